This design comes from an exercise in tuning for small area on the open sky130 flow, not from production work.
At most, simulation tests tie the RTL to the original design; equivalence was not proved.
The runs stand in the order in which they began. Some may have run side by side, so a run need not build on the results above it, and the first need not be the original design.
Some runs may be left out. An edit can pass the tests and still lose a function that they never use.
No functional check of the RTL was part of run 2.
No activity file was given, so power comes from the tool's default toggle rates.

File: flow/constraint.sdc
create_clock -name core_clock -period 10.0 [get_ports {clk}]
set_input_delay 2.0000 -clock core_clock [delete_from_list [all_inputs] [get_ports {clk}]]
set_output_delay 2.0000 -clock core_clock [all_outputs]
set_load 0.01 [all_outputs]
File: flow/design.v
package exe_pkg;
        localparam int XLEN       = 32;
        localparam int REG_ADDR_W = 5;
        localparam logic [6:0] OPC_OP     = 7'b0110011;
        localparam logic [6:0] OPC_OP_IMM = 7'b0010011;
        localparam logic [6:0] OPC_BRANCH = 7'b1100011;
        localparam logic [6:0] OPC_LUI    = 7'b0110111;
        localparam logic [6:0] OPC_AUIPC  = 7'b0010111;
        typedef enum logic [2:0] {
                ALU_ADD_SUB = 3'b000,
                ALU_SLL     = 3'b001,
                ALU_SLT     = 3'b010,
                ALU_SLTU    = 3'b011,
                ALU_XOR     = 3'b100,
                ALU_SRL_SRA = 3'b101,
                ALU_OR      = 3'b110,
                ALU_AND     = 3'b111
        } alu_f3_t;
        typedef enum logic [2:0] {
                BR_BEQ  = 3'b000,
                BR_BNE  = 3'b001,
                BR_BLT  = 3'b100,
                BR_BGE  = 3'b101,
                BR_BLTU = 3'b110,
                BR_BGEU = 3'b111
        } br_f3_t;
        typedef enum logic [1:0] {
                KIND_ALU    = 2'd0,
                KIND_BRANCH = 2'd1,
                KIND_UPPER  = 2'd2,
                KIND_NONE   = 2'd3
        } op_kind_t;
        typedef struct packed {
                op_kind_t                kind;
                logic [2:0]              funct3;
                logic                    alt;      
                logic [XLEN-1:0]         x;        
                logic [XLEN-1:0]         y;        
                logic [XLEN-1:0]         upper;    
                logic [XLEN-1:0]         target;   
                logic [REG_ADDR_W-1:0]   rd;
        } op_rec_t;
endpackage
`timescale 1ns/100ps
module operand_decode (
        input  logic                        clk,
        input  logic                        reset_n,
        input  logic                        in_req_i,
        input  logic [31:0]                 instr_i,
        input  logic [exe_pkg::XLEN-1:0]    pc_i,
        input  logic [exe_pkg::XLEN-1:0]    rs1_i,
        input  logic [exe_pkg::XLEN-1:0]    rs2_i,
        output logic                        in_ack_o,
        input  logic                        fifo_full_i,
        output logic                        push_o,
        output exe_pkg::op_rec_t            rec_o
);
        logic [6:0]                 opcode;
        logic [2:0]                 funct3;
        logic [exe_pkg::XLEN-1:0]   imm_i;
        logic [exe_pkg::XLEN-1:0]   imm_b;
        logic [exe_pkg::XLEN-1:0]   imm_u;
        logic                       is_op;
        logic                       is_op_imm;
        assign push_o = in_req_i & ~in_ack_o & ~fifo_full_i;
        always_ff @(posedge clk or negedge reset_n) begin
                if (!reset_n) begin
                        in_ack_o <= 1'b0;
                end else if (push_o) begin
                        in_ack_o <= 1'b1;
                end else if (!in_req_i) begin
                        in_ack_o <= 1'b0;
                end
        end
        assign opcode = instr_i[6:0];
        assign funct3 = instr_i[14:12];
        assign imm_i = {{20{instr_i[31]}}, instr_i[31:20]};
        assign imm_b = {{20{instr_i[31]}}, instr_i[7], instr_i[30:25], instr_i[11:8], 1'b0};
        assign imm_u = {instr_i[31:12], 12'd0};
        assign is_op     = (opcode == exe_pkg::OPC_OP);
        assign is_op_imm = (opcode == exe_pkg::OPC_OP_IMM);
        always_comb begin
                if (is_op || is_op_imm) begin
                        rec_o.kind = exe_pkg::KIND_ALU;
                end else if (opcode == exe_pkg::OPC_BRANCH) begin
                        rec_o.kind = exe_pkg::KIND_BRANCH;
                end else if (opcode == exe_pkg::OPC_LUI || opcode == exe_pkg::OPC_AUIPC) begin
                        rec_o.kind = exe_pkg::KIND_UPPER;
                end else begin
                        rec_o.kind = exe_pkg::KIND_NONE;
                end
                rec_o.funct3 = funct3;
                rec_o.alt    = instr_i[30] & (is_op |
                               (is_op_imm & (funct3 == exe_pkg::ALU_SRL_SRA)));
                rec_o.x      = rs1_i;
                rec_o.y      = is_op_imm ? imm_i : rs2_i;
                rec_o.upper  = (opcode == exe_pkg::OPC_AUIPC) ? pc_i + imm_u : imm_u;
                rec_o.target = pc_i + imm_b;
                rec_o.rd     = instr_i[11:7];
        end
endmodule
`timescale 1ns/100ps
module op_fifo #(
        parameter int DEPTH = 4
) (
        input  logic                clk,
        input  logic                reset_n,
        input  logic                push_i,
        input  exe_pkg::op_rec_t    wdata_i,
        input  logic                pop_i,
        output exe_pkg::op_rec_t    rdata_o,
        output logic                full_o,
        output logic                empty_o
);
        localparam int AW = $clog2(DEPTH);
        localparam int W  = $bits(wdata_i);
        logic [W-1:0]       mem [DEPTH];
        logic [AW-1:0]      wr_ptr;
        logic [AW-1:0]      rd_ptr;
        logic [AW:0]        count;
        assign full_o  = (count == (AW+1)'(DEPTH));
        assign empty_o = (count == '0);
        assign rdata_o = mem[rd_ptr];
        always_ff @(posedge clk) begin
                if (push_i) begin
                        mem[wr_ptr] <= wdata_i;
                end
        end
        always_ff @(posedge clk or negedge reset_n) begin
                if (!reset_n) begin
                        wr_ptr <= '0;
                        rd_ptr <= '0;
                        count  <= '0;
                end else begin
                        if (push_i) begin
                                wr_ptr <= wr_ptr + 1'b1;
                        end
                        if (pop_i) begin
                                rd_ptr <= rd_ptr + 1'b1;
                        end
                        if (push_i && !pop_i) begin
                                count <= count + 1'b1;
                        end else if (pop_i && !push_i) begin
                                count <= count - 1'b1;
                        end
                end
        end
endmodule
`timescale 1ns/100ps
module alu_branch_exec (
        input  logic                                clk,
        input  logic                                reset_n,
        input  logic                                empty_i,
        input  exe_pkg::op_rec_t                    rec_i,
        output logic                                pop_o,
        output logic                                res_req_o,
        input  logic                                res_ack_i,
        output logic [exe_pkg::REG_ADDR_W-1:0]      rd_addr_o,
        output logic                                write_rd_o,
        output logic [exe_pkg::XLEN-1:0]            result_o,
        output logic                                branch_taken_o,
        output logic [exe_pkg::XLEN-1:0]            branch_target_o
);
        typedef enum logic [1:0] {
                OUT_IDLE,
                OUT_REQ,
                OUT_RELEASE
        } out_state_t;
        out_state_t                 state;
        logic [4:0]                 shamt;
        logic                       eq;
        logic                       lt;
        logic                       ltu;
        logic [exe_pkg::XLEN-1:0]   sra_out;
        logic [exe_pkg::XLEN-1:0]   alu_out;
        logic                       br_taken;
        logic [exe_pkg::XLEN-1:0]   res_d;
        logic                       wr_d;
        assign shamt = rec_i.y[4:0];
        assign eq    = (rec_i.x == rec_i.y);
        assign lt    = ($signed(rec_i.x) < $signed(rec_i.y));
        assign ltu   = (rec_i.x < rec_i.y);
        assign sra_out = $signed(rec_i.x) >>> shamt;
        always_comb begin
                case (rec_i.funct3)
                        exe_pkg::ALU_ADD_SUB: alu_out = rec_i.alt ? rec_i.x - rec_i.y
                                                                  : rec_i.x + rec_i.y;
                        exe_pkg::ALU_SLL:     alu_out = rec_i.x << shamt;
                        exe_pkg::ALU_SLT:     alu_out = {31'd0, lt};
                        exe_pkg::ALU_SLTU:    alu_out = {31'd0, ltu};
                        exe_pkg::ALU_XOR:     alu_out = rec_i.x ^ rec_i.y;
                        exe_pkg::ALU_SRL_SRA: alu_out = rec_i.alt ? sra_out
                                                                  : rec_i.x >> shamt;
                        exe_pkg::ALU_OR:      alu_out = rec_i.x | rec_i.y;
                        default:              alu_out = rec_i.x & rec_i.y;
                endcase
        end
        always_comb begin
                case (rec_i.funct3)
                        exe_pkg::BR_BEQ:  br_taken = eq;
                        exe_pkg::BR_BNE:  br_taken = ~eq;
                        exe_pkg::BR_BLT:  br_taken = lt;
                        exe_pkg::BR_BGE:  br_taken = ~lt;
                        exe_pkg::BR_BLTU: br_taken = ltu;
                        exe_pkg::BR_BGEU: br_taken = ~ltu;
                        default:          br_taken = 1'b0;
                endcase
        end
        always_comb begin
                case (rec_i.kind)
                        exe_pkg::KIND_ALU:   res_d = alu_out;
                        exe_pkg::KIND_UPPER: res_d = rec_i.upper;
                        default:             res_d = '0;
                endcase
                wr_d = (rec_i.kind == exe_pkg::KIND_ALU) || (rec_i.kind == exe_pkg::KIND_UPPER);
        end
        assign pop_o = (state == OUT_IDLE) & ~empty_i;
        always_ff @(posedge clk or negedge reset_n) begin
                if (!reset_n) begin
                        state           <= OUT_IDLE;
                        res_req_o       <= 1'b0;
                        rd_addr_o       <= '0;
                        write_rd_o      <= 1'b0;
                        result_o        <= '0;
                        branch_taken_o  <= 1'b0;
                        branch_target_o <= '0;
                end else begin
                        case (state)
                                OUT_IDLE: begin
                                        if (pop_o) begin
                                                state           <= OUT_REQ;
                                                res_req_o       <= 1'b1;
                                                rd_addr_o       <= wr_d ? rec_i.rd : '0;
                                                write_rd_o      <= wr_d;
                                                result_o        <= res_d;
                                                branch_taken_o  <= (rec_i.kind == exe_pkg::KIND_BRANCH)
                                                                   & br_taken;
                                                branch_target_o <= (rec_i.kind == exe_pkg::KIND_BRANCH)
                                                                   ? rec_i.target : '0;
                                        end
                                end
                                OUT_REQ: begin
                                        if (res_ack_i) begin
                                                state     <= OUT_RELEASE;
                                                res_req_o <= 1'b0;
                                        end
                                end
                                default: begin
                                        if (!res_ack_i) begin
                                                state <= OUT_IDLE;
                                        end
                                end
                        endcase
                end
        end
endmodule
`timescale 1ns/100ps
module exe_top #(
        parameter int DEPTH = 4
) (
        input  logic                                clk,
        input  logic                                reset_n,
        input  logic                                in_req_i,
        output logic                                in_ack_o,
        input  logic [31:0]                         instr_i,
        input  logic [exe_pkg::XLEN-1:0]            pc_i,
        input  logic [exe_pkg::XLEN-1:0]            rs1_i,
        input  logic [exe_pkg::XLEN-1:0]            rs2_i,
        output logic                                res_req_o,
        input  logic                                res_ack_i,
        output logic [exe_pkg::REG_ADDR_W-1:0]      rd_addr_o,
        output logic                                write_rd_o,
        output logic [exe_pkg::XLEN-1:0]            result_o,
        output logic                                branch_taken_o,
        output logic [exe_pkg::XLEN-1:0]            branch_target_o
);
        logic               push;
        logic               pop;
        logic               fifo_full;
        logic               fifo_empty;
        exe_pkg::op_rec_t   push_rec;
        exe_pkg::op_rec_t   head_rec;
        operand_decode u_decode (
                .clk         (clk),
                .reset_n     (reset_n),
                .in_req_i    (in_req_i),
                .instr_i     (instr_i),
                .pc_i        (pc_i),
                .rs1_i       (rs1_i),
                .rs2_i       (rs2_i),
                .in_ack_o    (in_ack_o),
                .fifo_full_i (fifo_full),
                .push_o      (push),
                .rec_o       (push_rec)
        );
        op_fifo #(
                .DEPTH (DEPTH)
        ) u_fifo (
                .clk     (clk),
                .reset_n (reset_n),
                .push_i  (push),
                .wdata_i (push_rec),
                .pop_i   (pop),
                .rdata_o (head_rec),
                .full_o  (fifo_full),
                .empty_o (fifo_empty)
        );
        alu_branch_exec u_exec (
                .clk             (clk),
                .reset_n         (reset_n),
                .empty_i         (fifo_empty),
                .rec_i           (head_rec),
                .pop_o           (pop),
                .res_req_o       (res_req_o),
                .res_ack_i       (res_ack_i),
                .rd_addr_o       (rd_addr_o),
                .write_rd_o      (write_rd_o),
                .result_o        (result_o),
                .branch_taken_o  (branch_taken_o),
                .branch_target_o (branch_target_o)
        );
endmodule
File: flow/config.mk
export PLATFORM = sky130hd
export DESIGN_NAME = exe_top
export DESIGN_NICKNAME = exe_top
export VERILOG_FILES = /design/flow/design.v
export SDC_FILE = /design/flow/constraint.sdc
export NUM_CORES = 4
export LEC_CHECK = 0
export CAP_MARGIN = 20
export CORE_MARGIN = 2
export CORE_UTILIZATION = 40
export SLEW_MARGIN = 20
File: flow/run.sh
#!/bin/bash
# synth_recipe.tcl (not shown) runs the flow's synth.tcl, then flattens the netlist and writes it again
# the make line also repeats each setting of config.mk as NAME=value (left out here)
make -C /OpenROAD-flow-scripts/flow DESIGN_CONFIG=/design/flow/config.mk WORK_HOME=/design/flow/orfs CLKGATE_MAP_FILE= SYNTH_SCRIPT=/design/flow/synth_recipe.tcl finish
==> impl_metrics.toml, run 1 <==
[sta]
tightest_slew_ns = 1.053
hold_viol_final = 0
maxSlewViolCount = 0
skew_ns = 0.02178
rsz0062_at_grt = "no"
relSlewSlack = 0.2983
period_minus_slack_ns = 6.141
final.period_utilization = 0.6141
setup_tns_ns = 0
hold_slack_ns = 0.4783
finalSetupViolations = 0
timing.fmax_ghz = 0.1628

[worst_setup_path]
worstReg2RegEnd = "u_exec.result_o[30]$_DFFE_PN0P_"
timing.reg2reg.setup_slack_ns = 3.86
end_kind = "register"
reg2reg_from = "u_fifo.rd_ptr[0]$_DFFE_PN0P_"
slowest_stage = "dfrtp_4"
reg2reg_depth = 16
worstPathCellList = "buf_4 -> mux4_4 -> ha_1 -> inv_1 -> fa_1 -> nand2b_1 -> a21oi_1 -> o21ai_0 -> a21oi_1 -> a311oi_1 -> buf_4 -> o311ai_0 -> o211ai_1 -> o311a_1 -> o22a_1 -> o311ai_1"
cp.required_ns = 10.55
arrival_ns = 6.69
critPathLaunchType = "register"
cp_max_fo = 37
slowest_delay_ns = 0.80
critPathKind = "reg -> reg"

[finish]
final_layout_size_suffix_gt1_frac = 0.1223
final_common_cell = "edfxtp_1"
multi_input_area_um2 = 15050
layout.nets = 3283
seq_area_um2 = 18760
layout.cells.non_filler = 4208
final_cell_mix = "edfxtp_1 (556), nand2_1 (232), a21oi_1 (210)"
area_growth_pct = 16.28
utilization = 0.4689
fillers = 7757

[route]
viasPerCell = 6.140
wirelength_um = 121900
wl_per_cell_um = 28.97
drtIter0Drc = 2919
drtPass1Iterations = 5
detail-route-antenna-nets = 0
via_count = 25840
remaining_drc_errors = 0

[global_routing]
grt_use_total = 0.2680
grt-ovfl-total = 0
grt_max_degree = 140
antenna_found_initial = 1
grt_pass1_wl_um = 176700
grt_pass1_vias = 25490

[yosys]
ys_warn_count = 3
synth_area_um2 = 34930
synth-edff-count = 556
postSynthNetCount = 3125
ys_types = 88
seq_area_frac_synth = 0.5367
yosys_register_bits = 638
syn_area_per_cell_um2 = 12.31
synthFlopType = "edfxtp_1"
syn_inst = 2837
async_flop_share = 0.1285

[placement]
port_buffers = 204
dp_hpwl_um = 87030
globalplace.congestion = 1.053
dpl.cell_count = 4076

[die]
core_um2 = 86620
rows = 108
initial_utilization = 0.4033
fp.dieH_um = 299.5
die_area_um2 = 89710
fp.dieW_um = 299.5
boundaryPins = 205

[power_and_ir_drop]
switching_share = 0.4814
cellLeakagePower_nw = 14.79
powerDensity_nw_per_um2 = 372.9
p_clk_frac = 0.183
power_frac_seq = 0.234
power.total_mw = 15.15
p_switching_mw = 7.291
p_int_mw = 7.854
ir_drop_v = 0.0001915
comb_power_share = 0.583

[cts]
cts_resized = 0
worstSkewPairLatency_ns = 0.65
htree_levels = 3
cts.sinks = 638
clk_pin_slew_ns = 0.06
cts_setup_buffers = 0
cts_tree = "built"
cts-root-buf = "clkbuf_16"
ctsHoldBuffers = 0
clock_path_buffers = 3
numCtsBuffers = 72

[worst_hold_path]
hold_class = "reg -> reg"
hp-start = "u_exec.rd_addr_o[0]$_DFFE_PN0P_"
hold_depth = 2
hold_path_end = "u_exec.rd_addr_o[0]$_DFFE_PN0P_"

[status]
status = "finished clean"

[run]
max_cap_viol_count = 0
## synthesized netlist by cell type, types with 46 or more instances
master | number | share of area
buf_2 | 51 | 0.0073
mux2i_1 | 69 | 0.020
o211ai_1 | 46 | 0.0099
nor2_1 | 185 | 0.020
a21oi_1 | 210 | 0.030
ha_1 | 151 | 0.054
mux4_2 | 132 | 0.085
clkbuf_1 | 84 | 0.0090
o21ai_0 | 164 | 0.023
dfrtp_1 | 82 | 0.059
a21o_1 | 52 | 0.011
edfxtp_1 | 556 | 0.48
inv_1 | 116 | 0.012
nand2_1 | 232 | 0.025
## kinds of logic (layout without fill, tap and decap cells)
| group | count (synthesis) | count (layout) | share of synthesized area |
|---|---|---|---|
| compound gates | 803 | 803 | 0.1512 |
| flops | 638 | 638 | 0.5367 |
| xor+xnor | 74 | 74 | 0.01855 |
| simple gates | 641 | 641 | 0.08310 |
| buf+inv | 284 | 498 | 0.03428 |
| other cells | 0 | 2 | 0 |
| mux | 241 | 241 | 0.1193 |
| fa+ha+maj | 156 | 156 | 0.05695 |
## flip-flops by register name, summed over array words and instances (netlist names)
register / cells
u_decode.in_ack_o: 1
u_exec.branch_taken_o: 1
u_exec.branch_target_o: 32
u_exec.rd_addr_o: 5
u_exec.res_req_o: 1
u_exec.result_o: 32
u_exec.state: 2
u_exec.write_rd_o: 1
u_fifo.count: 3
u_fifo.mem: 556
u_fifo.rd_ptr: 2
u_fifo.wr_ptr: 2
## worst max path at each step
stage,startpoint,endpoint,slack (ns),depth (start not counted)
2_1_floorplan,in_req_i,u_fifo.mem[0][0]$_DFFE_PP_,3.70,2
3_3_place_gp,u_fifo.rd_ptr[0]$_DFFE_PN0P_,u_exec.result_o[30]$_DFFE_PN0P_,4.05,16
3_5_place_dp,u_fifo.rd_ptr[0]$_DFFE_PN0P_,u_exec.result_o[30]$_DFFE_PN0P_,3.96,16
4_1_cts,u_fifo.rd_ptr[0]$_DFFE_PN0P_,u_exec.result_o[30]$_DFFE_PN0P_,3.92,16
5_1_grt,u_fifo.rd_ptr[0]$_DFFE_PN0P_,u_exec.result_o[30]$_DFFE_PN0P_,3.41,16
6_report,u_fifo.rd_ptr[0]$_DFFE_PN0P_,u_exec.result_o[30]$_DFFE_PN0P_,3.86,16
## metrics by stage
stage          worst slack, ns  cell area, um^2
2_1_floorplan            3.703            34930
3_3_place_gp             4.047            38110
3_5_place_dp             3.961            38130
4_1_cts                  3.924            40610
5_1_grt                  3.415            40610
6_report                 3.859            40620
## cell type report
class	instances	share of cell area
Inverter	118	0.01090
Tap cell	1155	0.03558
Clock buffer	93	0.04778
Sequential cell	638	0.4617
Timing Repair Buffer	250	0.05994
Antenna cell	2	0.0001232
Multi-Input combinational cell	1915	0.3705
Clock inverter	37	0.01343
## layer usage
layer	vias to the layer above	wire length, um	global-route usage
met5	-	0	0
li1	11230	-	-
met2	1248	56620	0.4282
met1	13120	51900	0.3686
met3	239	8589	0.04102
met4	0	4804	0.1051
## critical path: cells and delay by family (launching register included)
kind,cells,cell delay (ns)
AOI/OAI and AO/OA,9,2.52
muxes,1,0.75
DFF,1,0.80
buffers and inverters,3,1.02
and+or+nand+nor,1,0.17
adders and majority gates,2,0.74
## power by group through the flow
stage | registers, mW | logic, mW | clock network, mW
5_1_grt | 3.58 | 9.30 | 2.92
3_5_place_dp | 3.60 | 8.56 | 0
2_1_floorplan | 3.53 | 5.60 | 0
4_1_cts | 3.55 | 8.61 | 2.82
3_3_place_gp | 3.58 | 8.62 | 0
6_report | 3.55 | 8.83 | 2.77
==> run 2, diff against run 1 <==
==> flow/design.v (replaced) <==
package exe_pkg;
        localparam int XLEN       = 32;
        localparam int REG_ADDR_W = 5;
        localparam logic [6:0] OPC_OP     = 7'b0110011;
        localparam logic [6:0] OPC_OP_IMM = 7'b0010011;
        localparam logic [6:0] OPC_BRANCH = 7'b1100011;
        localparam logic [6:0] OPC_LUI    = 7'b0110111;
        localparam logic [6:0] OPC_AUIPC  = 7'b0010111;
        typedef struct packed {
                logic                    wr;
                logic [REG_ADDR_W-1:0]   rd;
                logic [XLEN-1:0]         val;
        } res_rec_t;
endpackage
`timescale 1ns/100ps
module operand_decode (
        input  logic                        clk,
        input  logic                        reset_n,
        input  logic                        in_req_i,
        input  logic [31:0]                 instr_i,
        input  logic [exe_pkg::XLEN-1:0]    pc_i,
        input  logic [exe_pkg::XLEN-1:0]    rs1_i,
        input  logic [exe_pkg::XLEN-1:0]    rs2_i,
        output logic                        in_ack_o,
        input  logic                        fifo_full_i,
        output logic                        push_o,
        output exe_pkg::res_rec_t           rec_o
);
        logic [6:0]                 opcode;
        logic [2:0]                 funct3;
        logic                       is_op;
        logic                       is_op_imm;
        logic                       is_alu;
        logic                       is_branch;
        logic                       is_lui;
        logic                       is_auipc;
        logic                       alt;
        logic                       sub;
        logic [31:0]                y;
        logic [31:0]                b;
        logic [31:0]                p;
        logic [31:0]                g;
        logic [32:0]                c;
        logic                       eq;
        logic                       lt;
        logic                       ltu;
        logic                       shl;
        logic                       fill;
        logic [31:0]                sh_in;
        logic [63:0]                sh_ext;
        logic [31:0]                sh_out;
        logic                       en_p;
        logic                       en_c;
        logic                       en_g;
        logic [31:0]                alu_out;
        logic                       br_taken;
        logic [31:0]                imm2;
        logic [31:0]                pc2;
        logic [31:0]                upper;
        logic [31:0]                pg;
        logic [31:0]                pp;
        logic [32:0]                pc_c;
        assign push_o = in_req_i & ~in_ack_o & ~fifo_full_i;
        always_ff @(posedge clk or negedge reset_n) begin
                if (!reset_n) begin
                        in_ack_o <= 1'b0;
                end else if (push_o) begin
                        in_ack_o <= 1'b1;
                end else if (!in_req_i) begin
                        in_ack_o <= 1'b0;
                end
        end
        assign opcode    = instr_i[6:0];
        assign funct3    = instr_i[14:12];
        assign is_op     = (opcode == exe_pkg::OPC_OP);
        assign is_op_imm = (opcode == exe_pkg::OPC_OP_IMM);
        assign is_alu    = is_op | is_op_imm;
        assign is_branch = (opcode == exe_pkg::OPC_BRANCH);
        assign is_lui    = (opcode == exe_pkg::OPC_LUI);
        assign is_auipc  = (opcode == exe_pkg::OPC_AUIPC);
        assign alt       = instr_i[30] & (is_op | (funct3 == 3'b101));
        assign y = is_op_imm ? {{20{instr_i[31]}}, instr_i[31:20]} : rs2_i;
        assign sub = is_branch | (funct3[2:1] == 2'b01) | ((funct3 == 3'b000) & alt);
        assign b   = y ^ {32{sub}};
        assign p = rs1_i ^ b;
        assign g = rs1_i & b;
        assign c[0] = sub;
        for (genvar i = 0; i < 32; i++) begin : g_add
                assign c[i+1] = g[i] | (p[i] & c[i]);
        end
        assign eq  = &p;                         
        assign ltu = ~c[32];
        assign lt  = rs1_i[31] ^ b[31] ^ c[32];
        assign shl  = (funct3 == 3'b001);
        assign fill = alt & rs1_i[31] & ~shl;
        for (genvar i = 0; i < 32; i++) begin : g_rev
                assign sh_in[i] = shl ? rs1_i[31-i] : rs1_i[i];
        end
        assign sh_ext = {{32{fill}}, sh_in} >> y[4:0];
        assign sh_out = sh_ext[31:0];
        assign en_p = (funct3 == 3'b000) | (funct3 == 3'b100) | (funct3 == 3'b110);
        assign en_c = (funct3 == 3'b000);
        assign en_g = (funct3 == 3'b110) | (funct3 == 3'b111);
        for (genvar i = 0; i < 32; i++) begin : g_res
                assign alu_out[i] = ((p[i] & en_p) ^ ((c[i] & en_c) | (g[i] & en_g)))
                                  | (shl & sh_out[31-i])
                                  | ((funct3 == 3'b101) & sh_out[i])
                                  | ((i == 0) & (funct3 == 3'b010) & lt)
                                  | ((i == 0) & (funct3 == 3'b011) & ltu);
        end
        always_comb begin
                case (funct3)
                        3'b000:  br_taken = eq;
                        3'b001:  br_taken = ~eq;
                        3'b100:  br_taken = lt;
                        3'b101:  br_taken = ~lt;
                        3'b110:  br_taken = ltu;
                        3'b111:  br_taken = ~ltu;
                        default: br_taken = 1'b0;
                endcase
        end
        assign imm2 = (is_lui | is_auipc) ? {instr_i[31:12], 12'd0}
                    : {{20{instr_i[31]}}, instr_i[7], instr_i[30:25], instr_i[11:8], 1'b0};
        assign pc2  = is_lui ? 32'd0 : pc_i;
        assign pg = pc2 & imm2;
        assign pp = pc2 ^ imm2;
        assign pc_c[0] = 1'b0;
        for (genvar i = 0; i < 32; i++) begin : g_pcadd
                assign pc_c[i+1] = pg[i] | (pp[i] & pc_c[i]);
                assign upper[i]  = pp[i] ^ pc_c[i];
        end
        always_comb begin
                rec_o.wr = is_alu | is_lui | is_auipc;
                if (rec_o.wr) begin
                        rec_o.rd = instr_i[11:7];
                end else begin
                        rec_o.rd = {3'b000, is_branch, is_branch & br_taken};
                end
                rec_o.val = is_alu ? alu_out : upper;
        end
endmodule
`timescale 1ns/100ps
module op_fifo (
        input  logic                clk,
        input  logic                reset_n,
        input  logic                push_i,
        input  exe_pkg::res_rec_t   wdata_i,
        input  logic                pop_i,
        output exe_pkg::res_rec_t   shown_o,
        output logic                full_o,
        output logic                empty_o
);
        localparam int N = 5;
        localparam int W = $bits(wdata_i);
        logic [W-1:0]       mem [N];
        logic [N-1:0]       wr_ptr;      
        logic [N-1:0]       shown;       
        logic [N-1:0]       rd_ptr;      
        logic [W-1:0]       head;
        assign rd_ptr  = (shown == '0) ? N'(1) : {shown[N-2:0], shown[N-1]};
        assign empty_o = |(wr_ptr & rd_ptr);
        assign full_o  = |({wr_ptr[N-2:0], wr_ptr[N-1]} & rd_ptr);
        always_ff @(posedge clk) begin
                for (int i = 0; i < N; i++) begin
                        if (push_i && wr_ptr[i]) begin
                                mem[i] <= wdata_i;
                        end
                end
        end
        always_ff @(posedge clk or negedge reset_n) begin
                if (!reset_n) begin
                        wr_ptr <= N'(1);
                        shown  <= '0;
                end else begin
                        if (push_i) begin
                                wr_ptr <= {wr_ptr[N-2:0], wr_ptr[N-1]};
                        end
                        if (pop_i) begin
                                shown <= rd_ptr;
                        end
                end
        end
        always_comb begin
                head = '0;
                for (int i = 0; i < N; i++) begin
                        head = head | (mem[i] & {W{shown[i]}});
                end
        end
        assign shown_o = head;
endmodule
`timescale 1ns/100ps
module alu_branch_exec (
        input  logic                                clk,
        input  logic                                reset_n,
        input  logic                                empty_i,
        input  exe_pkg::res_rec_t                   rec_i,
        output logic                                pop_o,
        output logic                                res_req_o,
        input  logic                                res_ack_i,
        output logic [exe_pkg::REG_ADDR_W-1:0]      rd_addr_o,
        output logic                                write_rd_o,
        output logic [exe_pkg::XLEN-1:0]            result_o,
        output logic                                branch_taken_o,
        output logic [exe_pkg::XLEN-1:0]            branch_target_o
);
        logic release_q;     
        assign pop_o = ~res_req_o & ~release_q & ~empty_i;
        always_ff @(posedge clk or negedge reset_n) begin
                if (!reset_n) begin
                        res_req_o <= 1'b0;
                        release_q <= 1'b0;
                end else begin
                        if (pop_o) begin
                                res_req_o <= 1'b1;
                        end else if (res_req_o && res_ack_i) begin
                                res_req_o <= 1'b0;
                                release_q <= 1'b1;
                        end else if (release_q && !res_ack_i) begin
                                release_q <= 1'b0;
                        end
                end
        end
        assign write_rd_o      = rec_i.wr;
        assign rd_addr_o       = rec_i.rd & {5{rec_i.wr}};
        assign result_o        = rec_i.val & {32{rec_i.wr}};
        assign branch_taken_o  = rec_i.rd[0] & ~rec_i.wr;
        assign branch_target_o = rec_i.val & {32{rec_i.rd[1] & ~rec_i.wr}};
endmodule
`timescale 1ns/100ps
module exe_top #(
        parameter int DEPTH = 4
) (
        input  logic                                clk,
        input  logic                                reset_n,
        input  logic                                in_req_i,
        output logic                                in_ack_o,
        input  logic [31:0]                         instr_i,
        input  logic [exe_pkg::XLEN-1:0]            pc_i,
        input  logic [exe_pkg::XLEN-1:0]            rs1_i,
        input  logic [exe_pkg::XLEN-1:0]            rs2_i,
        output logic                                res_req_o,
        input  logic                                res_ack_i,
        output logic [exe_pkg::REG_ADDR_W-1:0]      rd_addr_o,
        output logic                                write_rd_o,
        output logic [exe_pkg::XLEN-1:0]            result_o,
        output logic                                branch_taken_o,
        output logic [exe_pkg::XLEN-1:0]            branch_target_o
);
        logic                   push;
        logic                   pop;
        logic                   fifo_full;
        logic                   fifo_empty;
        exe_pkg::res_rec_t      push_rec;
        exe_pkg::res_rec_t      shown_rec;
        operand_decode u_decode (
                .clk         (clk),
                .reset_n     (reset_n),
                .in_req_i    (in_req_i),
                .instr_i     (instr_i),
                .pc_i        (pc_i),
                .rs1_i       (rs1_i),
                .rs2_i       (rs2_i),
                .in_ack_o    (in_ack_o),
                .fifo_full_i (fifo_full),
                .push_o      (push),
                .rec_o       (push_rec)
        );
        op_fifo u_fifo (
                .clk     (clk),
                .reset_n (reset_n),
                .push_i  (push),
                .wdata_i (push_rec),
                .pop_i   (pop),
                .shown_o (shown_rec),
                .full_o  (fifo_full),
                .empty_o (fifo_empty)
        );
        alu_branch_exec u_exec (
                .clk             (clk),
                .reset_n         (reset_n),
                .empty_i         (fifo_empty),
                .rec_i           (shown_rec),
                .pop_o           (pop),
                .res_req_o       (res_req_o),
                .res_ack_i       (res_ack_i),
                .rd_addr_o       (rd_addr_o),
                .write_rd_o      (write_rd_o),
                .result_o        (result_o),
                .branch_taken_o  (branch_taken_o),
                .branch_target_o (branch_target_o)
        );
endmodule
--- a/flow/config.mk
+++ b/flow/config.mk
@@ -7,5 +7,6 @@
 export LEC_CHECK = 0
+export ABC_AREA = 1
 export CAP_MARGIN = 20
 export CORE_MARGIN = 2
-export CORE_UTILIZATION = 40
+export CORE_UTILIZATION = 55
 export SLEW_MARGIN = 20
==> run 2 against run 1 <==
Now fails the layout checks on setup timing. Worst setup slack worse by 5.7 ns. Count of clock-buffer cells in the layout down 73. Sequential share of layout area down 11 points. Clock skew down 0.012 ns. First-iteration DRC count down 55%. Final area down 58%. Cell count down 48%. Sequential power down 69%. Non-clock buffer count up 12. Critical path type is now in -> reg.
==> impl_metrics.toml, run 2 <==
[worst_setup_path]
critPathLaunchType = "input pin"
end_kind = "register"
slowest_delay_ns = 0.37
timing.reg2reg.setup_slack_ns = 6.92
critical_path_buf_inv_count = 5
arrival_ns = 12.06
cp.required_ns = 10.20
cp_max_fo = 5
worstReg2RegEnd = "u_fifo.mem[0][7]$_DFFE_PP_"
critPathKind = "in -> reg"
cp_num_cells = 43
startpoint = "instr_i[0]"
reg2reg_depth = 7
crit_family = "adder cells"
reg2reg_from = "u_fifo.shown[0]$_DFFE_PN0P_"
endpoint = "u_fifo.mem[3][31]$_DFFE_PP_"
cp_common_cell = "fa_2"
slowest_stage = "fa_2"

[yosys]
syn_inst = 1687
yosysTopAreaCellShare = 0.4158
postSynthNetCount = 1881
seq_area_frac_synth = 0.4396
ys_warn_count = 4
synthTopCellsByCount = "nand2_1 (490), edfxtp_1 (190), o21ai_0 (179)"
synth-edff-count = 190
async_flop_share = 0.06404
ys_types = 51
synth_area_um2 = 13720
synth_top_area_cell = "edfxtp_1"
yosys-top-cells-area = "edfxtp_1 (42%), nand2_1 (13%), o21ai_0 (6.5%)"
yosys_register_bits = 203
synthFlopType = "edfxtp_1"
syn_area_per_cell_um2 = 8.134
synth.most_common_cell = "nand2_1"

[route]
drtPass1Iterations = 5
remaining_drc_errors = 0
viasPerCell = 5.837
wirelength_um = 44090
wl_per_cell_um = 19.97
detail-route-antenna-nets = 0
via_count = 12890
drtIter0Drc = 1315

[cts]
clock_path_buffers = 3
numCtsBuffers = 17
cts.sinks = 203
ctsHoldBuffers = 0
clk_pin_slew_ns = 0.06
worstSkewPairLatency_ns = 0.46
cts_tree = "built"
cts-root-buf = "clkbuf_16"
htree_levels = 1

[die]
fp.dieH_um = 162.0
die_area_um2 = 26230
boundaryPins = 205
fp.dieW_um = 162.0
rows = 57
core_um2 = 24390
initial_utilization = 0.5626

[sta]
skew_ns = 0.01007
layout_setup_ws_ns = -1.856
final.period_utilization = 1.186
hold_slack_ns = 0.4860
maxSlewViolCount = 0
timing.fmax_ghz = 0.08434
tightest_slew_ns = 0.8801
finalSetupViolations = 35
relSlewSlack = 0.4084
rsz0062_at_grt = "yes"
hold_viol_final = 0
period_minus_slack_ns = 11.86

[finish]
largest_reg_flops = 190
layout.cells.non_filler = 2208
area_growth_pct = 24.32
final_common_cell = "nand2_1"
layout.nets = 2064
largest_register = "u_fifo.mem"
final_cell_mix = "nand2_1 (484), clkdlybuf4s50_1 (195), edfxtp_1 (190)"
fin_area_um2 = 17060
top_regs = "u_fifo.mem (190), u_fifo.shown (5), u_fifo.wr_ptr (5)"
final_layout_size_suffix_gt1_frac = 0.09947
utilization = 0.6994

[global_routing]
grt-ovfl-total = 0
antenna_found_initial = 4
grt_max_degree = 68
grt_pass1_wl_um = 66060
grt_pass1_vias = 11800
grt_use_total = 0.3315

[power_and_ir_drop]
power.total_mw = 3.288
ir_drop_v = 0.0004947
cellLeakagePower_nw = 6.949
powerDensity_nw_per_um2 = 192.7

[status]
violations = "setup timing"
status = "complete, but fails checks"

[placement]
dpl.cell_count = 2170
globalplace.congestion = 1.026
port_buffers = 204
dp_hpwl_um = 33010
post_dp_cell_area_um2 = 16400

[worst_hold_path]
hold_class = "reg -> reg"

[run]
max_cap_viol_count = 0
==> run 2: worst min path at each step <==
stage | slack, ns | end | depth (start not counted) | startpoint
final | 0.49 | u_exec.release_q$_DFFE_PN0P_ | 2 | u_exec.release_q$_DFFE_PN0P_
after global routing | 0.52 | u_exec.release_q$_DFFE_PN0P_ | 2 | u_exec.release_q$_DFFE_PN0P_
after CTS | 0.49 | u_exec.release_q$_DFFE_PN0P_ | 2 | u_exec.release_q$_DFFE_PN0P_
after detailed placement | 0.48 | u_exec.release_q$_DFFE_PN0P_ | 2 | u_exec.release_q$_DFFE_PN0P_
after global placement | 0.47 | u_exec.release_q$_DFFE_PN0P_ | 2 | u_exec.release_q$_DFFE_PN0P_
after floorplan | 0.45 | u_exec.release_q$_DFFE_PN0P_ | 2 | u_exec.release_q$_DFFE_PN0P_
==> run 2: repair_timing <==
item,in CTS,in global routing
setup buffers,4,1
setup endpoints to repair,40,40
pin swaps,5,1
resized for setup,47,3
==> run 2: through the flow <==
stage	worst slack (ns)	setup TNS, ns
after floorplan	-1.881	-36.38
after global placement	-2.552	-63.49
after detailed placement	-2.770	-74.61
after CTS	-1.823	-33.80
after global routing	-2.058	-40.78
final	-1.856	-35.32
==> run 2: routing by layer <==
metal,wire (um),vias up,global-route usage
met5,0,-,0
met4,2887,0,0.1915
met3,3082,129,0.02656
met2,21150,669,0.5578
met1,16960,5962,0.4241
li1,-,6129,-
==> run 2: final cells by class <==
type | instances | area, um^2
Timing Repair Buffer | 262 | 2481
Clock buffer | 20 | 446.7
Fill cell | 1969 | 7332
Antenna cell | 4 | 10.01
Sequential cell | 203 | 6032
Multi-Input combinational cell | 1235 | 6984
Clock inverter | 9 | 122.6
Tap cell | 324 | 405.4
Inverter | 151 | 576.8
==> run 2: worst register-to-register path: cells and delay by family (launching register included) <==
kind                   cells  cell delay [ns]
buffers and inverters      3             0.96
flip-flops                 1             0.36
AO/OA/AOI/OAI              2             0.41
AND/OR/NAND/NOR            2             1.03
==> run 2: cells by family (layout without fill, tap and decap cells) <==
family | count (synthesis) | count (layout) | share of synthesized area
buffers and inverters | 249 | 442 | 0.06820
AND/OR/NAND/NOR | 752 | 752 | 0.2233
multiplexers | 6 | 6 | 0.004377
flip-flops | 203 | 203 | 0.4396
adder cells (fa/ha/maj) | 62 | 62 | 0.07240
AO/OA/AOI/OAI | 376 | 376 | 0.1672
other | 0 | 4 | 0
XOR/XNOR | 39 | 39 | 0.02489
==> run 2: where the power goes <==
group | internal, mW | total (mW) | switching (mW)
combinational | 0.630 | 1.54 | 0.906
clock | 0.398 | 0.662 | 0.265
sequential | 1.07 | 1.09 | 0.0237
total | 2.09 | 3.29 | 1.19
==> run 3, diff against run 2 <==
--- a/flow/design.v
+++ b/flow/design.v
@@ -49,3 +49,3 @@
         logic [31:0]                sh_in;
-        logic [63:0]                sh_ext;
+        logic [31:0]                l0, l1, l2, l3;
         logic [31:0]                sh_out;
@@ -98,13 +98,18 @@
         end
-        assign sh_ext = {{32{fill}}, sh_in} >> y[4:0];
-        assign sh_out = sh_ext[31:0];
-        assign en_p = (funct3 == 3'b000) | (funct3 == 3'b100) | (funct3 == 3'b110);
-        assign en_c = (funct3 == 3'b000);
-        assign en_g = (funct3 == 3'b110) | (funct3 == 3'b111);
+        for (genvar i = 0; i < 32; i++) begin : g_sh
+                assign l0[i] = y[4] ? ((i + 16 < 32) ? sh_in[(i + 16) % 32] : fill) : sh_in[i];
+                assign l1[i] = y[3] ? ((i +  8 < 32) ? l0[(i + 8) % 32] : fill) : l0[i];
+                assign l2[i] = y[2] ? ((i +  4 < 32) ? l1[(i + 4) % 32] : fill) : l1[i];
+                assign l3[i] = y[1] ? ((i +  2 < 32) ? l2[(i + 2) % 32] : fill) : l2[i];
+                assign sh_out[i] = y[0] ? ((i + 1 < 32) ? l3[(i + 1) % 32] : fill) : l3[i];
+        end
+        assign en_p = is_alu & ((funct3 == 3'b000) | (funct3 == 3'b100) | (funct3 == 3'b110));
+        assign en_c = is_alu & (funct3 == 3'b000);
+        assign en_g = is_alu & ((funct3 == 3'b110) | (funct3 == 3'b111));
         for (genvar i = 0; i < 32; i++) begin : g_res
                 assign alu_out[i] = ((p[i] & en_p) ^ ((c[i] & en_c) | (g[i] & en_g)))
-                                  | (shl & sh_out[31-i])
-                                  | ((funct3 == 3'b101) & sh_out[i])
-                                  | ((i == 0) & (funct3 == 3'b010) & lt)
-                                  | ((i == 0) & (funct3 == 3'b011) & ltu);
+                                  | (is_alu & shl & sh_out[31-i])
+                                  | (is_alu & (funct3 == 3'b101) & sh_out[i])
+                                  | ((i == 0) & is_alu & (funct3 == 3'b010) & lt)
+                                  | ((i == 0) & is_alu & (funct3 == 3'b011) & ltu);
         end
@@ -129,3 +134,3 @@
                 assign pc_c[i+1] = pg[i] | (pp[i] & pc_c[i]);
-                assign upper[i]  = pp[i] ^ pc_c[i];
+                assign upper[i]  = (pp[i] & ~is_alu) ^ (pc_c[i] & ~is_alu);
         end
@@ -138,3 +143,3 @@
                 end
-                rec_o.val = is_alu ? alu_out : upper;
+                rec_o.val = alu_out | upper;
         end
==> run 3 against run 2 <==
The run now finishes clean. First-iteration DRC count grew 16%. Routed wire length increased by 4.1%. Core utilization down 2.2 points. Synthesized cell count grew 4.6%. Critical endpoint is now u_fifo.mem[4][29]$_DFFE_PP_. Register-to-register slack worse by 0.12 ns. Worst hold slack better by 0.013 ns. Global-route usage rose by 0.76 points. Sequential share of layout area increased by 0.11 points. Highest routed layer unchanged. Fmax is 33% higher. Die area increased by 2.2%.
==> impl_metrics.toml, run 3 <==
[status]
status = "finished clean"

[finish]
fillers = 2051
largest_register = "u_fifo.mem"
final_common_cell = "nand2_1"
multi_input_area_um2 = 6894
area_growth_pct = 21.22
top_regs = "u_fifo.mem (190), u_fifo.shown (5), u_fifo.wr_ptr (5)"
final_layout_size_suffix_gt1_frac = 0.06457
seq_area_um2 = 6032
layout.nets = 2118
largest_reg_flops = 190
final_cell_mix = "nand2_1 (446), clkdlybuf4s50_1 (204), inv_1 (195)"

[cts]
cts_resized = 0
htree_levels = 1
cts-root-buf = "clkbuf_16"
cts_tree = "built"
numCtsBuffers = 18
clock_path_buffers = 3
clk_pin_slew_ns = 0.06
worstSkewPairLatency_ns = 0.48
cts.sinks = 203
cts_setup_buffers = 0
ctsHoldBuffers = 0

[power_and_ir_drop]
p_clk_frac = 0.214
p_switching_mw = 1.219
cellLeakagePower_nw = 7.078
p_int_mw = 2.116
switching_share = 0.3656
power_frac_seq = 0.330
powerDensity_nw_per_um2 = 196.1
comb_power_share = 0.456
ir_drop_v = 0.0003677

[sta]
relSlewSlack = 0.2579
hold_slack_ns = 0.4991
skew_ns = 0.01485
tightest_slew_ns = 1.099
hold_viol_final = 0
layout_setup_ws_ns = 1.066
final.period_utilization = 0.8934
finalSetupViolations = 0
maxSlewViolCount = 0
setup_tns_ns = 0
rsz0062_at_grt = "no"
timing.fmax_ghz = 0.1119
period_minus_slack_ns = 8.934

[yosys]
yosysTopAreaCellShare = 0.4067
seq_area_frac_synth = 0.4299
synthFlopType = "edfxtp_1"
synth_area_um2 = 14030
async_flop_share = 0.06404
postSynthNetCount = 1958
yosys_register_bits = 203
synth-edff-count = 190
syn_area_per_cell_um2 = 7.953
synth.most_common_cell = "nand2_1"
synthTopCellsByCount = "nand2_1 (446), inv_1 (195), edfxtp_1 (190)"
ys_types = 51
ys_warn_count = 4
synth_top_area_cell = "edfxtp_1"
yosys-top-cells-area = "edfxtp_1 (41%), nand2_1 (12%), o21ai_0 (6.3%)"
syn_inst = 1764

[route]
drtPass1Iterations = 6
via_count = 13290
wl_per_cell_um = 20.24
remaining_drc_errors = 0
detail-route-antenna-nets = 0
wirelength_um = 45890
viasPerCell = 5.861
drtIter0Drc = 1521

[global_routing]
grt_max_degree = 53
antenna_found_initial = 1
grt_pass1_vias = 12140
grt_use_total = 0.3391
grt_pass1_wl_um = 68880
grt-ovfl-total = 0

[worst_setup_path]
critical_path_buf_inv_count = 3
cp_common_cell = "nor2_2"
slowest_stage = "clkdlybuf4s50_1"
critPathKind = "in -> reg"
cp.required_ns = 10.17
end_kind = "register"
cp_max_fo = 22
arrival_ns = 9.10
slowest_delay_ns = 0.53
crit_family = "simple AND/OR/NAND/NOR gates"
critPathLaunchType = "input pin"

[die]
fp.dieW_um = 163.7
fp.dieH_um = 163.7
initial_utilization = 0.5588
boundaryPins = 205
rows = 58
die_area_um2 = 26800
core_um2 = 25110

[placement]
port_buffers = 204
dp_hpwl_um = 34590
globalplace.congestion = 1.030
dp_slack_ns = 0.7798

[run]
max_cap_viol_count = 0

[worst_hold_path]
hold_class = "reg -> reg"
## run 3: cell types whose count changed after synthesis, moves of 21 or more
cell,previous run,this run
nor2_1,139,161
fa_1,29,0
nand2_1,490,446
ha_1,33,62
nor2_2,1,22
inv_1,139,195
## run 3: layout make-up
cell class | instances | share of cell area
timing repair buffer | 236 | 0.1342
antenna | 1 | 0.0001471
clock inverter | 8 | 0.006989
tap | 330 | 0.02428
inverter | 205 | 0.04525
sequential | 203 | 0.3547
multi-input combinational | 1260 | 0.4054
clock buffer | 24 | 0.02906
## run 3: worst min-delay path: cells and delay by family, from the launching register on
kind / cells / cell delay [ns]
flip-flops: 1 / 0.32
AND/OR/NAND/NOR: 2 / 0.13
## run 3: metal layers
layer  up-vias  part of all wire  global-route usage
li1       6342                 -                   -
met1      6207              0.40              0.4495
met2       645              0.48              0.5777
met3        92             0.073             0.02854
met4         0             0.041              0.1360
met5         -                 0                   0
## run 3: through the flow
| step | cells | total power, mW | cell area (um^2) | util |
|---|---|---|---|---|
| detailed placement | 2234 | 2.622 | 16390 | 0.6528 |
| floorplan | 1764 | 1.915 | 14030 | - |
| global placement | 2234 | 2.591 | 16390 | 0.6528 |
| CTS | 2266 | 3.334 | 17000 | 0.6772 |
| finish | 2267 | 3.334 | 17010 | 0.6773 |
| global route | 2266 | 3.502 | 17000 | 0.6772 |
## run 3: logic make-up after synthesis
group | share of synthesized area
simple gates | 0.2256
compound gates | 0.1678
buf+inv | 0.08160
flops | 0.4299
fa+ha+maj | 0.05529
xor+xnor | 0.02684
mux | 0.01284
## run 3: worst paths after layout
path	startpoint	end	slack (ns)	depth (start not counted)
max	instr_i[0]	u_fifo.mem[4][29]$_DFFE_PP_	1.07	62
min	u_exec.release_q$_DFFE_PN0P_	u_exec.release_q$_DFFE_PN0P_	0.50	2
max reg2reg	u_fifo.shown[2]$_DFFE_PN0P_	u_fifo.mem[2][28]$_DFFE_PP_	6.80	7
min reg2reg	u_exec.release_q$_DFFE_PN0P_	u_exec.release_q$_DFFE_PN0P_	0.50	2
max in group asynchronous	reset_n	u_fifo.shown[4]$_DFFE_PN0P_	7.74	1
min in group asynchronous	reset_n	u_fifo.shown[2]$_DFFE_PN0P_	1.89	1
## run 3: power by group through the flow
stage | Combinational (mW) | Clock [mW] | Sequential [mW]
2_1_floorplan | 0.796 | 0 | 1.12
3_3_place_gp | 1.48 | 0 | 1.11
3_5_place_dp | 1.50 | 0 | 1.12
4_1_cts | 1.51 | 0.718 | 1.10
5_1_grt | 1.65 | 0.748 | 1.11
6_report | 1.52 | 0.714 | 1.10
==> run 4, diff against run 3 <==
==> flow/flow/run.sh (new file) <==
#!/bin/bash
# Own layout flow: the standard synthesis unchanged, then the standard
# ORFS layout with smaller port buffers and power (area) recovery after
# global routing. Each step's full output goes to a log file here.
set -euo pipefail
bash standard.sh synth > flow_synth.log 2>&1
bash standard.sh \
        BUFFER_PORTS_ARGS="-buffer_cell sky130_fd_sc_hd__buf_1" \
        RECOVER_POWER=100 \
        finish > flow_layout.log 2>&1
==> flow/standard.sh (new file) <==
#!/bin/bash
# synth_recipe.tcl (not shown) runs the flow's synth.tcl, then flattens the netlist and writes it again
# the make line also repeats each setting of config.mk as NAME=value (left out here)
make -C /OpenROAD-flow-scripts/flow DESIGN_CONFIG=/design/flow/config.mk WORK_HOME=/design/flow/orfs CLKGATE_MAP_FILE= SYNTH_SCRIPT=/design/flow/synth_recipe.tcl "${@:-finish}"
removed: flow/run.sh
==> run 4 against run 3 <==
Now fails the layout checks on capacitance limit, slew limit. Fmax increased by 0.71%. Synthesized cell count unchanged. Non-clock buffer count decreased by 1. First-iteration DRC count decreased by 21%. Critical path depth unchanged. Clock power increased by 3.2%. Worst hold slack improved by 0.024 ns. Count of clock-buffer cells in the layout decreased by 3. Worst setup slack improved by 0.063 ns. Area after synthesis unchanged. Largest power group unchanged.
==> impl_metrics.toml, run 4 <==
[status]
status = "complete, but fails checks"
violations = "capacitance limit, slew limit"

[die]
fp.dieH_um = 163.7
die_area_um2 = 26800
boundaryPins = 205
core_um2 = 25110
rows = 58
fp.dieW_um = 163.7
initial_utilization = 0.5588

[route]
via_count = 13050
wirelength_um = 44950
highest_layer = "met5"
viasPerCell = 5.758
drtPass1Iterations = 5
wl_met1_um = 18540
detail-route-antenna-nets = 0
wl_per_cell_um = 19.83
remaining_drc_errors = 0
wl_met2_um = 21490
wl_met3_um = 2976
drtIter0Drc = 1198

[placement]
dp_hpwl_um = 33760
globalplace.congestion = 1.008
dp_slack_ns = 1.117
post_dp_cell_area_um2 = 15110
port_buffers = 204

[global_routing]
grt-ovfl-total = 0
grt_use_total = 0.3327
grt_pass1_wl_um = 67360
grt_pass1_vias = 11900
antenna_found_initial = 3
grt_max_degree = 53

[power_and_ir_drop]
ir_drop_v = 0.0002830
cellLeakagePower_nw = 6.475
power.total_mw = 3.088
powerDensity_nw_per_um2 = 197.3

[run]
max_cap_viol_count = 10

[finish]
largest_register = "u_fifo.mem"
layout.nets = 2117
largest_reg_flops = 190
fin_area_um2 = 15650
final_cell_mix = "nand2_1 (452), buf_1 (203), inv_1 (195)"
final_common_cell = "nand2_1"
top_regs = "u_fifo.mem (190), u_fifo.shown (5), u_fifo.wr_ptr (5)"
fillers = 2344
utilization = 0.6232
area_growth_pct = 11.53
final_layout_size_suffix_gt1_frac = 0.04806

[sta]
timing.fmax_ghz = 0.1127
tightest_slew_ns = 2.632
hold_viol_final = 0
maxSlewViolCount = 354
setup_tns_ns = 0
period_minus_slack_ns = 8.871
final.period_utilization = 0.8871
rsz0062_at_grt = "no"
layout_setup_ws_ns = 1.129
skew_ns = 0.009201
finalSetupViolations = 0
relSlewSlack = -0.7548

[worst_setup_path]
critPathLaunchType = "input pin"
cp.required_ns = 10.17
cp_common_cell = "nor2_1"
critPathKind = "in -> reg"
cp_max_fo = 22
slowest_stage = "ha_1"
slowest_delay_ns = 0.29
arrival_ns = 9.05
end_kind = "register"

[yosys]
synth_area_um2 = 14030
postSynthNetCount = 1958
async_flop_share = 0.06404
synth.most_common_cell = "nand2_1"
yosys_register_bits = 203
seq_area_frac_synth = 0.4299
synth_top_area_cell = "edfxtp_1"
ys_warn_count = 4
synthFlopType = "edfxtp_1"
ys_types = 51
synthTopCellsByCount = "nand2_1 (446), inv_1 (195), edfxtp_1 (190)"
syn_inst = 1764
syn_area_per_cell_um2 = 7.953
yosys-top-cells-area = "edfxtp_1 (41%), nand2_1 (12%), o21ai_0 (6.3%)"
synth-edff-count = 190
yosysTopAreaCellShare = 0.4067

[worst_hold_path]
hold_class = "reg -> reg"

[cts]
worstSkewPairLatency_ns = 0.48
cts_tree = "built"
htree_levels = 1
numCtsBuffers = 18
clk_pin_slew_ns = 0.07
ctsHoldBuffers = 0
cts.sinks = 203
cts_resized = 0
cts-root-buf = "clkbuf_16"
cts_setup_buffers = 0
clock_path_buffers = 3
## run 4: changes by cell type in the layout (fill, tap and decap cells not counted), moves of 4 or more
cell             change
clkbuf_1            +12
nand2_2              -6
nand2_1              +6
o311ai_0             +6
nor2_1               +6
o311ai_1             -6
clkinv_1             +4
buf_4               -15
nor2_2               -6
clkdlybuf4s50_1    -204
buf_1              +203
## run 4: cell type report
| type | count | area, um^2 | share of cell area |
|---|---|---|---|
| tap | 330 | 412.9 | 0.02639 |
| timing repair buffer | 235 | 945.9 | 0.06045 |
| sequential | 203 | 6032 | 0.3855 |
| antenna | 2 | 5.005 | 0.0003198 |
| inverter | 205 | 769.5 | 0.04918 |
| multi-input combinational | 1260 | 6848 | 0.4376 |
| clock inverter | 11 | 151.4 | 0.009675 |
| clock buffer | 21 | 483.0 | 0.03087 |
## run 4: path summary, 6_finish.rpt
check | start | end | slack (ns) | depth (start not counted)
setup / recovery | instr_i[0] | u_fifo.mem[2][29]$_DFFE_PP_ | 1.13 | 62
hold / removal | u_exec.res_req_o$_DFFE_PN0P_ | u_exec.res_req_o$_DFFE_PN0P_ | 0.52 | 2
setup reg to reg | u_fifo.shown[0]$_DFFE_PN0P_ | u_fifo.mem[4][24]$_DFFE_PP_ | 4.32 | 9
hold reg to reg | u_exec.res_req_o$_DFFE_PN0P_ | u_exec.res_req_o$_DFFE_PN0P_ | 0.52 | 2
max in group asynchronous | reset_n | u_fifo.shown[3]$_DFFE_PN0P_ | 8.04 | 1
min in group asynchronous | reset_n | u_fifo.shown[1]$_DFFE_PN0P_ | 1.53 | 1
## run 4: metrics by stage
stage | std cells | hold WS [ns]
floorplan | 1764 | 0.4443
global placement | 2233 | 0.4701
CTS | 2265 | 0.5366
finish | 2267 | 0.5229
detailed placement | 2233 | 0.4973
global route | 2265 | 0.5585
## run 4: kinds of logic (layout without fill, tap and decap cells)
family,after synthesis,in the layout,share of synthesized area
AND/OR/NAND/NOR,762,762,0.2256
AO/OA/AOI/OAI,375,375,0.1678
buffers and inverters,301,472,0.08160
flip-flops,203,203,0.4299
adder cells (fa/ha/maj),62,62,0.05529
XOR/XNOR,43,43,0.02684
multiplexers,18,18,0.01284
other,0,2,0
## run 4: report_power, final
group	internal [mW]	switching, mW	total (mW)
clock	0.449	0.288	0.737
combinational	0.364	0.878	1.24
sequential	1.08	0.0296	1.11
## run 4: per-layer routing
metal | vias up | global-route usage
met2 | 586 | 0.5649
met5 | - | 0
met3 | 85 | 0.02626
met1 | 6037 | 0.4426
li1 | 6344 | -
met4 | 2 | 0.1360
## run 4: worst max-delay path, delay by kind of cell
kind                       cells  cell delay (ns)
buffers and inverters          3             0.70
AOI/OAI and AO/OA              6             0.85
adders and majority gates      1             0.29
and+or+nand+nor               52             5.17
==> run 5, diff against run 4 <==
==> flow/flow/run.sh (replaced) <==
#!/bin/bash
# Own layout flow: the standard synthesis unchanged, then the standard
# ORFS layout with single-drive port buffers and a clock tree of smaller
# buffers without dummy loads. Each step's full output goes to a log here.
set -euo pipefail
bash standard.sh synth > flow_synth.log 2>&1
bash standard.sh \
        BUFFER_PORTS_ARGS="-buffer_cell sky130_fd_sc_hd__buf_1" \
        CTS_ARGS="-sink_clustering_enable -repair_clock_nets -dont_use_dummy_load -buf_list sky130_fd_sc_hd__clkbuf_8" \
        finish > flow_layout.log 2>&1
==> run 5 against run 4 <==
Now clean on timing, DRC and antenna. Cell count fell by 0.22%. Via count shrank 0.13%. Routed wire length fell by 0.62%. Combinational power barely moved. Global-route usage about the same. Sequential power barely moved. Total power shrank 8.1%. Largest cell class unchanged.
==> impl_metrics.toml, run 5 <==
[status]
status = "finished clean"

[power_and_ir_drop]
comb_power_share = 0.438
cellLeakagePower_nw = 6.429
p_clk_frac = 0.174
ir_drop_v = 0.0002353
p_switching_mw = 1.162
power_frac_seq = 0.388
switching_share = 0.4094
powerDensity_nw_per_um2 = 183.2
p_int_mw = 1.676

[cts]
cts_setup_buffers = 0
cts-root-buf = "clkbuf_8"
cts_tree = "built"
htree_levels = 1
ctsHoldBuffers = 0
numCtsBuffers = 27
clk_pin_slew_ns = 0.06
clock_path_buffers = 3
cts_resized = 0
cts.sinks = 203
worstSkewPairLatency_ns = 0.53

[route]
wirelength_um = 44680
wl_per_cell_um = 19.75
remaining_drc_errors = 0
detail-route-antenna-nets = 0
drtIter0Drc = 1061
via_count = 13040
viasPerCell = 5.763
drtPass1Iterations = 6

[finish]
largest_reg_flops = 190
final_cell_mix = "nand2_1 (446), buf_1 (204), inv_1 (195)"
final_layout_size_suffix_gt1_frac = 0.06632
largest_register = "u_fifo.mem"
top_regs = "u_fifo.mem (190), u_fifo.shown (5), u_fifo.wr_ptr (5)"
final_common_cell = "nand2_1"
layout.nets = 2126
area_growth_pct = 10.40
fin_area_um2 = 15490

[global_routing]
antenna_found_initial = 3
grt_pass1_wl_um = 67190
grt-ovfl-total = 0
grt_use_total = 0.3324
grt_pass1_vias = 11820
grt_max_degree = 53

[yosys]
syn_inst = 1764
seq_area_frac_synth = 0.4299
synth_area_um2 = 14030
yosys_register_bits = 203
synth.most_common_cell = "nand2_1"
syn_area_per_cell_um2 = 7.953
yosysTopAreaCellShare = 0.4067
synthFlopType = "edfxtp_1"
postSynthNetCount = 1958
synth-edff-count = 190
async_flop_share = 0.06404
synth_top_area_cell = "edfxtp_1"
ys_warn_count = 4
ys_types = 51
yosys-top-cells-area = "edfxtp_1 (41%), nand2_1 (12%), o21ai_0 (6.3%)"
synthTopCellsByCount = "nand2_1 (446), inv_1 (195), edfxtp_1 (190)"

[worst_setup_path]
slowest_stage = "ha_1"
cp_max_fo = 22
critPathLaunchType = "input pin"
critPathKind = "in -> reg"
slowest_delay_ns = 0.29
end_kind = "register"
cp.required_ns = 10.19
arrival_ns = 8.66
cp_common_cell = "nor2_2"

[die]
initial_utilization = 0.5588
boundaryPins = 205
fp.dieH_um = 163.7
fp.dieW_um = 163.7
core_um2 = 25110
die_area_um2 = 26800
rows = 58

[sta]
tightest_slew_ns = 1.122
rsz0062_at_grt = "no"
setup_tns_ns = 0
period_minus_slack_ns = 8.462
hold_slack_ns = 0.5127
finalSetupViolations = 0
maxSlewViolCount = 0
timing.fmax_ghz = 0.1182
final.period_utilization = 0.8462
relSlewSlack = 0.2427
hold_viol_final = 0
skew_ns = 0.03139

[placement]
dp_hpwl_um = 33760
post_dp_cell_area_um2 = 15110
globalplace.congestion = 1.008
port_buffers = 204

[worst_hold_path]
hold_class = "reg -> reg"

[run]
max_cap_viol_count = 0
==> run 5: area by class of cell <==
type                       instances  area [um^2]
inverter                         205        769.5
multi-input combinational       1260         6899
sequential                       203         6032
antenna                            2        5.005
clock buffer                      27        371.6
timing repair buffer             235        998.5
fill                            2355         9620
tap                              330        412.9
==> run 5: cells by family (layout without fill, tap and decap cells) <==
| group | Yosys count | count (layout) | synth area share |
|---|---|---|---|
| compound gates | 375 | 375 | 0.1678 |
| xor+xnor | 43 | 43 | 0.02684 |
| fa+ha+maj | 62 | 62 | 0.05529 |
| buf+inv | 301 | 467 | 0.08160 |
| flops | 203 | 203 | 0.4299 |
| mux | 18 | 18 | 0.01284 |
| other cells | 0 | 2 | 0 |
| simple gates | 762 | 762 | 0.2256 |
==> run 5: stage by stage <==
step / power [mW] / instances / util / worst slack [ns]
final: 2.838 / 2262 / 0.6169 / 1.538
after CTS: 2.847 / 2260 / 0.6167 / 1.622
after detailed placement: 2.359 / 2233 / 0.6019 / 1.117
after global routing: 3.036 / 2260 / 0.6167 / 0.6821
after floorplan: 1.915 / 1764 / - / 2.213
after global placement: 2.343 / 2233 / 0.6019 / 1.353
==> run 5: critical path: cells and delay by family <==
family          cells  cell delay [ns]
buf+inv             3             0.69
compound gates      6             0.82
simple gates       52             4.77
fa+ha+maj           1             0.29
==> run 5: final timing paths <==
kind                                                    from                           end  slack (ns)  cells past startpoint
worst max-delay path                              instr_i[0]   u_fifo.mem[4][29]$_DFFE_PP_        1.54                     62
worst min-delay path            u_exec.res_req_o$_DFFE_PN0P_  u_exec.res_req_o$_DFFE_PN0P_        0.51                      2
worst max register to register   u_fifo.shown[2]$_DFFE_PN0P_   u_fifo.mem[4][29]$_DFFE_PP_        6.99                      9
worst min register to register  u_exec.res_req_o$_DFFE_PN0P_  u_exec.res_req_o$_DFFE_PN0P_        0.51                      2
max in group asynchronous                            reset_n   u_fifo.shown[3]$_DFFE_PN0P_        8.07                      1
min in group asynchronous                            reset_n  u_exec.release_q$_DFFE_PN0P_        1.49                      1
==> run 5: per-layer routing <==
metal | track usage | vias up | wire [um]
met4 | 0.1348 | 2 | 1917
met1 | 0.4435 | 6028 | 18480
met2 | 0.5602 | 583 | 21160
met5 | 0 | - | 18
li1 | - | 6345 | -
met3 | 0.03056 | 79 | 3103
==> run 5: power by group through the flow <==
stage	registers [mW]	clock network [mW]	logic [mW]
after global routing	1.11	0.534	1.39
final	1.10	0.494	1.24
after detailed placement	1.12	0	1.24
after floorplan	1.12	0	0.796
after global placement	1.12	0	1.23
after CTS	1.10	0.501	1.24
==> run 6, diff against run 5 <==
--- a/flow/flow/run.sh
+++ b/flow/flow/run.sh
@@ -8,3 +8,3 @@
         BUFFER_PORTS_ARGS="-buffer_cell sky130_fd_sc_hd__buf_1" \
-        CTS_ARGS="-sink_clustering_enable -repair_clock_nets -dont_use_dummy_load -buf_list sky130_fd_sc_hd__clkbuf_8" \
+        CTS_ARGS="-sink_clustering_enable -repair_clock_nets -dont_use_dummy_load -buf_list sky130_fd_sc_hd__clkbuf_4" \
         finish > flow_layout.log 2>&1
--- a/flow/config.mk
+++ b/flow/config.mk
@@ -10,3 +10,3 @@
 export CORE_MARGIN = 2
-export CORE_UTILIZATION = 55
+export CORE_UTILIZATION = 65
 export SLEW_MARGIN = 20
==> run 6 against run 5 <==
Cell count down 1.9%. Via count up 4.4%. Critical path depth down 4. Core utilization up 11 points. Sequential power about the same. Non-clock buffer count unchanged. Sequential cell count unchanged. Fmax up 2.0%. Worst hold slack about the same. Final area down 0.94%.
==> impl_metrics.toml, run 6 <==
[yosys]
postSynthNetCount = 1958
async_flop_share = 0.06404
yosys_register_bits = 203
synth-edff-count = 190
yosysTopAreaCellShare = 0.4067
synth_top_area_cell = "edfxtp_1"
synthFlopType = "edfxtp_1"
syn_inst = 1764
ys_warn_count = 4
synthTopCellsByCount = "nand2_1 (446), inv_1 (195), edfxtp_1 (190)"
syn_area_per_cell_um2 = 7.953
synth.most_common_cell = "nand2_1"
seq_area_frac_synth = 0.4299
synth_area_um2 = 14030
yosys-top-cells-area = "edfxtp_1 (41%), nand2_1 (12%), o21ai_0 (6.3%)"
ys_types = 51

[cts]
clock_path_buffers = 3
cts_tree = "built"
cts_resized = 0
cts.sinks = 203
htree_levels = 2
clk_pin_slew_ns = 0.06
cts-root-buf = "clkbuf_4"
ctsHoldBuffers = 0
cts_setup_buffers = 0
worstSkewPairLatency_ns = 0.57
numCtsBuffers = 40

[route]
detail-route-antenna-nets = 0
viasPerCell = 6.134
drtPass1Iterations = 6
wirelength_um = 44540
drtIter0Drc = 1295
remaining_drc_errors = 0
via_count = 13610
wl_per_cell_um = 20.07

[sta]
tightest_slew_ns = 1.154
relSlewSlack = 0.2210
maxSlewViolCount = 0
timing.fmax_ghz = 0.1205
period_minus_slack_ns = 8.295
rsz0062_at_grt = "no"
finalSetupViolations = 0
layout_setup_ws_ns = 1.705
skew_ns = 0.03540
final.period_utilization = 0.8295
setup_tns_ns = 0
hold_viol_final = 0

[finish]
largest_register = "u_fifo.mem"
layout.nets = 2139
utilization = 0.7276
final_common_cell = "nand2_1"
final_layout_size_suffix_gt1_frac = 0.07257
largest_reg_flops = 190
final_cell_mix = "nand2_1 (446), buf_1 (204), inv_1 (195)"
top_regs = "u_fifo.mem (190), u_fifo.shown (5), u_fifo.wr_ptr (5)"
fillers = 1649
layout.cells.non_filler = 2219
area_growth_pct = 9.364

[worst_setup_path]
reg2reg_depth = 9
end_kind = "register"
critPathKind = "in -> reg"
cp_max_fo = 16
cp_common_cell = "nor2_2"
slowest_delay_ns = 0.44
cp.required_ns = 10.26
reg2reg_from = "u_fifo.shown[1]$_DFFE_PN0P_"
timing.reg2reg.setup_slack_ns = 7.05
arrival_ns = 8.55
critPathLaunchType = "input pin"
worstReg2RegEnd = "u_fifo.mem[4][18]$_DFFE_PP_"
slowest_stage = "inv_1"
crit_family = "simple AND/OR/NAND/NOR gates"
critical_path_buf_inv_count = 4

[placement]
port_buffers = 204
dp_hpwl_um = 32890
dpl.cell_count = 2177
globalplace.congestion = 1.047
dp_slack_ns = 1.309

[status]
status = "finished clean"

[power_and_ir_drop]
powerDensity_nw_per_um2 = 181.7
power.total_mw = 2.788
ir_drop_v = 0.0001408
cellLeakagePower_nw = 6.417

[die]
core_um2 = 21090
fp.dieH_um = 150.9
die_area_um2 = 22780
initial_utilization = 0.6653
rows = 53
boundaryPins = 205
fp.dieW_um = 150.9

[run]
max_cap_viol_count = 0

[global_routing]
antenna_found_initial = 2
grt_max_degree = 53
grt_pass1_vias = 12470
grt-ovfl-total = 0
grt_use_total = 0.3862
grt_pass1_wl_um = 66460

[worst_hold_path]
hold_class = "reg -> reg"
hold_path_end = "u_exec.res_req_o$_DFFE_PN0P_"
hold_depth = 2
hp-start = "u_exec.res_req_o$_DFFE_PN0P_"
## run 6: cell counts after synthesis
Identical to the previous run, type by type.
## run 6: stage by stage
stage | hold slack, ns | cell area [um^2]
final | 0.5125 | 15340
after floorplan | 0.4443 | 14030
after global routing | 0.5570 | 15340
after CTS | 0.5165 | 15340
after global placement | 0.4646 | 15040
after detailed placement | 0.5009 | 15040
## run 6: metal layers
layer | up-vias | track usage | part of all wire
li1 | 6377 | - | -
met1 | 6238 | 0.4812 | 0.36
met2 | 856 | 0.6511 | 0.49
met3 | 139 | 0.05090 | 0.097
met4 | 2 | 0.2173 | 0.056
met5 | - | 0 | 0.00029
## run 6: report_power, final
part,internal [mW],switching (mW),leakage [nW]
combinational,0.366,0.887,4.35
clock,0.184,0.249,0.184
sequential,1.07,0.0299,1.88
## run 6: worst max path at each step
stage	from	to	slack [ns]	depth (start not counted)
final	instr_i[2]	u_fifo.mem[0][29]$_DFFE_PP_	1.70	58
after global routing	instr_i[2]	u_fifo.mem[3][31]$_DFFE_PP_	0.85	64
after floorplan	instr_i[1]	u_fifo.mem[0][31]$_DFFE_PP_	2.21	63
after detailed placement	instr_i[2]	u_fifo.mem[0][29]$_DFFE_PP_	1.31	58
after global placement	instr_i[6]	u_fifo.mem[2][32]$_DFFE_PP_	1.63	77
after CTS	instr_i[2]	u_fifo.mem[0][29]$_DFFE_PP_	1.87	58
## run 6: area by class of cell
class,count,area (um^2),area share
antenna,1,2.502,0.0001631
clock buffer,40,300.3,0.01957
inverter,205,769.5,0.05015
multi-input combinational,1260,6899,0.4496
sequential,203,6032,0.3931
tap,275,344.1,0.02243
timing repair buffer,235,996.0,0.06491
## run 6: cell families (layout without fill, tap and decap cells)
kind of cell	Yosys count	after routing	share of synthesized area
buffers and inverters	301	480	0.08160
other	0	1	0
adders and majority gates	62	62	0.05529
and+or+nand+nor	762	762	0.2256
AOI/OAI and AO/OA	375	375	0.1678
xor gates and xnor gates	43	43	0.02684
DFF	203	203	0.4299
muxes	18	18	0.01284
## run 6: worst min-delay path, delay by kind of cell, from the launching register on
family | cells | cell delay [ns]
flip-flops | 1 | 0.36
AND/OR/NAND/NOR | 2 | 0.12
==> run 7, diff against run 6 <==
==> flow/flow/run.sh (replaced) <==
#!/bin/bash
# Own layout flow: the standard synthesis unchanged, then the standard
# ORFS layout with single-drive port buffers, downsizing of non-critical
# cells after floorplan, and a clock tree of smaller buffers without dummy
# loads. Each step's full output goes to a log file here.
set -euo pipefail
bash standard.sh synth > flow_synth.log 2>&1
bash standard.sh \
        BUFFER_PORTS_ARGS="-buffer_cell sky130_fd_sc_hd__buf_1" \
        POST_FLOORPLAN_TCL="$PWD/flow/recover.tcl" \
        CTS_ARGS="-sink_clustering_enable -repair_clock_nets -dont_use_dummy_load -buf_list sky130_fd_sc_hd__clkbuf_4" \
        finish > flow_layout.log 2>&1
==> flow/flow/recover.tcl (new file) <==
# Run after floorplan: give back the drive strength synthesis added where
# timing does not need it. Later repair steps fix any slew, cap or setup issue.
puts "Area recovery at floorplan"
report_design_area
repair_timing -recover_power 100 -verbose
report_design_area
==> run 7 against run 6 <==
Final area rose by 0.15%. Combinational power about the same. Register-to-register slack worse by 0.07 ns. Total power grew 1.6%. Count of clock-buffer cells in the layout up 1. Non-clock buffer count increased by 6. Sequential cell count is the same. Clock power rose by 4%. Worst setup slack got worse by 0.31 ns. First-iteration DRC count rose by 8.3%. Critical path depth up 6. Critical path type unchanged. Largest cell class unchanged. Highest routed layer is now met4.
==> impl_metrics.toml, run 7 <==
[cts]
worstSkewPairLatency_ns = 0.58
cts_tree = "built"
cts_setup_buffers = 0
numCtsBuffers = 41
cts_resized = 0
htree_levels = 2
clk_pin_slew_ns = 0.07
cts-root-buf = "clkbuf_4"
cts.sinks = 203
clock_path_buffers = 3
ctsHoldBuffers = 0

[finish]
top_regs = "u_fifo.mem (190), u_fifo.shown (5), u_fifo.wr_ptr (5)"
area_growth_pct = 9.525
multi_input_area_um2 = 6867
final_cell_mix = "nand2_1 (451), buf_1 (204), inv_1 (196)"
final_common_cell = "nand2_1"
fillers = 1727
largest_reg_flops = 190
layout.nets = 2146
largest_register = "u_fifo.mem"
layout.cells.non_filler = 2227
final_layout_size_suffix_gt1_frac = 0.06923
seq_area_um2 = 6032

[yosys]
synth_top_area_cell = "edfxtp_1"
yosys-top-cells-area = "edfxtp_1 (41%), nand2_1 (12%), o21ai_0 (6.3%)"
postSynthNetCount = 1958
synthTopCellsByCount = "nand2_1 (446), inv_1 (195), edfxtp_1 (190)"
yosys_register_bits = 203
seq_area_frac_synth = 0.4299
syn_area_per_cell_um2 = 7.953
ys_warn_count = 4
ys_types = 51
async_flop_share = 0.06404
syn_inst = 1764
synth.most_common_cell = "nand2_1"
synth_area_um2 = 14030
synth-edff-count = 190
yosysTopAreaCellShare = 0.4067
synthFlopType = "edfxtp_1"

[worst_setup_path]
arrival_ns = 8.86
cp.required_ns = 10.25
end_kind = "register"
cp_common_cell = "nor2_2"
critPathKind = "in -> reg"
timing.reg2reg.setup_slack_ns = 6.98
slowest_delay_ns = 0.29
critPathLaunchType = "input pin"
slowest_stage = "ha_1"
cp_max_fo = 22

[sta]
hold_slack_ns = 0.5637
hold_viol_final = 0
skew_ns = 0.05997
final.period_utilization = 0.8609
timing.fmax_ghz = 0.1162
period_minus_slack_ns = 8.609
setup_tns_ns = 0
tightest_slew_ns = 1.088
maxSlewViolCount = 0
rsz0062_at_grt = "no"
finalSetupViolations = 0
relSlewSlack = 0.2657

[die]
rows = 53
boundaryPins = 205
fp.dieH_um = 150.9
fp.dieW_um = 150.9
core_um2 = 21090
initial_utilization = 0.6653
die_area_um2 = 22780

[route]
drtIter0Drc = 1402
remaining_drc_errors = 0
viasPerCell = 6.148
detail-route-antenna-nets = 0
drtPass1Iterations = 8
wirelength_um = 45120
via_count = 13690
wl_per_cell_um = 20.26

[power_and_ir_drop]
cellLeakagePower_nw = 6.444
ir_drop_v = 0.0001499
powerDensity_nw_per_um2 = 184.3

[placement]
dpl.cell_count = 2182
port_buffers = 204
globalplace.congestion = 1.032
dp_hpwl_um = 33020

[run]
max_cap_viol_count = 0

[worst_hold_path]
hold_class = "reg -> reg"

[global_routing]
grt-ovfl-total = 0
grt_pass1_vias = 12530
grt_pass1_wl_um = 66330
antenna_found_initial = 2
grt_use_total = 0.3854
grt_max_degree = 53

[status]
status = "finished clean"
[run 7: worst paths after layout]
kind | startpoint | endpoint | cells after the start
min reg2reg | u_decode.in_ack_o$_DFFE_PN0P_ | u_decode.in_ack_o$_DFFE_PN0P_ | 2
min | u_decode.in_ack_o$_DFFE_PN0P_ | u_decode.in_ack_o$_DFFE_PN0P_ | 2
max reg2reg | u_fifo.shown[1]$_DFFE_PN0P_ | u_fifo.mem[4][9]$_DFFE_PP_ | 9
min in group asynchronous | reset_n | u_fifo.shown[4]$_DFFE_PN0P_ | 1
max in group asynchronous | reset_n | u_fifo.wr_ptr[2]$_DFFE_PN0P_ | 1
max | instr_i[2] | u_fifo.mem[3][31]$_DFFE_PP_ | 64
[run 7: per-layer routing]
layer | vias up | share of wire | wire (um) | track usage
met5 | - | 0 | 0 | 0
met4 | 0 | 0.053 | 2375 | 0.1972
met3 | 138 | 0.10 | 4598 | 0.05663
met2 | 901 | 0.49 | 22020 | 0.6632
met1 | 6260 | 0.36 | 16130 | 0.4735
li1 | 6392 | - | - | -
[run 7: through the flow]
step                      instance area [um^2]  setup slack (ns)  utilization  power (mW)
final                                    15370             1.391       0.7287       2.832
after global routing                     15360            0.5491       0.7286       2.998
after CTS                                15350             1.509       0.7280       2.807
after detailed placement                 15040            0.9659       0.7134       2.351
after global placement                   15030             1.269       0.7129       2.310
after floorplan                          14030             2.213            -       1.915
[run 7: cells by family (layout without fill, tap and decap cells)]
logic type | count (synthesis) | after routing | synth area share
AO/OA/AOI/OAI | 375 | 375 | 0.1678
buffers and inverters | 301 | 487 | 0.08160
other | 0 | 2 | 0
adder cells (fa/ha/maj) | 62 | 62 | 0.05529
multiplexers | 18 | 18 | 0.01284
AND/OR/NAND/NOR | 762 | 762 | 0.2256
flip-flops | 203 | 203 | 0.4299
XOR/XNOR | 43 | 43 | 0.02684
[run 7: worst max-delay path: cells and delay by family]
kind                       cells  cell delay, ns
buffers and inverters          4            0.63
adders and majority gates      1            0.29
and+or+nand+nor               52            4.52
AOI/OAI and AO/OA              6            1.25
xor gates and xnor gates       1            0.13
[run 7: area by class of cell]
class | instances | area share
multi-input combinational | 1260 | 0.4469
clock buffer | 41 | 0.02003
sequential | 203 | 0.3926
inverter | 205 | 0.05008
tap | 275 | 0.02239
antenna | 2 | 0.0003257
timing repair buffer | 241 | 0.06775
[run 7: where the power goes]
part / switching (mW) / leakage [nW] / total [mW] / internal (mW)
combinational: 0.908 / 4.37 / 1.28 / 0.368
sequential: 0.0342 / 1.88 / 1.11 / 1.07
clock: 0.262 / 0.189 / 0.450 / 0.188
==> run 8, diff against run 7 <==
==> flow/flow/run.sh (replaced) <==
#!/bin/bash
# Own layout flow: the standard synthesis unchanged, then the standard
# ORFS layout with single-drive port buffers, combinational gates set back
# to drive strength 1 after floorplan, and a clock tree of smaller buffers
# without dummy loads. Each step's full output goes to a log file here.
set -euo pipefail
bash standard.sh synth > flow_synth.log 2>&1
bash standard.sh \
        BUFFER_PORTS_ARGS="-buffer_cell sky130_fd_sc_hd__buf_1" \
        POST_FLOORPLAN_TCL="$PWD/flow/downsize.tcl" \
        CTS_ARGS="-sink_clustering_enable -repair_clock_nets -dont_use_dummy_load -buf_list sky130_fd_sc_hd__clkbuf_4" \
        finish > flow_layout.log 2>&1
==> flow/flow/downsize.tcl (new file) <==
# Run after floorplan: synthesis sized some gates up for speed the 10 ns
# clock does not need. Put each combinational gate back at drive strength 1
# (same function and pins); repair_design and repair_timing in the later
# steps size up again wherever slew, capacitance or setup need it.
puts "Downsizing combinational gates"
report_design_area
set n 0
foreach inst [get_cells *] {
  set ref [get_property $inst ref_name]
  if { ![regexp {^(sky130_fd_sc_hd__[a-z0-9]+)_([0-9]+)$} $ref -> base drive] } { continue }
  if { $drive <= 1 } { continue }
  if { [regexp {df|dl|clk|buf|conb|tap|fill|decap|diode|ha|fa|maj} $base] } { continue }
  set small [get_lib_cells -quiet ${base}_1]
  if { [llength $small] == 0 } { continue }
  replace_cell $inst $small
  incr n
}
puts "Downsized $n instances"
report_design_area
removed: flow/flow/recover.tcl
==> run 8 against run 7 <==
Still clean. Register-to-register slack worse by 0.28 ns. Non-clock buffer count down 1. Clock power decreased by 4%. Final area down 0.70%. Global-route usage increased by 0.84 points. Critical path type unchanged.
==> impl_metrics.toml, run 8 <==
[status]
status = "finished clean"

[placement]
globalplace.congestion = 1.064
dp_hpwl_um = 34530
port_buffers = 204

[global_routing]
antenna_found_initial = 5
grt_use_total = 0.3939
grt_pass1_vias = 12470
grt_max_degree = 52
grt_pass1_wl_um = 67580
grt-ovfl-total = 0

[cts]
htree_levels = 2
clock_path_buffers = 3
cts-root-buf = "clkbuf_4"
worstSkewPairLatency_ns = 0.57
ctsHoldBuffers = 0
cts.sinks = 203
cts_tree = "built"
numCtsBuffers = 40
clk_pin_slew_ns = 0.07

[power_and_ir_drop]
cellLeakagePower_nw = 6.426
powerDensity_nw_per_um2 = 185.1
comb_power_share = 0.455
p_int_mw = 1.620
p_clk_frac = 0.154
power_frac_seq = 0.392
p_switching_mw = 1.204
switching_share = 0.4264
ir_drop_v = 0.0001226

[worst_hold_path]
hp-start = "u_exec.release_q$_DFFE_PN0P_"
hold_class = "reg -> reg"

[finish]
final_common_cell = "nand2_1"
largest_register = "u_fifo.mem"
top_regs = "u_fifo.mem (190), u_fifo.shown (5), u_fifo.wr_ptr (5)"
area_growth_pct = 8.758
largest_reg_flops = 190
final_layout_size_suffix_gt1_frac = 0.04415
final_cell_mix = "nand2_1 (463), buf_1 (204), inv_1 (200)"
layout.nets = 2144
utilization = 0.7236

[worst_setup_path]
cp.required_ns = 10.24
startpoint = "instr_i[3]"
end_kind = "register"
slowest_stage = "nor3_2"
slowest_delay_ns = 0.37
cp_max_fo = 11
reg2reg_from = "u_fifo.shown[1]$_DFFE_PN0P_"
critPathLaunchType = "input pin"
arrival_ns = 9.11
cp_common_cell = "nor2_1"
critPathKind = "in -> reg"

[die]
die_area_um2 = 22780
rows = 53
initial_utilization = 0.6653
fp.dieH_um = 150.9
fp.dieW_um = 150.9
boundaryPins = 205
core_um2 = 21090

[yosys]
yosys-top-cells-area = "edfxtp_1 (41%), nand2_1 (12%), o21ai_0 (6.3%)"
syn_area_per_cell_um2 = 7.953
synth.most_common_cell = "nand2_1"
seq_area_frac_synth = 0.4299
postSynthNetCount = 1958
synth-edff-count = 190
ys_warn_count = 4
syn_inst = 1764
yosysTopAreaCellShare = 0.4067
ys_types = 51
synthTopCellsByCount = "nand2_1 (446), inv_1 (195), edfxtp_1 (190)"
synth_area_um2 = 14030
synthFlopType = "edfxtp_1"
synth_top_area_cell = "edfxtp_1"
async_flop_share = 0.06404
yosys_register_bits = 203

[route]
remaining_drc_errors = 0
wirelength_um = 45560
via_count = 13650
wl_per_cell_um = 20.46
drtPass1Iterations = 6
detail-route-antenna-nets = 0
drtIter0Drc = 1494
viasPerCell = 6.128

[sta]
tightest_slew_ns = 1.078
relSlewSlack = 0.2724
maxSlewViolCount = 0
finalSetupViolations = 0
rsz0062_at_grt = "no"
period_minus_slack_ns = 8.865
skew_ns = 0.04135
timing.fmax_ghz = 0.1128
setup_tns_ns = 0
final.period_utilization = 0.8865
hold_viol_final = 0

[run]
max_cap_viol_count = 0
==> run 8: cell counts after synthesis <==
Identical to the previous run, type by type.
==> run 8: metal layers <==
layer  vias to the layer above  share of wire  global-route usage  routed length, um
met3                       135           0.10             0.06958               4761
met5                         -        0.00042                   0                 19
li1                       6401              -                   -                  -
met4                         2          0.059              0.2248               2687
met1                      6189           0.37              0.4967              16840
met2                       921           0.47              0.6427              21250
==> run 8: layout make-up <==
type                    instances  area, um^2
multi-input cells            1260        6766
inverters                     205       769.5
repair buffers                240        1036
fillers                      1615        5829
diodes                          4       10.01
clock buffers                  40       300.3
well taps                     275       344.1
flip-flops and latches        203        6032
==> run 8: kinds of logic (layout without fill, tap and decap cells) <==
kind of cell / count (synthesis) / in the layout / share of synthesized area
other: 0 / 4 / 0
AOI/OAI and AO/OA: 375 / 375 / 0.1678
buffers and inverters: 301 / 485 / 0.08160
DFF: 203 / 203 / 0.4299
and+or+nand+nor: 762 / 762 / 0.2256
muxes: 18 / 18 / 0.01284
xor gates and xnor gates: 43 / 43 / 0.02684
adders and majority gates: 62 / 62 / 0.05529
==> run 8: power by group through the flow <==
| stage | combinational (mW) | clock, mW | sequential (mW) |
|---|---|---|---|
| 6_report | 1.28 | 0.434 | 1.11 |
| 5_1_grt | 1.41 | 0.464 | 1.11 |
| 4_1_cts | 1.26 | 0.435 | 1.10 |
| 3_5_place_dp | 1.25 | 0 | 1.12 |
| 3_3_place_gp | 1.19 | 0 | 1.11 |
| 2_1_floorplan | 0.796 | 0 | 1.12 |
==> run 8: worst max-delay path, delay by kind of cell <==
family,cells,cell delay [ns]
adder cells (fa/ha/maj),1,0.28
AO/OA/AOI/OAI,6,0.90
buffers and inverters,2,0.31
AND/OR/NAND/NOR,51,5.59
==> run 8: worst paths after layout <==
kind / end / slack, ns / cells after the start
worst min register to register: u_exec.release_q$_DFFE_PN0P_ / 0.52 / 2
max in group asynchronous: u_fifo.shown[1]$_DFFE_PN0P_ / 8.12 / 1
min in group asynchronous: u_exec.release_q$_DFFE_PN0P_ / 1.44 / 1
worst max-delay path: u_fifo.mem[0][29]$_DFFE_PP_ / 1.13 / 60
worst max register to register: u_fifo.mem[4][23]$_DFFE_PP_ / 6.70 / 9
worst min-delay path: u_exec.release_q$_DFFE_PN0P_ / 0.52 / 2
==> run 8: repair_timing <==
action                     in CTS  in global routing
setup buffers                   0                  0
setup endpoints to repair       0                 15
resized for setup               0                  2
==> run 8: per-stage QoR <==
| step | cell area (um^2) | hold WS (ns) | total power [mW] | instances | setup slack [ns] |
|---|---|---|---|---|---|
| floorplan | 14030 | 0.4443 | 1.915 | 1764 | 2.213 |
| global placement | 14940 | 0.4733 | 2.307 | 2183 | 0.8648 |
| detailed placement | 14940 | 0.5025 | 2.372 | 2183 | 0.5089 |
| CTS | 15240 | 0.5201 | 2.801 | 2223 | 1.041 |
| global route | 15250 | 0.5492 | 2.987 | 2224 | 0.07851 |
| finish | 15260 | 0.5242 | 2.824 | 2227 | 1.135 |
==> run 9, diff against run 8 <==
--- a/flow/design.v
+++ b/flow/design.v
@@ -59,2 +59,3 @@
         logic [31:0]                upper;
+        logic                       pc_en;
         logic [31:0]                pg;
@@ -126,5 +127,6 @@
         end
-        assign imm2 = (is_lui | is_auipc) ? {instr_i[31:12], 12'd0}
+        assign imm2 = is_auipc ? {instr_i[31:12], 12'd0}
                     : {{20{instr_i[31]}}, instr_i[7], instr_i[30:25], instr_i[11:8], 1'b0};
-        assign pc2  = is_lui ? 32'd0 : pc_i;
+        assign pc2  = pc_i;
+        assign pc_en = ~is_alu & ~is_lui;
         assign pg = pc2 & imm2;
@@ -134,3 +136,3 @@
                 assign pc_c[i+1] = pg[i] | (pp[i] & pc_c[i]);
-                assign upper[i]  = (pp[i] & ~is_alu) ^ (pc_c[i] & ~is_alu);
+                assign upper[i]  = (pp[i] & pc_en) ^ (pc_c[i] & pc_en);
         end
@@ -143,3 +145,3 @@
                 end
-                rec_o.val = alu_out | upper;
+                rec_o.val = alu_out | upper | ({instr_i[31:12], 12'd0} & {32{is_lui}});
         end
==> run 9 against run 8 <==
Sequential power about the same. Core utilization decreased by 0.39 points. Largest power group unchanged. Highest routed layer is now met4. Global-route usage decreased by 2.3 points. Clock power about the same.
==> impl_metrics.toml, run 9 <==
[yosys]
ys_types = 52
yosys_register_bits = 203
synthFlopType = "edfxtp_1"
syn_inst = 1737
async_flop_share = 0.06404
yosys-top-cells-area = "edfxtp_1 (41%), nand2_1 (12%), ha_1 (5.5%)"
synthTopCellsByCount = "nand2_1 (462), edfxtp_1 (190), inv_1 (167)"
ys_warn_count = 4
syn_area_per_cell_um2 = 8.099
seq_area_frac_synth = 0.4288
synth-edff-count = 190
synth.most_common_cell = "nand2_1"
synth_top_area_cell = "edfxtp_1"
synth_area_um2 = 14070
postSynthNetCount = 1931
yosysTopAreaCellShare = 0.4056

[cts]
cts-root-buf = "clkbuf_4"
clock_path_buffers = 3
htree_levels = 2
cts_setup_buffers = 0
cts_tree = "built"
ctsHoldBuffers = 0
cts_resized = 0
clk_pin_slew_ns = 0.07
worstSkewPairLatency_ns = 0.58
numCtsBuffers = 41
cts.sinks = 203

[global_routing]
grt_pass1_wl_um = 63660
grt-ovfl-total = 0
grt_util_met2 = 0.6184
met1_usage = 0.4712
grt_max_degree = 55
antenna_found_initial = 3
grt.met3_usage = 0.04729
grt_use_total = 0.3711
busiest_layer = "met2"
grt_pass1_vias = 11620

[finish]
fin_area_um2 = 15220
final_common_cell = "nand2_1"
largest_register = "u_fifo.mem"
area_growth_pct = 8.227
largest_reg_flops = 190
layout.nets = 2115
top_regs = "u_fifo.mem (190), u_fifo.shown (5), u_fifo.wr_ptr (5)"
final_cell_mix = "nand2_1 (494), buf_1 (204), edfxtp_1 (190)"
final_layout_size_suffix_gt1_frac = 0.04273

[die]
rows = 53
initial_utilization = 0.6650
fp.dieH_um = 151.1
die_area_um2 = 22830
boundaryPins = 205
core_um2 = 21150
fp.dieW_um = 151.1

[route]
drtIter0Drc = 1331
via_count = 13220
remaining_drc_errors = 0
drtPass1Iterations = 5
detail-route-antenna-nets = 0
wirelength_um = 42510
wl_per_cell_um = 19.36
viasPerCell = 6.022

[worst_setup_path]
crit_family = "simple AND/OR/NAND/NOR gates"
critical_path_buf_inv_count = 10
cp_num_cells = 70
startpoint = "instr_i[6]"
endpoint = "u_fifo.mem[1][31]$_DFFE_PP_"
cp.required_ns = 10.27
critPathKind = "in -> reg"
worstReg2RegEnd = "u_fifo.mem[3][4]$_DFFE_PP_"
cp_max_fo = 20
critPathLaunchType = "input pin"
timing.reg2reg.setup_slack_ns = 6.92
arrival_ns = 8.83
cp_common_cell = "nand2_1"
slowest_delay_ns = 0.33
reg2reg_depth = 7
slowest_stage = "inv_1"
reg2reg_from = "u_fifo.shown[3]$_DFFE_PN0P_"
end_kind = "register"

[sta]
period_minus_slack_ns = 8.552
tightest_slew_ns = 1.075
finalSetupViolations = 0
final.period_utilization = 0.8552
maxSlewViolCount = 0
setup_tns_ns = 0
skew_ns = 0.04081
hold_viol_final = 0
rsz0062_at_grt = "no"
relSlewSlack = 0.2806
timing.fmax_ghz = 0.1169
hold_slack_ns = 0.4883

[power_and_ir_drop]
comb_power_share = 0.444
cellLeakagePower_nw = 6.553
powerDensity_nw_per_um2 = 179.1
power_frac_seq = 0.396
p_int_mw = 1.599
ir_drop_v = 0.0001393
p_clk_frac = 0.160
switching_share = 0.4136
p_switching_mw = 1.128

[run]
max_cap_viol_count = 0

[worst_hold_path]
hold_class = "reg -> reg"

[placement]
dp_hpwl_um = 32210
post_dp_cell_area_um2 = 14910
port_buffers = 204
globalplace.congestion = 1.091

[status]
status = "finished clean"
==> run 9: cell types whose count changed after synthesis, moves of 12 or more <==
cell / before / now
xor2_1: 29 / 41
clkbuf_1: 82 / 68
a221oi_1: 52 / 38
o311ai_0: 15 / 1
inv_1: 195 / 167
nor2_2: 22 / 7
mux2i_1: 18 / 42
nand2_1: 446 / 462
o21ai_0: 178 / 146
nand2_2: 16 / 30
==> run 9: worst min-delay path by stage <==
| stage | from | end | cells past startpoint |
|---|---|---|---|
| after floorplan | u_exec.release_q$_DFFE_PN0P_ | u_exec.release_q$_DFFE_PN0P_ | 2 |
| after global placement | u_exec.release_q$_DFFE_PN0P_ | u_exec.release_q$_DFFE_PN0P_ | 2 |
| after detailed placement | u_exec.release_q$_DFFE_PN0P_ | u_exec.release_q$_DFFE_PN0P_ | 2 |
| after CTS | u_exec.release_q$_DFFE_PN0P_ | u_exec.release_q$_DFFE_PN0P_ | 2 |
| after global routing | u_exec.release_q$_DFFE_PN0P_ | u_exec.release_q$_DFFE_PN0P_ | 2 |
| final | u_exec.release_q$_DFFE_PN0P_ | u_exec.release_q$_DFFE_PN0P_ | 2 |
==> run 9: layer usage <==
metal  routed length (um)  vias up
met4                 2676        0
met5                    0        -
met2                20110      762
met3                 3912      127
li1                     -     6307
met1                15810     6028
==> run 9: cells by family (layout without fill, tap and decap cells) <==
group | count (synthesis) | after routing | share of synthesized area
AOI/OAI and AO/OA | 332 | 332 | 0.1492
xor gates and xnor gates | 47 | 47 | 0.02926
adders and majority gates | 62 | 62 | 0.05515
buffers and inverters | 270 | 452 | 0.07631
DFF | 203 | 203 | 0.4288
muxes | 42 | 42 | 0.02989
other | 0 | 2 | 0
and+or+nand+nor | 781 | 781 | 0.2314
==> run 9: layout make-up <==
class                           instances  area, um^2
Antenna cell                            2       5.005
Clock buffer                           41       307.8
Fill cell                            1705        5929
Inverter                              180       675.6
Multi-Input combinational cell       1264        6890
Sequential cell                       203        6033
Tap cell                              275       344.1
Timing Repair Buffer                  231       968.4
==> run 9: worst min-delay path: stages (launching register included) <==
cell	delay (ns)
dfrtp_1	0.32
nor2_1	0.04
nor2_1	0.08
==> run 9: metrics by stage <==
stage / power [mW] / util / cells / setup slack [ns]
after global routing: 2.917 / 0.7196 / 2195 / 0.4264
after detailed placement: 2.297 / 0.7049 / 2153 / 1.050
after floorplan: 1.887 / - / 1737 / 2.224
final: 2.727 / 0.7197 / 2196 / 1.448
after CTS: 2.723 / 0.7195 / 2194 / 1.639
after global placement: 2.267 / 0.7049 / 2153 / 1.426
==> run 9: power by group through the flow <==
| stage | Sequential (mW) | Combinational, mW | Clock, mW |
|---|---|---|---|
| floorplan | 1.10 | 0.786 | 0 |
| global placement | 1.09 | 1.17 | 0 |
| detailed placement | 1.10 | 1.20 | 0 |
| CTS | 1.08 | 1.20 | 0.439 |
| global route | 1.09 | 1.36 | 0.474 |
| finish | 1.08 | 1.21 | 0.435 |
==> run 10, diff against run 9 <==
--- a/flow/flow/run.sh
+++ b/flow/flow/run.sh
@@ -10,3 +10,3 @@
         POST_FLOORPLAN_TCL="$PWD/flow/downsize.tcl" \
-        CTS_ARGS="-sink_clustering_enable -repair_clock_nets -dont_use_dummy_load -buf_list sky130_fd_sc_hd__clkbuf_4" \
+        CTS_ARGS="-sink_clustering_enable -repair_clock_nets -dont_use_dummy_load -sink_clustering_size 30 -sink_clustering_max_diameter 100 -buf_list sky130_fd_sc_hd__clkbuf_16" \
         finish > flow_layout.log 2>&1
==> run 10 against run 9 <==
Register-to-register slack better by 0.05 ns. Sequential share of layout area is 0.15 points higher. Highest routed layer unchanged. Die area stayed put. Worst hold slack better by 0.014 ns. Routed wire length is 0.16% higher. Via count is 1.4% lower. Worst setup slack worse by 0.18 ns.
==> impl_metrics.toml, run 10 <==
[finish]
largest_register = "u_fifo.mem"
area_growth_pct = 7.818
largest_reg_flops = 190
final_cell_mix = "nand2_1 (494), buf_1 (204), edfxtp_1 (190)"
layout.nets = 2084
layout.cells.non_filler = 2165
top_regs = "u_fifo.mem (190), u_fifo.shown (5), u_fifo.wr_ptr (5)"
final_layout_size_suffix_gt1_frac = 0.02701
final_common_cell = "nand2_1"
fin_area_um2 = 15170

[cts]
cts_setup_buffers = 0
htree_levels = 1
cts.sinks = 203
numCtsBuffers = 10
cts_tree = "built"
cts-root-buf = "clkbuf_16"
clk_pin_slew_ns = 0.11
clock_path_buffers = 3
worstSkewPairLatency_ns = 0.46
ctsHoldBuffers = 0
cts_resized = 0

[power_and_ir_drop]
power_frac_seq = 0.400
cellLeakagePower_nw = 6.488
ir_drop_v = 0.0001384
p_switching_mw = 1.107
power.total_mw = 2.697
comb_power_share = 0.449
switching_share = 0.4105
p_int_mw = 1.590
p_clk_frac = 0.151
powerDensity_nw_per_um2 = 177.8

[worst_setup_path]
slowest_delay_ns = 0.32
critPathKind = "in -> reg"
slowest_stage = "inv_1"
timing.reg2reg.setup_slack_ns = 6.97
startpoint = "instr_i[6]"
end_kind = "register"
endpoint = "u_fifo.mem[0][31]$_DFFE_PP_"
cp_max_fo = 20
arrival_ns = 8.87
cp_common_cell = "nand2_1"
reg2reg_from = "u_fifo.shown[3]$_DFFE_PN0P_"
reg2reg_depth = 7
critPathLaunchType = "input pin"
worstReg2RegEnd = "u_fifo.mem[3][31]$_DFFE_PP_"
cp.required_ns = 10.13

[placement]
dpl.cell_count = 2153
post_dp_cell_area_um2 = 14910
port_buffers = 204
dp_hpwl_um = 32210
globalplace.congestion = 1.091

[sta]
tightest_slew_ns = 1.099
rsz0062_at_grt = "no"
maxSlewViolCount = 0
relSlewSlack = 0.2647
finalSetupViolations = 0
hold_viol_final = 0
hold_slack_ns = 0.5028
final.period_utilization = 0.8735
timing.fmax_ghz = 0.1145
setup_tns_ns = 0
period_minus_slack_ns = 8.735
skew_ns = 0.02711

[route]
wirelength_um = 42570
drtPass1Iterations = 6
wl_per_cell_um = 19.66
via_count = 13040
remaining_drc_errors = 0
drtIter0Drc = 1348
detail-route-antenna-nets = 0
viasPerCell = 6.025

[global_routing]
grt_pass1_wl_um = 63490
grt_pass1_vias = 11430
grt_max_degree = 55
grt_util_met2 = 0.6191
antenna_found_initial = 2
grt.met3_usage = 0.03584
grt_use_total = 0.3686
met1_usage = 0.4748
grt-ovfl-total = 0
busiest_layer = "met2"

[yosys]
syn_inst = 1737
ys_types = 52
synth_top_area_cell = "edfxtp_1"
seq_area_frac_synth = 0.4288
postSynthNetCount = 1931
synthTopCellsByCount = "nand2_1 (462), edfxtp_1 (190), inv_1 (167)"
synth.most_common_cell = "nand2_1"
syn_area_per_cell_um2 = 8.099
yosys-top-cells-area = "edfxtp_1 (41%), nand2_1 (12%), ha_1 (5.5%)"
ys_warn_count = 4
synthFlopType = "edfxtp_1"
yosysTopAreaCellShare = 0.4056
async_flop_share = 0.06404
synth_area_um2 = 14070
yosys_register_bits = 203
synth-edff-count = 190

[die]
core_um2 = 21150
fp.dieH_um = 151.1
rows = 53
die_area_um2 = 22830
boundaryPins = 205
initial_utilization = 0.6650
fp.dieW_um = 151.1

[run]
max_cap_viol_count = 0

[worst_hold_path]
hold_class = "reg -> reg"

[status]
status = "finished clean"
==> run 10: cell counts after synthesis <==
Identical to the previous run, type by type.
==> run 10: worst max-delay path: cells and delay by family <==
family          cells  cell delay, ns
simple gates       51            4.26
fa+ha+maj           1            0.32
xor+xnor            1            0.17
buf+inv            10            1.04
compound gates      7            1.08
==> run 10: kinds of logic after synthesis <==
family	synth area share
multiplexers	0.02989
AO/OA/AOI/OAI	0.1492
AND/OR/NAND/NOR	0.2314
buffers and inverters	0.07631
flip-flops	0.4288
XOR/XNOR	0.02926
adder cells (fa/ha/maj)	0.05515
==> run 10: power by group through the flow <==
| stage | sequential, mW | clock, mW | combinational [mW] |
|---|---|---|---|
| after floorplan | 1.10 | 0 | 0.786 |
| after global placement | 1.09 | 0 | 1.17 |
| after detailed placement | 1.10 | 0 | 1.20 |
| after CTS | 1.08 | 0.408 | 1.20 |
| after global routing | 1.09 | 0.435 | 1.36 |
| final | 1.08 | 0.408 | 1.21 |
==> run 10: routing by layer <==
| metal | vias to the layer above | wire [um] |
|---|---|---|
| met2 | 752 | 20190 |
| met5 | - | 0 |
| met4 | 0 | 2581 |
| li1 | 6234 | - |
| met3 | 107 | 3815 |
| met1 | 5951 | 15980 |
==> run 10: through the flow <==
step,setup WS [ns],utilization
finish,1.265,0.7170
global route,0.2659,0.7167
CTS,1.465,0.7167
detailed placement,1.050,0.7049
global placement,1.426,0.7049
floorplan,2.224,-
==> run 10: cell type report <==
cell class              count  area (um^2)
multi-input cells        1264         6890
clock buffers              10        250.2
flip-flops and latches    203         6033
repair buffers            231        968.4
fillers                  1692         5987
diodes                      2        5.005
inverters                 180        675.6
well taps                 275        344.1
==> run 10: worst min path at each step <==
| stage | startpoint | endpoint | slack, ns | cells past startpoint |
|---|---|---|---|---|
| final | u_exec.release_q$_DFFE_PN0P_ | u_exec.release_q$_DFFE_PN0P_ | 0.50 | 2 |
| after global routing | u_exec.release_q$_DFFE_PN0P_ | u_exec.release_q$_DFFE_PN0P_ | 0.54 | 2 |
| after CTS | u_exec.release_q$_DFFE_PN0P_ | u_exec.release_q$_DFFE_PN0P_ | 0.51 | 2 |
| after detailed placement | u_exec.release_q$_DFFE_PN0P_ | u_exec.release_q$_DFFE_PN0P_ | 0.49 | 2 |
| after global placement | u_exec.release_q$_DFFE_PN0P_ | u_exec.release_q$_DFFE_PN0P_ | 0.47 | 2 |
| after floorplan | u_exec.release_q$_DFFE_PN0P_ | u_exec.release_q$_DFFE_PN0P_ | 0.44 | 2 |
==> run 11, diff against run 10 <==
--- a/flow/flow/run.sh
+++ b/flow/flow/run.sh
@@ -10,3 +10,3 @@
         POST_FLOORPLAN_TCL="$PWD/flow/downsize.tcl" \
-        CTS_ARGS="-sink_clustering_enable -repair_clock_nets -dont_use_dummy_load -sink_clustering_size 30 -sink_clustering_max_diameter 100 -buf_list sky130_fd_sc_hd__clkbuf_16" \
+        CTS_ARGS="-sink_clustering_enable -repair_clock_nets -dont_use_dummy_load -sink_clustering_size 18 -sink_clustering_max_diameter 60 -buf_list sky130_fd_sc_hd__clkbuf_8" \
         finish > flow_layout.log 2>&1
==> run 11 against run 10 <==
Combinational power about the same. Global-route usage barely moved. Routed wire length down 0.50%. Sequential cell count is the same. Clock skew rose by 0.032 ns. Die area is the same. Largest cell class unchanged.
==> impl_metrics.toml, run 11 <==
[die]
rows = 53
core_um2 = 21150
die_area_um2 = 22830
boundaryPins = 205
initial_utilization = 0.6650
fp.dieW_um = 151.1
fp.dieH_um = 151.1

[worst_setup_path]
arrival_ns = 8.78
critPathLaunchType = "input pin"
critPathKind = "in -> reg"
end_kind = "register"
cp_max_fo = 20
cp_common_cell = "nand2_1"
slowest_delay_ns = 0.32
cp.required_ns = 10.19
slowest_stage = "inv_1"

[yosys]
postSynthNetCount = 1931
syn_area_per_cell_um2 = 8.099
yosys_register_bits = 203
yosysTopAreaCellShare = 0.4056
ys_warn_count = 4
async_flop_share = 0.06404
synthTopCellsByCount = "nand2_1 (462), edfxtp_1 (190), inv_1 (167)"
syn_inst = 1737
synth_top_area_cell = "edfxtp_1"
synth-edff-count = 190
yosys-top-cells-area = "edfxtp_1 (41%), nand2_1 (12%), ha_1 (5.5%)"
synthFlopType = "edfxtp_1"
seq_area_frac_synth = 0.4288
synth.most_common_cell = "nand2_1"
ys_types = 52
synth_area_um2 = 14070

[global_routing]
grt_pass1_vias = 11440
grt_use_total = 0.3681
grt_pass1_wl_um = 63250
antenna_found_initial = 2
grt_max_degree = 55
grt-ovfl-total = 0

[cts]
worstSkewPairLatency_ns = 0.49
clk_pin_slew_ns = 0.11
htree_levels = 1
cts_tree = "built"
cts-root-buf = "clkbuf_8"
cts_setup_buffers = 0
cts_resized = 0
ctsHoldBuffers = 0
cts.sinks = 203
numCtsBuffers = 15
clock_path_buffers = 3

[finish]
largest_reg_flops = 190
layout.nets = 2089
area_growth_pct = 7.507
final_layout_size_suffix_gt1_frac = 0.02958
top_regs = "u_fifo.mem (190), u_fifo.shown (5), u_fifo.wr_ptr (5)"
final_cell_mix = "nand2_1 (494), buf_1 (204), edfxtp_1 (190)"
final_common_cell = "nand2_1"
largest_register = "u_fifo.mem"

[sta]
relSlewSlack = 0.3190
tightest_slew_ns = 1.018
setup_tns_ns = 0
hold_slack_ns = 0.5044
final.period_utilization = 0.8591
finalSetupViolations = 0
timing.fmax_ghz = 0.1164
skew_ns = 0.05873
hold_viol_final = 0
maxSlewViolCount = 0
rsz0062_at_grt = "no"
period_minus_slack_ns = 8.591

[route]
wl_per_cell_um = 19.52
drtIter0Drc = 1398
via_count = 13050
detail-route-antenna-nets = 0
drtPass1Iterations = 7
viasPerCell = 6.015
remaining_drc_errors = 0
wirelength_um = 42360

[power_and_ir_drop]
ir_drop_v = 0.0001511
p_int_mw = 1.545
p_switching_mw = 1.109
cellLeakagePower_nw = 6.473
comb_power_share = 0.456
power_frac_seq = 0.407
powerDensity_nw_per_um2 = 175.5
switching_share = 0.4178
p_clk_frac = 0.138

[placement]
globalplace.congestion = 1.091
port_buffers = 204
dp_hpwl_um = 32210

[worst_hold_path]
hold_class = "reg -> reg"

[status]
status = "finished clean"

[run]
max_cap_viol_count = 0
[run 11: worst max-delay path: cells and delay by family]
| kind | cells | cell delay (ns) |
|---|---|---|
| adders and majority gates | 1 | 0.32 |
| AOI/OAI and AO/OA | 7 | 1.07 |
| buffers and inverters | 10 | 1.03 |
| xor gates and xnor gates | 1 | 0.17 |
| and+or+nand+nor | 51 | 4.17 |
[run 11: final timing paths]
kind                                                endpoint                          from  cells after the start  slack (ns)
worst max register to register   u_fifo.mem[3][14]$_DFFE_PP_   u_fifo.shown[3]$_DFFE_PN0P_                      7        6.91
worst min register to register  u_exec.release_q$_DFFE_PN0P_  u_exec.release_q$_DFFE_PN0P_                      2        0.50
worst min-delay path            u_exec.release_q$_DFFE_PN0P_  u_exec.release_q$_DFFE_PN0P_                      2        0.50
worst max-delay path             u_fifo.mem[4][31]$_DFFE_PP_                    instr_i[6]                     70        1.41
max in group asynchronous        u_fifo.shown[3]$_DFFE_PN0P_                       reset_n                      1        8.03
min in group asynchronous       u_exec.release_q$_DFFE_PN0P_                       reset_n                      1        1.50
[run 11: area by class of cell]
type / instances / area (um^2)
antenna: 2 / 5.005
inverter: 180 / 675.6
timing repair buffer: 231 / 968.4
tap: 275 / 344.1
fill: 1697 / 6031
clock buffer: 15 / 206.4
multi-input combinational: 1264 / 6890
sequential: 203 / 6033
[run 11: per-layer routing]
layer  global-route usage  wire (um)
met4               0.2051       2692
met2               0.6086      19930
met3              0.03614       3836
met5                    0          0
met1               0.4782      15900
[run 11: power groups by stage]
stage | clock network [mW] | logic (mW) | registers [mW]
floorplan | 0 | 0.786 | 1.10
global route | 0.392 | 1.36 | 1.09
CTS | 0.364 | 1.20 | 1.08
detailed placement | 0 | 1.20 | 1.10
global placement | 0 | 1.17 | 1.09
finish | 0.366 | 1.21 | 1.08
[run 11: cells by family after synthesis]
logic type,after synthesis,share of synthesized area
AO/OA/AOI/OAI,332,0.1492
XOR/XNOR,47,0.02926
adder cells (fa/ha/maj),62,0.05515
buffers and inverters,270,0.07631
flip-flops,203,0.4288
multiplexers,42,0.02989
AND/OR/NAND/NOR,781,0.2314
[run 11: through the flow]
step	total power [mW]	worst slack [ns]	cell area (um^2)	utilization	instances
final	2.654	1.409	15120	0.7149	2170
after global routing	2.835	0.3539	15120	0.7147	2168
after CTS	2.647	1.547	15120	0.7147	2168
after detailed placement	2.297	1.050	14910	0.7049	2153
after global placement	2.267	1.426	14910	0.7049	2153
after floorplan	1.887	2.224	14070	-	1737
==> run 12, diff against run 11 <==
--- a/flow/flow/run.sh
+++ b/flow/flow/run.sh
@@ -3,4 +3,5 @@
 # ORFS layout with single-drive port buffers, combinational gates set back
-# to drive strength 1 after floorplan, and a clock tree of smaller buffers
-# without dummy loads. Each step's full output goes to a log file here.
+# to drive strength 1 after floorplan, and a clock tree of clkbuf_8 leaves
+# over clusters of at most 18 flip-flops, without dummy loads. Each step's
+# full output goes to a log file here.
 set -euo pipefail
==> run 12 against run 11 <==
Fmax unchanged. Core utilization unchanged. Critical path depth unchanged. Worst setup slack unchanged. Clock power about the same. Routed wire length unchanged. First-iteration DRC count unchanged. Die area unchanged. Global-route usage unchanged. Largest cell class unchanged. Largest power group unchanged.
==> impl_metrics.toml, run 12 <==
[status]
status = "finished clean"

[power_and_ir_drop]
comb_power_share = 0.456
powerDensity_nw_per_um2 = 175.5
p_clk_frac = 0.138
p_switching_mw = 1.109
switching_share = 0.4178
power_frac_seq = 0.407
cellLeakagePower_nw = 6.473
p_int_mw = 1.545
ir_drop_v = 0.0001511
power.total_mw = 2.654

[placement]
globalplace.congestion = 1.091
port_buffers = 204
post_dp_cell_area_um2 = 14910
dpl.cell_count = 2153
dp_slack_ns = 1.050
dp_hpwl_um = 32210

[die]
fp.dieH_um = 151.1
boundaryPins = 205
rows = 53
fp.dieW_um = 151.1
die_area_um2 = 22830
core_um2 = 21150
initial_utilization = 0.6650

[worst_setup_path]
slowest_delay_ns = 0.32
critPathLaunchType = "input pin"
end_kind = "register"
critPathKind = "in -> reg"
cp.required_ns = 10.19
arrival_ns = 8.78
cp_max_fo = 20
slowest_stage = "inv_1"
cp_common_cell = "nand2_1"

[global_routing]
grt_pass1_vias = 11440
grt-ovfl-total = 0
grt_pass1_wl_um = 63250
grt_use_total = 0.3681
grt_max_degree = 55
antenna_found_initial = 2

[sta]
timing.fmax_ghz = 0.1164
setup_tns_ns = 0
finalSetupViolations = 0
skew_ns = 0.05873
period_minus_slack_ns = 8.591
layout_setup_ws_ns = 1.409
tightest_slew_ns = 1.018
maxSlewViolCount = 0
hold_viol_final = 0
hold_slack_ns = 0.5044
rsz0062_at_grt = "no"
relSlewSlack = 0.3190
final.period_utilization = 0.8591

[finish]
largest_register = "u_fifo.mem"
final_cell_mix = "nand2_1 (494), buf_1 (204), edfxtp_1 (190)"
final_layout_size_suffix_gt1_frac = 0.02958
fillers = 1697
fin_area_um2 = 15120
layout.cells.non_filler = 2170
area_growth_pct = 7.507
utilization = 0.7149
layout.nets = 2089
largest_reg_flops = 190
top_regs = "u_fifo.mem (190), u_fifo.shown (5), u_fifo.wr_ptr (5)"
final_common_cell = "nand2_1"

[yosys]
postSynthNetCount = 1931
synthFlopType = "edfxtp_1"
yosys-top-cells-area = "edfxtp_1 (41%), nand2_1 (12%), ha_1 (5.5%)"
synth_top_area_cell = "edfxtp_1"
async_flop_share = 0.06404
ys_warn_count = 4
syn_area_per_cell_um2 = 8.099
synth-edff-count = 190
ys_types = 52
syn_inst = 1737
seq_area_frac_synth = 0.4288
yosysTopAreaCellShare = 0.4056
synth.most_common_cell = "nand2_1"
yosys_register_bits = 203
synth_area_um2 = 14070
synthTopCellsByCount = "nand2_1 (462), edfxtp_1 (190), inv_1 (167)"

[cts]
worstSkewPairLatency_ns = 0.49
clk_pin_slew_ns = 0.11
cts_tree = "built"
cts-root-buf = "clkbuf_8"
cts_resized = 0
cts_setup_buffers = 0
ctsHoldBuffers = 0
clock_path_buffers = 3
htree_levels = 1
cts.sinks = 203
numCtsBuffers = 15

[run]
max_cap_viol_count = 0

[route]
remaining_drc_errors = 0
viasPerCell = 6.015
drtIter0Drc = 1398
wirelength_um = 42360
drtPass1Iterations = 7
via_count = 13050
wl_per_cell_um = 19.52
detail-route-antenna-nets = 0

[worst_hold_path]
hold_class = "reg -> reg"
-- run 12: cell counts after synthesis --
No cell type changed its count.
-- run 12: cell families (layout without fill, tap and decap cells) --
kind of cell	Yosys count	count (layout)	share of synthesized area
buf+inv	270	426	0.07631
mux	42	42	0.02989
simple gates	781	781	0.2314
fa+ha+maj	62	62	0.05515
flops	203	203	0.4288
other cells	0	2	0
xor+xnor	47	47	0.02926
compound gates	332	332	0.1492
-- run 12: path summary, 6_finish.rpt --
kind                                                    from                            to  slack [ns]  depth (start not counted)
worst max-delay path                              instr_i[6]   u_fifo.mem[4][31]$_DFFE_PP_        1.41                         70
worst min-delay path            u_exec.release_q$_DFFE_PN0P_  u_exec.release_q$_DFFE_PN0P_        0.50                          2
worst max register to register   u_fifo.shown[3]$_DFFE_PN0P_   u_fifo.mem[3][14]$_DFFE_PP_        6.91                          7
worst min register to register  u_exec.release_q$_DFFE_PN0P_  u_exec.release_q$_DFFE_PN0P_        0.50                          2
max in group asynchronous                            reset_n   u_fifo.shown[3]$_DFFE_PN0P_        8.03                          1
min in group asynchronous                            reset_n  u_exec.release_q$_DFFE_PN0P_        1.50                          1
-- run 12: layout make-up --
class / count / area [um^2] / area share
Antenna cell: 2 / 5.005 / 0.0003309
Inverter: 180 / 675.6 / 0.04468
Timing Repair Buffer: 231 / 968.4 / 0.06404
Sequential cell: 203 / 6033 / 0.3989
Multi-Input combinational cell: 1264 / 6890 / 0.4556
Tap cell: 275 / 344.1 / 0.02275
Clock buffer: 15 / 206.4 / 0.01365
-- run 12: routing by layer --
layer,vias to the layer above,global-route usage,part of all wire
met5,-,0,0
met2,751,0.6086,0.47
met1,5946,0.4782,0.38
met4,0,0.2051,0.064
li1,6242,-,-
met3,113,0.03614,0.091
-- run 12: critical path, delay by kind of cell --
kind,cells,cell delay (ns)
XOR/XNOR,1,0.17
AO/OA/AOI/OAI,7,1.07
AND/OR/NAND/NOR,51,4.17
adder cells (fa/ha/maj),1,0.32
buffers and inverters,10,1.03
-- run 12: power groups by stage --
stage / Sequential (mW) / Combinational, mW / Clock, mW
detailed placement: 1.10 / 1.20 / 0
CTS: 1.08 / 1.20 / 0.364
global route: 1.09 / 1.36 / 0.392
floorplan: 1.10 / 0.786 / 0
global placement: 1.09 / 1.17 / 0
finish: 1.08 / 1.21 / 0.366

==> what the ideal ports hide <==
In the flow no input, the clock included, has a driving cell. The finished layouts below were timed again as built, in two steps.
Step 1 (the two cells are an assumption about what drives the block):
set clk [get_ports {clk}]
set_driving_cell -lib_cell sky130_fd_sc_hd__clkbuf_16 $clk
set_driving_cell -lib_cell sky130_fd_sc_hd__buf_2 [delete_from_list [all_inputs] $clk]
Step 2 also shifts input and output timing later by t, the mid clock arrival at the registers, as if the neighbouring blocks saw the same clock.
Slacks: no drivers / after step 1 / after step 2; pairs: no drivers / after step 1.
run | t, ns | setup WS [ns] | clock arrival spread, ns | worst register clock-pin slew, ns
run 1 | 0.712 | 3.859 / 3.859 / 3.859 | 0.028 / 0.028 | 0.06 / 0.06
run 2 | 0.495 | -1.856 / -1.863 / -2.359 | 0.013 / 0.013 | 0.07 / 0.07
run 3 | 0.520 | 1.066 / 1.067 / 0.547 | 0.015 / 0.015 | 0.07 / 0.07
run 4 | 0.514 | 1.129 / 1.135 / 0.621 | 0.014 / 0.014 | 0.07 / 0.07
run 5 | 0.554 | 1.538 / 1.542 / 0.988 | 0.034 / 0.034 | 0.07 / 0.07
run 6 | 0.589 | 1.705 / 1.710 / 1.121 | 0.039 / 0.039 | 0.08 / 0.08
run 7 | 0.598 | 1.391 / 1.411 / 0.813 | 0.065 / 0.064 | 0.09 / 0.09
run 8 | 0.591 | 1.135 / 1.146 / 0.556 | 0.051 / 0.051 | 0.08 / 0.08
run 9 | 0.586 | 1.448 / 1.459 / 0.873 | 0.054 / 0.053 | 0.08 / 0.08
run 10 | 0.482 | 1.265 / 1.281 / 0.799 | 0.027 / 0.027 | 0.11 / 0.11
run 11 | 0.498 | 1.409 / 1.420 / 0.921 | 0.059 / 0.059 | 0.11 / 0.11
run 12 | 0.498 | 1.409 / 1.420 / 0.921 | 0.059 / 0.059 | 0.11 / 0.11
The setup slack of run 6, which loses most, moves by +0.005 ns with the drivers and by -0.584 ns with both steps.
